From an optimization exercise on the open Yosys and OpenROAD flow, aimed at small area; shortcuts taken in it are not production practice.
Only simulation tests tie the RTL to the original design; equivalence was not proved.
Runs are listed by start time; runs that overlapped did not see each other's results, and the first one shown may already differ from the original design.
The series may have gaps, and a smaller design here may also do less where the tests do not look.
Power and IR drop assume default switching activity.

`flow/config.mk`:
```
export PLATFORM = sky130hd
export DESIGN_NAME = rv_core_top
export DESIGN_NICKNAME = rv_core_top
export VERILOG_FILES = /design/flow/design.v
export SDC_FILE = /design/flow/constraint.sdc
export NUM_CORES = 4
export LEC_CHECK = 0
export CAP_MARGIN = 20
export CORE_MARGIN = 2
export CORE_UTILIZATION = 40
export SLEW_MARGIN = 20
```
`flow/constraint.sdc`:
```
create_clock -name core_clock -period 5.2 [get_ports {clk}]
set_input_delay 1.0400 -clock core_clock [delete_from_list [all_inputs] [get_ports {clk}]]
set_output_delay 1.0400 -clock core_clock [all_outputs]
set_load 0.01 [all_outputs]
```
`flow/design.v`:
```
package rv_core_pkg;
    typedef logic [32-1:0] word_t;
    typedef logic [$clog2(32)-1:0] reg_idx_t;
    typedef logic [3:0] funct_t;
    typedef enum logic [3:0] {
        ALU_ADD  = 4'b0000,
        ALU_SUB  = 4'b0001,
        ALU_SLT  = 4'b0010,   
        ALU_SLTU = 4'b0011,   
        ALU_SLL  = 4'b0100,
        ALU_SRL  = 4'b0101,
        ALU_XOR  = 4'b0110,
        ALU_OR   = 4'b0111,
        ALU_AND  = 4'b1000,
        ALU_SRA  = 4'b1001    
    } alu_op_t;
endpackage
`timescale 1ns/1ps
module rv_core_top (
    input  logic     clk,
    input  logic     rst_n,
    input  rv_core_pkg::word_t    imem_insn,      
    output rv_core_pkg::word_t    imem_addr,
    output logic     retire_valid,   
    output rv_core_pkg::reg_idx_t retire_rd,
    output rv_core_pkg::word_t    retire_data
);
    logic [32:0] cnt;     
    logic        first;   
    always_ff @(posedge clk or negedge rst_n) begin
        if (!rst_n) begin
            cnt   <= '0;
            first <= 1'b1;
        end else begin
            cnt   <= cnt + 33'd1;
            if (cnt[2:0] == 3'd7) first <= 1'b0;
        end
    end
    logic [2:0] ph;
    logic       ph0, ph1, ph7;
    assign ph  = cnt[2:0];
    assign ph0 = (ph == 3'd0);
    assign ph1 = (ph == 3'd1);
    assign ph7 = (ph == 3'd7);
    assign imem_addr = {cnt[32:3], 2'b00};
    logic [31:0] insn;
    logic        is_op, is_imm, writes, alt, fb, sub, cmp, is_sll, is_srl;
    logic [4:0]  rs1, rs2, rd;
    logic [2:0]  fn;
    assign insn   = imem_insn;
    assign is_op  = (insn[6:0] == 7'b0110011);
    assign is_imm = (insn[6:0] == 7'b0010011);
    assign rd     = insn[11:7];
    assign rs1    = insn[19:15];
    assign rs2    = insn[24:20];
    assign writes = (is_op || is_imm) && (rd != 5'd0);
    assign alt    = is_op && insn[30];
    assign fb     = alt && (insn[14:12] != 3'b000) && (insn[14:12] != 3'b101);
    assign fn     = fb ? 3'b000 : insn[14:12];
    assign sub    = alt && (insn[14:12] == 3'b000);
    assign cmp    = (fn[2:1] == 2'b01);
    assign is_sll = (fn == 3'b001);
    assign is_srl = (fn == 3'b101);
    logic [4:0] rd_w;     
    logic [3:0] wd;       
    logic [127:0] tailv;  
    assign tailv[3:0] = 4'd0;
    for (genvar r = 1; r < 32; r++) begin : g_reg
        logic [31:0] q;   
        logic        we;
        assign we       = first || (rd_w == 5'(r));
        assign tailv[4*r +: 4] = we ? wd : q[3:0];
        always_ff @(posedge clk) begin
            q <= {tailv[4*r +: 4], q[31:4]};
        end
    end
    logic [3:0] a, b, rd2, immn;
    assign a   = tailv[{rs1, 2'b00} +: 4];
    assign rd2 = tailv[{rs2, 2'b00} +: 4];
    always_comb begin
        case (ph)
            3'd0:    immn = insn[23:20];
            3'd1:    immn = insn[27:24];
            3'd2:    immn = insn[31:28];
            default: immn = {4{insn[31]}};
        endcase
    end
    assign b = is_op ? rd2 : immn;
    logic [31:0] h;       
    logic [4:0]  s;       
    logic [4:0]  sh;      
    always_ff @(posedge clk) begin
        h <= {a, h[31:4]};
        if (ph0) s[3:0] <= b;
        if (ph1) s[4]   <= b[0];
    end
    assign sh = {ph0 ? 1'b0 : (ph1 ? b[0] : s[4]), ph0 ? b : s[3:0]};
    logic       c;
    logic       cin, inv;
    logic [3:0] bx;
    logic [4:0] sum;
    logic       lt;
    logic [35:0] y;
    logic [35:0] ysh;
    logic [3:0] sll_n;
    logic [3:0] res;
    assign inv = sub || cmp;
    assign cin = ph0 ? inv : c;
    assign bx  = b ^ {4{inv}};
    assign sum = {1'b0, a} + {1'b0, bx} + {4'd0, cin};
    always_ff @(posedge clk) begin
        c <= sum[4];
    end
    assign lt = ~sum[4] ^ (fn[0] ? 1'b0 : (a[3] ^ b[3]));
    assign y   = {a, h};
    assign ysh = y << sh;
    for (genvar j = 0; j < 4; j++) begin : g_sll
        assign sll_n[j] = ({ph, 2'(j)} >= sh) ? ysh[32 + j] : 1'b0;
    end
    always_comb begin
        case (fn)
            3'b000:  res = sum[3:0];
            3'b001:  res = sll_n;
            3'b100:  res = a ^ b;
            3'b110:  res = a | b;
            3'b111:  res = a & b;
            default: res = 4'd0;   
        endcase
    end
    logic [31:0] r_q;
    always_ff @(posedge clk) begin
        r_q[31:28] <= res;
        r_q[27:24] <= r_q[31:28] & ~{4{ph1 && is_sll && b[0]}};
        r_q[23:1]  <= r_q[27:5];
        r_q[0]     <= r_q[4] | (ph7 && cmp && lt);
    end
    logic       srl_w, sra_w, sgn_w;
    logic [4:0] s_w;
    always_ff @(posedge clk) begin
        if (ph7) begin
            rd_w  <= writes ? rd : 5'd0;
            srl_w <= is_srl;
            sra_w <= insn[30];
            s_w   <= s;
            sgn_w <= a[3];
        end
    end
    logic [31:0] hsh;
    logic [3:0]  srl_n;
    assign hsh = h >> s_w;
    for (genvar j = 0; j < 4; j++) begin : g_srl
        assign srl_n[j] = (({1'b0, ph, 2'(j)} + {1'b0, s_w}) > 6'd31) ? (sra_w & sgn_w) : hsh[j];
    end
    logic [3:0] w;
    assign w  = srl_w ? srl_n : r_q[3:0];
    assign wd = first ? 4'd0 : w;
    logic [27:0] rt;
    always_ff @(posedge clk) begin
        rt <= {w, rt[27:4]};
    end
    assign retire_valid = ph7 && !first && (rd_w != 5'd0);
    assign retire_rd    = rd_w;
    assign retire_data  = {w, rt};
endmodule
```
`flow/run.sh`:
```
#!/bin/bash
# synth_recipe.tcl (not shown) runs the flow's synth.tcl, then flattens the netlist and writes it again
# the make line also repeats each setting of config.mk as NAME=value (left out here)
make -C /OpenROAD-flow-scripts/flow DESIGN_CONFIG=/design/flow/config.mk WORK_HOME=/design/flow/orfs CLKGATE_MAP_FILE= SYNTH_SCRIPT=/design/flow/synth_recipe.tcl finish
```
==> results of run 1 <==
## metal layers
metal  GRT usage [%]  wire length (um)
met2            45.4             56900
met4            11.3              5380
met1            42.2             60300
met5               0                58
met3            5.99              9710
## flip-flops by register name (all words and copies together) (netlist names)
name / cells
h: 32
cnt: 33
c: 1
r_q: 32
s_w: 5
sgn_w: 1
s: 5
rd_w: 5
srl_w: 1
rt: 28
sra_w: 1
first: 1
g.q: 992
## placed cells by master, fill, tap and decap left out, drive strengths merged, types with 47 or more instances in the layout
master	synthesis	final
nand3	79	79
a21oi	121	121
inv	45	47
buf	75	767
clkbuf	96	140
nand2	239	239
mux2i	71	71
o21ai	104	104
clkdlybuf4s50	0	98
dfxtp	1090	1090
nor2	192	192
a31oi	52	52
## timing repair
item | in CTS | in global routing
gates cloned | 4 | 0
setup buffers | 14 | 13
resized for setup | 119 | 71
hold buffers | 0 | 0
setup endpoints to repair | 5 | 5
pin swaps | 27 | 44
## logic make-up after synthesis
group           synth area share [%]
flops                           67.6
simple gates                    10.7
compound gates                  12.1
buf+inv                         3.07
mux                             4.61
xor+xnor                       0.950
fa+ha+maj                      0.961
other cells                   0.0110
## critical path: stages (launching register included)
cell and delay, ns:
edfxtp_1 0.44, buf_6 0.17, buf_8 0.13, buf_8 0.15
mux2i_2 0.16, buf_4 0.15, a2bb2oi_2 0.22, a31oi_4 0.15
buf_4 0.18, nand2_1 0.13, buf_4 0.23, o21ai_1 0.08
buf_4 0.14, buf_4 0.16, o21ai_0 0.48, o221a_2 0.46
nand3_1 0.12, o211ai_1 0.15, buf_4 0.19, ha_1 0.27
xor2_2 0.21, nor2_1 0.05, a31oi_1 0.14, o21ai_1 0.10
a221oi_2 0.33, o41ai_2 0.12, a211o_1 0.25
## worst paths after layout
kind / to / slack [ns] / cells past startpoint
setup reg to reg: r_q[31] / -0.28 / 26
hold / removal: g_reg[8].q[13] / 0.30 / 0
max in group asynchronous: cnt[2] / 4.15 / 1
hold reg to reg: g_reg[8].q[13] / 0.30 / 0
min in group asynchronous: cnt[11] / 0.44 / 1
setup / recovery: r_q[31] / -0.28 / 26
## power groups by stage
stage                     logic [mW]  registers, mW  clock network, mW
after floorplan                0.390           9.05                  0
after global placement         0.963           9.05                  0
after detailed placement       0.959           9.05                  0
after CTS                       1.01           8.86               7.91
after global routing            1.10           8.86               8.25
final                           1.05           8.86               7.73
## metrics by stage
step	hold slack [ns]	power, mW	cell area [um^2]	setup TNS, ns
after floorplan	0.310	9.44	34100	0
after global placement	0.309	10.0	41700	-5.23
after detailed placement	0.312	10.0	41700	-5.39
after CTS	0.302	17.8	46000	-0.398
after global routing	0.314	18.2	46400	-0.953
final	0.303	17.6	46500	-0.613
## layout make-up
| cell class | instances | area (um^2) | area share [%] |
|---|---|---|---|
| Sequential cell | 1137 | 23100 | 49.7 |
| Tap cell | 1144 | 1430 | 3.08 |
| Multi-Input combinational cell | 1535 | 10800 | 23.3 |
| Antenna cell | 5 | 12.5 | 0.0269 |
| Clock inverter | 43 | 687 | 1.48 |
| Clock buffer | 140 | 2880 | 6.19 |
| Timing Repair Buffer | 868 | 7380 | 15.9 |
| Inverter | 48 | 190 | 0.409 |
==> impl_metrics.py, run 1 <==
metrics = {
    "synthesis": {
        "synth_most_common_cell": "dfxtp_1",
        "synth-edff-count": 13,
        "ys_seq_area_share_pct": 67.6,
        "syn_inst": 2890,
        "dominantRegCellSynth": "dfxtp_1",
        "synth.distinct_cells": 104,
        "yosys.area.top_type_share_pct": 63.9,
        "synth_seq_cells": 1137,
        "async_flop_share_pct": 2.99,
        "syn_area_um2": 34100,
        "yosysTopAreaCell": "dfxtp_1",
        "synthTopCellsByCount": "dfxtp_1, nand2_1, nor2_1",
        "syn_area_per_cell_um2": 11.8,
        "synth_area_leaders": "dfxtp_1, nand2_1, dfrtp_1",
        "synth-warning-count": 1,
    },
    "timing": {
        "slew_viol_final": 0,
        "setup_viol": 3,
        "maxSlewHeadroom_pct": 38.8,
        "worst_slack_ns": -0.283,
        "timing.final.crit_share_pct": 105,
        "post-route-min-period_ns": 5.48,
        "skew_ns": 0.0495,
        "rsz0062_at_grt": "true",
        "worst_slew_pin_slew_ns": 0.918,
        "max_freq_mhz": 182,
        "hold_violations": 0,
    },
    "floorplanning": {
        "die_w_um": 296,
        "fp.dieArea_um2": 87700,
        "initial_core_util_pct": 40.2,
        "rows": 107,
        "coreArea_um2": 84900,
        "die_height_um": 296,
        "io_pins": 104,
    },
    "clocking": {
        "cts_tree": "done",
        "htreeDepth": 3,
        "path_clk_slew_ns": 0.07,
        "clk_latency_ns": 0.71,
        "cts-root-buf": "clkbuf_16",
        "cts_made_buffers": 100,
        "clockBufferDepth": 3,
        "clock-sinks": 1137,
    },
    "critical_path": {
        "cp-end-kind": "register",
        "critPathKind": "register to register",
        "cp-start-kind": "register",
        "cp.arrival_ns": 6.07,
        "crit_fanout": 12,
        "r2r_start": "s_w[0]",
        "cp.required_ns": 5.79,
        "startpoint": "s_w[0]",
    },
    "global_route": {
        "grt_usage_pct": 30.0,
        "grt_pass1_wl_mm": 186,
        "antenna_found_initial": 9,
        "grt_pass1_vias": 25600,
        "grt_max_degree": 35,
        "grt_remaining_overflow": 0,
    },
    "placement": {
        "place_hpwl_mm": 102,
        "port_buffers": 101,
        "finalWeightedCongestion": 1.01,
        "dp_slack_ns": -1.31,
        "dp_cells": 4705,
    },
    "pwr": {
        "switching_share_pct": 21.9,
        "p_seq_share_pct": 50.2,
        "peakVddDrop_mv": 0.377,
        "power_density_nw_per_um2": 380,
        "pwr-share-clk_pct": 43.8,
        "p_int_mw": 13.8,
        "p_switching_mw": 3.86,
        "combinationalPowerShare_pct": 6.0,
        "p_leak_nw": 19.4,
    },
    "drt": {
        "antenna_left": 0,
        "routed_wl_mm": 132,
        "avgRoutedWirePerCell_um": 26.9,
        "drt_iter0_markers": 2437,
        "via_per_inst": 5.24,
        "drt-pass1-iter-count": 6,
        "vias": 25800,
        "drc": 0,
    },
    "cells_and_area": {
        "syn2layout_area_growth_pct": 36.1,
        "postLayoutCoreUtil_pct": 54.7,
        "drive_above_1_share_pct": 29.8,
        "layoutNonFillerInstCount": 4920,
        "fin_nets": 3749,
        "fillCellCount": 7297,
    },
    "hold_path": {
        "hold_path_class": "register to register",
        "hold_path.startpoint": "g_reg[8].q[17]",
    },
    "run_status": {
        "status": "finished with violations",
        "violations": "setup timing",
    },
    "job": {
        "maxCapViolCount": 0,
    },
}
==> run 2: changes to the inputs <==
--- a/flow/design.v
+++ b/flow/design.v
@@ -15,6 +15,73 @@
         ALU_SRA  = 4'b1001    
     } alu_op_t;
 endpackage
+`timescale 1ns/1ps
+module rv_aoi222 (
+    input  logic [2:0] s,
+    input  logic [2:0] d,
+    output logic       y_n
+);
+    assign y_n = ~|(s & d);
+endmodule
+module rv_nand4 (
+    input  logic [3:0] a,
+    output logic       y
+);
+    assign y = ~&a;
+endmodule
+module rv_regfile (
+    input  logic       clk,
+    input  logic       first,   
+    input  logic [4:0] rd_w,    
+    input  logic [3:0] wd,      
+    input  logic [4:0] rs1,
+    input  logic [4:0] rs2,
+    output logic [3:0] a,       
+    output logic [3:0] rd2      
+);
+    logic [127:0] head;   
+    assign head[3:0] = 4'd0;   
+    for (genvar r = 1; r < 32; r++) begin : g_reg
+        logic [31:0] q;   
+        logic        we;
+        assign we = first || (rd_w == 5'(r));
+        assign head[4*r +: 4] = q[3:0];
+        always_ff @(posedge clk) begin
+            q <= {we ? wd : q[3:0], q[31:4]};
+        end
+    end
+    for (genvar p = 0; p < 2; p++) begin : g_port
+        logic [4:0]  rs;
+        logic [31:0] sel;
+        logic [3:0]  o, m;
+        logic        fwd;
+        assign rs  = p ? rs2 : rs1;
+        assign fwd = first || ((rs == rd_w) && (rd_w != 5'd0));
+        for (genvar r = 0; r < 32; r++) begin : g_sel
+            assign sel[r] = (rs == 5'(r));
+        end
+        for (genvar j = 0; j < 4; j++) begin : g_bit
+            logic [11:0] t_n;   
+            logic [2:0]  u;
+            for (genvar m = 0; m < 10; m++) begin : g_aoi
+                rv_aoi222 aoi (
+                    .s (sel[3*m+3:3*m+1]),
+                    .d ({head[4*(3*m+3)+j], head[4*(3*m+2)+j], head[4*(3*m+1)+j]}),
+                    .y_n (t_n[m])
+                );
+            end
+            assign t_n[10] = ~(sel[31] & head[4*31+j]);
+            assign t_n[11] = 1'b1;
+            rv_nand4 n0 (.a(t_n[3:0]),  .y(u[0]));
+            rv_nand4 n1 (.a(t_n[7:4]),  .y(u[1]));
+            rv_nand4 n2 (.a(t_n[11:8]), .y(u[2]));
+            assign m[j] = |u;
+        end
+        assign o = fwd ? wd : m;
+    end
+    assign a   = g_port[0].o;
+    assign rd2 = g_port[1].o;
+endmodule
 `timescale 1ns/1ps
 module rv_core_top (
     input  logic     clk,
@@ -63,20 +130,17 @@
     assign is_srl = (fn == 3'b101);
     logic [4:0] rd_w;     
     logic [3:0] wd;       
-    logic [127:0] tailv;  
-    assign tailv[3:0] = 4'd0;
-    for (genvar r = 1; r < 32; r++) begin : g_reg
-        logic [31:0] q;   
-        logic        we;
-        assign we       = first || (rd_w == 5'(r));
-        assign tailv[4*r +: 4] = we ? wd : q[3:0];
-        always_ff @(posedge clk) begin
-            q <= {tailv[4*r +: 4], q[31:4]};
-        end
-    end
     logic [3:0] a, b, rd2, immn;
-    assign a   = tailv[{rs1, 2'b00} +: 4];
-    assign rd2 = tailv[{rs2, 2'b00} +: 4];
+    rv_regfile rf (
+        .clk   (clk),
+        .first (first),
+        .rd_w  (rd_w),
+        .wd    (wd),
+        .rs1   (rs1),
+        .rs2   (rs2),
+        .a     (a),
+        .rd2   (rd2)
+    );
     always_comb begin
         case (ph)
             3'd0:    immn = insn[23:20];
@@ -127,38 +191,46 @@
             default: res = 4'd0;   
         endcase
     end
-    logic [31:0] r_q;
-    always_ff @(posedge clk) begin
-        r_q[31:28] <= res;
-        r_q[27:24] <= r_q[31:28] & ~{4{ph1 && is_sll && b[0]}};
-        r_q[23:1]  <= r_q[27:5];
-        r_q[0]     <= r_q[4] | (ph7 && cmp && lt);
-    end
     logic       srl_w, sra_w, sgn_w;
     logic [4:0] s_w;
     always_ff @(posedge clk) begin
-        if (ph7) begin
-            rd_w  <= writes ? rd : 5'd0;
+        if (ph == 3'd6) begin
             srl_w <= is_srl;
             sra_w <= insn[30];
             s_w   <= s;
+        end
+        if (ph7) begin
+            rd_w  <= writes ? rd : 5'd0;
             sgn_w <= a[3];
         end
     end
-    logic [31:0] hsh;
+    logic [31:0] ysr;
+    logic [2:0]  kn;      
+    logic        fill;
     logic [3:0]  srl_n;
-    assign hsh = h >> s_w;
+    assign ysr  = {a, h[31:4]} >> s_w;
+    assign kn   = ph + 3'd1;
+    assign fill = sra_w && (ph7 ? a[3] : sgn_w);
     for (genvar j = 0; j < 4; j++) begin : g_srl
-        assign srl_n[j] = (({1'b0, ph, 2'(j)} + {1'b0, s_w}) > 6'd31) ? (sra_w & sgn_w) : hsh[j];
-    end
-    logic [3:0] w;
-    assign w  = srl_w ? srl_n : r_q[3:0];
-    assign wd = first ? 4'd0 : w;
+        assign srl_n[j] = (({1'b0, kn, 2'(j)} + {1'b0, s_w}) > 6'd31) ? fill : ysr[j];
+    end
+    logic [31:0] r_q;
+    always_ff @(posedge clk) begin
+        r_q[31:28] <= res;
+        r_q[27:24] <= r_q[31:28] & ~{4{ph1 && is_sll && b[0]}};
+        r_q[23:4]  <= r_q[27:8];
+        if (srl_w) begin
+            r_q[3:0] <= srl_n;
+        end else begin
+            r_q[3:0] <= {r_q[7:5], r_q[4] | (ph7 && cmp && lt)};
+        end
+    end
+    assign wd = first ? 4'd0 : r_q[3:0];
     logic [27:0] rt;
     always_ff @(posedge clk) begin
-        rt <= {w, rt[27:4]};
+        rt <= {r_q[3:0], rt[27:4]};
     end
     assign retire_valid = ph7 && !first && (rd_w != 5'd0);
     assign retire_rd    = rd_w;
-    assign retire_data  = {w, rt};
-endmodule
+    assign retire_data  = {r_q[3:0], rt};
+endmodule
--- a/flow/config.mk
+++ b/flow/config.mk
@@ -7,5 +7,9 @@
 export LEC_CHECK = 0
 export CAP_MARGIN = 20
 export CORE_MARGIN = 2
-export CORE_UTILIZATION = 40
+export CORE_UTILIZATION = 60
+export CTS_BUF_LIST = sky130_fd_sc_hd__clkbuf_8
+export CTS_CLUSTER_DIAMETER = 50
+export CTS_CLUSTER_SIZE = 16
 export SLEW_MARGIN = 20
+export SYNTH_HIERARCHICAL = 1
==> run 2 against run 1 <==
  * Worst setup slack better by 0.67 ns
  * Routed wire length down 51%
  * Non-clock buffer count down 604
  * The run now finishes clean
  * Die area down 40%
  * Worst hold slack better by 0.0061 ns
  * Count of clock-buffer cells in the layout down 49
  * Total power down 23%
==> impl_metrics.py, run 2 <==
metrics = {
    "run_status": {
        "status": "finished clean",
    },
    "critical_path": {
        "cp.arrival_ns": 5.37,
        "crit_fanout": 5,
        "cp-end-kind": "register",
        "cp.required_ns": 5.76,
        "cp-start-kind": "input pin",
        "r2r_start": "rd_w[3]",
        "startpoint": "imem_insn[15]",
        "critPathKind": "input pin to register",
    },
    "cells_and_area": {
        "diodes": 0,
        "top_register": "rf.g.q",
        "fin_nets": 2425,
        "syn2layout_area_growth_pct": 13.7,
        "layoutNonFillerInstCount": 3073,
        "fillCellCount": 3487,
        "drive_above_1_share_pct": 20.3,
        "largest_reg_flops": 992,
        "layout.cells.most_common": "dfxtp_1",
        "reg_top3": "rf.g.q x992, cnt x33, r_q x32",
        "mostFrequentLayoutCells": "dfxtp_1, buf_4, mux2_2",
        "postLayoutCoreUtil_pct": 69.2,
    },
    "synthesis": {
        "yosys.area.top_type_share_pct": 71.3,
        "syn_inst": 2107,
        "synth_seq_cells": 1136,
        "async_flop_share_pct": 2.99,
        "synth_most_common_cell": "dfxtp_1",
        "synth-edff-count": 12,
        "synthTopCellsByCount": "dfxtp_1, mux2_2, nor2_1",
        "synth.distinct_cells": 78,
        "yosysTopAreaCell": "dfxtp_1",
        "ys_seq_area_share_pct": 75.3,
        "syn_area_um2": 30600,
        "synth_area_leaders": "dfxtp_1, mux2_2, a222oi_1",
        "synth-warning-count": 8,
        "dominantRegCellSynth": "dfxtp_1",
        "syn_area_per_cell_um2": 14.5,
    },
    "placement": {
        "dp_cells": 2946,
        "port_buffers": 101,
        "finalWeightedCongestion": 0.934,
        "place_hpwl_mm": 46.3,
    },
    "drt": {
        "wl_met1_mm": 30.4,
        "wl_met2_mm": 29.2,
        "routed_wl_mm": 65.4,
        "avgRoutedWirePerCell_um": 21.3,
        "wl_met3_mm": 3.89,
        "vias": 16600,
        "top_layer": "met4",
        "drt-pass1-iter-count": 10,
        "via_per_inst": 5.41,
        "drt_iter0_markers": 1646,
        "drc": 0,
        "antenna_left": 0,
    },
    "timing": {
        "setup_viol": 0,
        "worst_slew_pin_slew_ns": 0.787,
        "slew_viol_final": 0,
        "max_freq_mhz": 208,
        "post-route-min-period_ns": 4.81,
        "hold_violations": 0,
        "timing.final.crit_share_pct": 92.5,
        "maxSlewHeadroom_pct": 46.8,
        "rsz0062_at_grt": "false",
        "skew_ns": 0.0299,
    },
    "clocking": {
        "path_clk_slew_ns": 0.09,
        "clk_latency_ns": 0.70,
        "clockBufferDepth": 3,
        "cts_tree": "done",
        "cts-root-buf": "clkbuf_8",
        "clock-sinks": 1136,
        "cts_made_buffers": 87,
        "htreeDepth": 3,
    },
    "floorplanning": {
        "die_w_um": 230,
        "coreArea_um2": 50300,
        "die_height_um": 230,
        "fp.dieArea_um2": 52800,
        "io_pins": 104,
        "rows": 82,
        "initial_core_util_pct": 60.8,
    },
    "pwr": {
        "combinationalPowerShare_pct": 3.6,
        "p_int_mw": 10.7,
        "switching_share_pct": 21.7,
        "peakVddDrop_mv": 0.300,
        "p_seq_share_pct": 64.8,
        "p_leak_nw": 14.2,
        "p_switching_mw": 2.96,
        "pwr-share-clk_pct": 31.6,
        "power_density_nw_per_um2": 393,
    },
    "global_route": {
        "antenna_found_initial": 0,
        "grt_remaining_overflow": 0,
        "grt_pass1_vias": 16800,
        "grt_usage_pct": 24.9,
        "grt_max_degree": 42,
        "grt_pass1_wl_mm": 99.6,
    },
    "hold_path": {
        "hold_path_class": "register to register",
        "hold_path.startpoint": "rf.g_reg[9].q[7]",
    },
    "job": {
        "maxCapViolCount": 0,
    },
}
==> run 2: logic make-up (layout without fill, tap and decap cells) <==
kind of cell,after synthesis,in the layout,share of synthesized area (%)
buf+inv,124,410,2.10
fa+ha+maj,24,24,1.02
xor+xnor,47,47,1.35
flops,1136,1136,75.3
compound gates,241,241,6.12
simple gates,320,320,5.33
other cells,2,10,0.0246
mux,213,213,8.76
==> run 2: final timing paths <==
check / end / slack (ns) / cells past startpoint
hold / removal: rf.g_reg[9].q[3] / 0.31 / 0
setup / recovery: r_q[31] / 0.39 / 19
max in group asynchronous: cnt[7] / 4.27 / 1
hold reg to reg: rf.g_reg[9].q[3] / 0.31 / 0
min in group asynchronous: cnt[21] / 0.42 / 1
setup reg to reg: r_q[0] / 0.83 / 16
==> run 2: layout make-up <==
type | instances | area, um^2 | area share (%)
flip-flops and latches | 1136 | 23000 | 66.2
repair buffers | 264 | 2350 | 6.75
multi-input cells | 855 | 6970 | 20.0
inverters | 24 | 92.6 | 0.266
clock inverters | 31 | 245 | 0.705
well taps | 672 | 841 | 2.42
clock buffers | 91 | 1250 | 3.60
==> run 2: modules after synthesis, one instance, submodules excluded <==
module	flops+latches	cell area [um^2]
rv_nand4	0	6.26
rv_core_top	144	7270
rv_aoi222	0	10.0
rv_regfile	992	22400
==> run 2: power by group through the flow <==
stage	combinational (mW)	sequential, mW	clock (mW)
after floorplan	0.244	9.04	0
after global placement	0.481	9.05	0
after detailed placement	0.484	9.06	0
after CTS	0.486	8.85	4.43
after global routing	0.530	8.87	4.75
final	0.495	8.85	4.32
==> run 2: routing by layer <==
layer,track usage [%],up-vias
met3,4.20,128
li1,-,7825
met5,0,-
met1,35.7,8088
met4,8.10,0
met2,38.7,579
==> run 2: critical path: stages <==
cell and delay, ns:
clkdlybuf4s50_1 0.60, nand2b_1 0.25, buf_4 0.19, nor2_1 0.07, buf_4 0.14, a222oi_1 0.44, nand4_1 0.28, or3_1 0.42
mux2_2 0.38, ha_1 0.32, a21o_1 0.17, a21oi_1 0.17, xnor2_1 0.11, a21oi_1 0.14, o21ai_0 0.09, buf_4 0.16
a31o_2 0.20, nor3_1 0.14, nor3_1 0.07
==> run 2: metrics by stage <==
step / hold slack, ns / power (mW) / TNS [ns] / setup slack, ns / cell area (um^2)
2_1_floorplan: 0.310 / 9.28 / 0 / 0.195 / 30600
3_3_place_gp: 0.310 / 9.53 / -2.10 / -0.545 / 33200
3_5_place_dp: 0.312 / 9.54 / -2.70 / -0.662 / 33200
4_1_cts: 0.310 / 13.8 / 0 / 0.0687 / 34700
5_1_grt: 0.319 / 14.1 / 0 / 0.177 / 34800
6_report: 0.309 / 13.7 / 0 / 0.391 / 34800
==> run 2: repair_timing <==
item / 4_1_cts / 5_1_grt
setup endpoints to repair: 0 / 3
hold buffers: 0 / 0
setup buffers: 0 / 3
gates resized for setup: 0 / 11
==> run 3: changes to the inputs <==
--- a/flow/design.v
+++ b/flow/design.v
@@ -172,10 +172,13 @@
     assign cin = ph0 ? inv : c;
     assign bx  = b ^ {4{inv}};
     assign sum = {1'b0, a} + {1'b0, bx} + {4'd0, cin};
-    always_ff @(posedge clk) begin
-        c <= sum[4];
-    end
-    assign lt = ~sum[4] ^ (fn[0] ? 1'b0 : (a[3] ^ b[3]));
+    logic ltx, cmp_d;
+    always_ff @(posedge clk) begin
+        c     <= sum[4];
+        ltx   <= !fn[0] && (a[3] ^ b[3]);   
+        cmp_d <= ph7 && cmp;
+    end
+    assign lt = cmp_d && (!c ^ ltx);
     assign y   = {a, h};
     assign ysh = y << sh;
     for (genvar j = 0; j < 4; j++) begin : g_sll
@@ -219,16 +222,14 @@
         r_q[31:28] <= res;
         r_q[27:24] <= r_q[31:28] & ~{4{ph1 && is_sll && b[0]}};
         r_q[23:4]  <= r_q[27:8];
-        if (srl_w) begin
-            r_q[3:0] <= srl_n;
-        end else begin
-            r_q[3:0] <= {r_q[7:5], r_q[4] | (ph7 && cmp && lt)};
-        end
-    end
-    assign wd = first ? 4'd0 : r_q[3:0];
+        r_q[3:0]   <= srl_w ? srl_n : r_q[7:4];
+    end
+    logic [3:0] w;
+    assign w  = {r_q[3:1], r_q[0] | lt};
+    assign wd = first ? 4'd0 : w;
     logic [27:0] rt;
     always_ff @(posedge clk) begin
-        rt <= {r_q[3:0], rt[27:4]};
+        rt <= {w, rt[27:4]};
     end
     assign retire_valid = ph7 && !first && (rd_w != 5'd0);
     assign retire_rd    = rd_w;
--- a/flow/config.mk
+++ b/flow/config.mk
@@ -11,5 +11,6 @@
 export CTS_BUF_LIST = sky130_fd_sc_hd__clkbuf_8
 export CTS_CLUSTER_DIAMETER = 50
 export CTS_CLUSTER_SIZE = 16
+export GPL_TIMING_DRIVEN = 0
 export SLEW_MARGIN = 20
 export SYNTH_HIERARCHICAL = 1
==> run 3 against run 2 <==
  * The layout now fails its checks (setup timing)
  * First-iteration DRC count grew 28%
  * Worst setup slack lost 0.40 ns
  * Cell area shrank 1.7%
  * Via count shrank 0.25%
  * Global-route usage shrank 0.70 points
  * Cell count shrank 1.3%
  * Sequential share of layout area grew 1.3 points
  * Die area shrank 0.15%
  * Fmax shrank 7.8%
  * Total power grew 0.88%
  * Largest power group unchanged
==> impl_metrics.py, run 3 <==
metrics = {
    "critical_path": {
        "r2r_start": "c",
        "cp.buffers_inverters": 4,
        "cp.arrival_ns": 5.78,
        "reg2reg_depth": 16,
        "cp-end-kind": "register",
        "cp.required_ns": 5.77,
        "r2r-end": "r_q[28]",
        "crit_path_cell_trace": "clkdlybuf4s50_1 > buf_6 > nand3b_1 > nor2_1 > a222oi_1 > nand4_1 > or3_1 > mux2_2 > o31a_1 > a22oi_4 > inv_4 > buf_6 > mux2i_2 > mux2i_1 > a22oi_2 > a211oi_1 > or3_1",
        "critPathKind": "input pin to register",
        "cp-start-kind": "input pin",
        "slowest_delay_ns": 0.55,
        "reg2reg_slack_ns": 0.70,
        "worst-path-stages": 17,
        "cpMaxStageDelayCell": "a222oi_1",
        "crit_fanout": 10,
        "cpLargestDelayFamily": "compound AO/OA/AOI/OAI gates",
        "startpoint": "imem_insn[22]",
    },
    "synthesis": {
        "async_flop_share_pct": 2.99,
        "synth-warning-count": 8,
        "synth.distinct_cells": 75,
        "synthTopCellsByCount": "dfxtp_1, mux2_2, nor2_1",
        "syn_inst": 2127,
        "yosys.area.top_type_share_pct": 71.6,
        "syn_area_um2": 30500,
        "ys_seq_area_share_pct": 75.6,
        "syn_area_per_cell_um2": 14.4,
        "synth-edff-count": 12,
        "yosysTopAreaCell": "dfxtp_1",
        "dominantRegCellSynth": "dfxtp_1",
        "synth_area_leaders": "dfxtp_1, mux2_2, a222oi_1",
        "synth_seq_cells": 1138,
        "synth_most_common_cell": "dfxtp_1",
    },
    "timing": {
        "timing.final.crit_share_pct": 100,
        "skew_ns": 0.0206,
        "post-route-min-period_ns": 5.21,
        "finalSetupTns_ns": -0.0130,
        "worst_slew_pin_slew_ns": 0.860,
        "maxSlewHeadroom_pct": 42.5,
        "worst_slack_ns": -0.0130,
        "hold_violations": 0,
        "setup_viol": 1,
        "slew_viol_final": 0,
        "max_freq_mhz": 192,
    },
    "drt": {
        "drt_iter0_markers": 2108,
        "routed_wl_mm": 63.7,
        "antenna_left": 0,
        "drc": 0,
        "avgRoutedWirePerCell_um": 21.0,
        "via_per_inst": 5.47,
        "vias": 16600,
        "drt-pass1-iter-count": 14,
    },
    "cells_and_area": {
        "mostFrequentLayoutCells": "dfxtp_1, mux2_2, nor2_1",
        "drive_above_1_share_pct": 15.9,
        "syn2layout_area_growth_pct": 11.9,
        "layout.cells.most_common": "dfxtp_1",
        "postLayoutCoreUtil_pct": 68.1,
        "reg_top3": "rf.g.q x992, cnt x33, r_q x32",
        "top_register": "rf.g.q",
        "largest_reg_flops": 992,
        "fin_nets": 2378,
        "final_cell_area_um2": 34200,
    },
    "clocking": {
        "htreeDepth": 3,
        "clk_latency_ns": 0.70,
        "clockBufferDepth": 3,
        "cts-root-buf": "clkbuf_8",
        "cts_made_buffers": 89,
        "cts_tree": "done",
        "hold_buffers": 0,
        "clock-sinks": 1138,
        "path_clk_slew_ns": 0.10,
    },
    "hold_path": {
        "hold_path_class": "input pin to async pin",
    },
    "placement": {
        "dpl_cell_area_um2": 32400,
        "finalWeightedCongestion": 0.933,
        "port_buffers": 97,
        "place_hpwl_mm": 44.1,
    },
    "run_status": {
        "status": "finished with violations",
        "violations": "setup timing",
    },
    "pwr": {
        "p_switching_mw": 3.00,
        "peakVddDrop_mv": 0.450,
        "p_leak_nw": 13.9,
        "p_int_mw": 10.8,
        "p_seq_share_pct": 64.3,
        "combinationalPowerShare_pct": 3.2,
        "pwr-share-clk_pct": 32.5,
        "power_density_nw_per_um2": 403,
        "switching_share_pct": 21.7,
    },
    "floorplanning": {
        "io_pins": 104,
        "die_w_um": 230,
        "fp.dieArea_um2": 52700,
        "initial_core_util_pct": 60.9,
        "die_height_um": 230,
        "rows": 82,
        "coreArea_um2": 50200,
    },
    "global_route": {
        "top_usage_layer": "met2",
        "grt_max_degree": 27,
        "grt_util_met1_pct": 34.1,
        "met3_usage_pct": 5.12,
        "grt_use_met2_pct": 37.2,
        "grt_pass1_wl_mm": 96.9,
        "grt_usage_pct": 24.2,
        "grt_remaining_overflow": 0,
        "grt_pass1_vias": 16500,
        "antenna_found_initial": 5,
    },
    "job": {
        "maxCapViolCount": 0,
    },
}
run 3: what timing repair did:
action | in CTS | in global routing
setup buffers | 1 | 2
setup endpoints to repair | 5 | 4
pin swaps | 3 | 18
gates resized for setup | 31 | 27
run 3: through the flow:
| step | hold slack (ns) | total power [mW] | setup WS, ns | std cells |
|---|---|---|---|---|
| after floorplan | 0.310 | 9.28 | 0.560 | 2135 |
| after global placement | 0.310 | 9.47 | -1.66 | 2904 |
| after detailed placement | 0.312 | 9.47 | -1.68 | 2905 |
| after CTS | 0.125 | 13.9 | 0.00870 | 3027 |
| after global routing | 0.138 | 14.3 | -0.000135 | 3030 |
| final | 0.184 | 13.8 | -0.0130 | 3032 |
run 3: cell type report:
type | instances | area [um^2]
Sequential cell | 1138 | 23100
Fill cell | 3493 | 16000
Multi-Input combinational cell | 876 | 7010
Clock buffer | 89 | 1220
Timing Repair Buffer | 101 | 1010
Tap cell | 672 | 841
Buffer | 93 | 562
Clock inverter | 38 | 374
Inverter | 22 | 87.6
Antenna cell | 3 | 7.51
run 3: worst max-delay path by stage:
stage / slack, ns / endpoint
detailed placement: -1.68 / r_q[28]
floorplan: 0.56 / r_q[28]
CTS: 0.009 / r_q[28]
finish: -0.01 / r_q[28]
global placement: -1.66 / r_q[28]
global route: -0.0001 / r_q[31]
run 3: modules after synthesis (local to each module, per instance):
module | copies in the design | cell area, um^2 | flip-flops and latches | cells
rv_aoi222 | 80 | 10.0 | 0 | 1
rv_nand4 | 24 | 6.26 | 0 | 1
rv_regfile | 1 | 22400 | 992 | 1323
rv_core_top | 1 | 7230 | 146 | 700
run 3: power groups by stage:
stage                     Sequential [mW]  Combinational (mW)  Clock (mW)
after detailed placement             9.07               0.409           0
after global routing                 8.87               0.461        4.94
after floorplan                      9.05               0.225           0
after global placement               9.06               0.408           0
after CTS                            8.86               0.419        4.62
final                                8.86               0.436        4.49
run 3: cells by family after synthesis:
kind of cell | share of synthesized area [%]
DFF | 75.6
and+or+nand+nor | 5.39
muxes | 8.62
AOI/OAI and AO/OA | 5.99
buffers and inverters | 2.09
xor gates and xnor gates | 1.35
adders and majority gates | 0.991
other | 0.0246
run 3: metal layers:
| metal | up-vias | wire length [um] |
|---|---|---|
| met1 | 7970 | 29300 |
| met3 | 186 | 4170 |
| met4 | 4 | 1960 |
| met5 | - | 30 |
| met2 | 677 | 28300 |
| li1 | 7742 | - |
==> run 4: changes to the inputs <==
==> flow/config.mk (replaced) <==
export PLATFORM = sky130hd
export DESIGN_NAME = rv_core_top
export DESIGN_NICKNAME = rv_core_top
export VERILOG_FILES = /design/flow/design.v
export SDC_FILE = /design/flow/constraint.sdc
export NUM_CORES = 4
export LEC_CHECK = 0
export CAP_MARGIN = 10
export CORE_MARGIN = 2
export CORE_UTILIZATION = 70
export CTS_BUF_LIST = sky130_fd_sc_hd__clkbuf_8
export CTS_CLUSTER_DIAMETER = 45
export CTS_CLUSTER_SIZE = 18
export SLEW_MARGIN = 10
export SYNTH_HIERARCHICAL = 1
==> run 4 against run 3 <==
  * Now clean on timing, DRC and antenna
  * Register-to-register slack better by 0.43 ns
  * Flip-flop and latch count unchanged
  * Count of clock-buffer cells in the layout down 6
  * Cell count down 3.3%
  * Core utilization up 11 points
  * Cell area down 0.61%
  * Die area down 14%
  * Sequential share of layout area up 0.42 points
  * Sequential power about the same
  * Clock skew up 0.014 ns
  * Worst hold slack better by 0.13 ns
  * Critical endpoint is now r_q[31]
  * Largest cell class unchanged
  * Highest routed layer unchanged
==> impl_metrics.py, run 4 <==
metrics = {
    "clocking": {
        "cts-root-buf": "clkbuf_8",
        "clk_latency_ns": 0.72,
        "clock-sinks": 1138,
        "hold_buffers": 0,
        "cts_setup_buffers": 0,
        "path_clk_slew_ns": 0.10,
        "cts_made_buffers": 81,
        "cts_resized": 0,
        "htreeDepth": 3,
        "clockBufferDepth": 3,
        "cts_tree": "done",
    },
    "timing": {
        "rsz0062_at_grt": "false",
        "worst_slew_pin_slew_ns": 1.07,
        "timing.final.crit_share_pct": 94.6,
        "setup_viol": 0,
        "max_freq_mhz": 203,
        "maxSlewHeadroom_pct": 28.2,
        "hold_violations": 0,
        "skew_ns": 0.0343,
        "post-route-min-period_ns": 4.92,
        "slew_viol_final": 0,
    },
    "critical_path": {
        "slowest_delay_ns": 0.63,
        "crit_path_cell_trace": "clkdlybuf4s50_1 > nand3b_1 > nor2_1 > buf_4 > a222oi_1 > nand4_1 > or3_1 > mux2_2 > nor2_1 > nor2_1 > inv_1 > xnor2_1 > ha_1 > a21o_1 > a21oi_1 > xnor2_1 > nand2_1 > a21boi_0 > a221oi_1 > o311ai_1",
        "cpMaxStageDelayCell": "clkdlybuf4s50_1",
        "reg2reg_depth": 12,
        "cp.buffers_inverters": 3,
        "worst-path-stages": 20,
        "cp.arrival_ns": 5.49,
        "cp-end-kind": "register",
        "critPathKind": "input pin to register",
        "cp.required_ns": 5.77,
        "cpLargestDelayFamily": "simple AND/OR/NAND/NOR gates",
        "cpMostUsedCell": "nor2_1",
        "crit_fanout": 8,
        "cp-start-kind": "input pin",
    },
    "drt": {
        "avgRoutedWirePerCell_um": 24.1,
        "vias": 16900,
        "drt-pass1-iter-count": 7,
        "wl_met2_mm": 34.0,
        "wl_met3_mm": 4.49,
        "drt_iter0_markers": 2086,
        "via_per_inst": 5.76,
        "top_layer": "met5",
        "drc": 0,
        "antenna_left": 0,
        "routed_wl_mm": 70.7,
        "wl_met1_mm": 29.9,
    },
    "floorplanning": {
        "io_pins": 104,
        "die_height_um": 213,
        "fp.dieArea_um2": 45300,
        "coreArea_um2": 43100,
        "rows": 76,
        "die_w_um": 213,
        "initial_core_util_pct": 70.9,
    },
    "global_route": {
        "antenna_found_initial": 3,
        "grt_usage_pct": 31.4,
        "grt_pass1_wl_mm": 104,
        "grt_remaining_overflow": 0,
        "grt_max_degree": 37,
        "grt_pass1_vias": 17200,
    },
    "synthesis": {
        "syn_inst": 2127,
        "async_flop_share_pct": 2.99,
        "syn_area_per_cell_um2": 14.4,
        "dominantRegCellSynth": "dfxtp_1",
        "ys_seq_area_share_pct": 75.6,
        "synthTopCellsByCount": "dfxtp_1, mux2_2, nor2_1",
        "synth.distinct_cells": 75,
        "yosys.area.top_type_share_pct": 71.6,
        "synth-edff-count": 12,
        "synth_area_leaders": "dfxtp_1, mux2_2, a222oi_1",
        "syn_area_um2": 30500,
        "synth_seq_cells": 1138,
        "yosysTopAreaCell": "dfxtp_1",
        "synth_most_common_cell": "dfxtp_1",
        "synth-warning-count": 8,
    },
    "placement": {
        "port_buffers": 101,
        "place_hpwl_mm": 48.0,
        "dp_cells": 2808,
        "finalWeightedCongestion": 0.945,
    },
    "cells_and_area": {
        "multiInputGateArea_um2": 6870,
        "drive_above_1_share_pct": 15.9,
        "layoutNonFillerInstCount": 2932,
        "reg_top3": "rf.g.q x992, cnt x33, r_q x32",
        "seqCellArea_um2": 23100,
        "top_register": "rf.g.q",
        "syn2layout_area_growth_pct": 11.3,
        "layout.cells.most_common": "dfxtp_1",
        "fin_nets": 2363,
        "fillCellCount": 2209,
        "mostFrequentLayoutCells": "dfxtp_1, mux2_2, nor2_1",
        "largest_reg_flops": 992,
    },
    "pwr": {
        "p_leak_nw": 13.9,
        "power_density_nw_per_um2": 406,
        "peakVddDrop_mv": 0.396,
        "report.power.total_mw": 13.8,
    },
    "job": {
        "maxCapViolCount": 0,
    },
    "run_status": {
        "status": "finished clean",
    },
    "hold_path": {
        "hold_path_class": "register to register",
        "whs_path_depth": 0,
    },
}
## run 4: cell counts after synthesis
No cell type changed its count.
## run 4: where the power goes
part | total [mW] | internal [mW] | switching [mW] | leakage (nW)
combinational | 0.426 | 0.191 | 0.235 | 3.70
sequential | 8.87 | 8.81 | 0.0529 | 9.39
clock | 4.49 | 1.79 | 2.70 | 0.815
total | 13.8 | 10.8 | 2.99 | 13.9
## run 4: cells by family (layout without fill, tap and decap cells)
kind of cell	Yosys count	in the layout	synth area share [%]
mux	234	234	8.62
fa+ha+maj	23	23	0.991
xor+xnor	47	47	1.35
buf+inv	121	331	2.09
compound gates	232	232	5.99
simple gates	330	330	5.39
flops	1138	1138	75.6
other cells	2	12	0.0246
## run 4: cell type report
cell class	count	share of cell area, %
well taps	585	2.15
clock buffers	83	3.36
inverters	22	0.250
multi-input cells	876	20.2
diodes	2	0.0147
clock inverters	39	1.20
flip-flops and latches	1138	67.9
repair buffers	187	4.90
## run 4: path summary, 6_finish.rpt
| check | from | to | slack (ns) |
|---|---|---|---|
| max in group asynchronous | rst_n | cnt[1] | 4.29 |
| worst max-delay path | imem_insn[24] | r_q[31] | 0.28 |
| worst max register to register | rd_w[2] | r_q[30] | 1.13 |
| min in group asynchronous | rst_n | cnt[22] | 0.39 |
| worst min register to register | rf.g_reg[2].q[12] | rf.g_reg[2].q[8] | 0.32 |
| worst min-delay path | rf.g_reg[2].q[12] | rf.g_reg[2].q[8] | 0.32 |
## run 4: per-module statistics from Yosys, one instance, submodules excluded
| module | copies in the design | cell area, um^2 | flip-flops and latches | cells inside |
|---|---|---|---|---|
| rv_regfile | 1 | 22400 | 992 | 1323 |
| rv_core_top | 1 | 7230 | 146 | 700 |
| rv_nand4 | 24 | 6.26 | 0 | 1 |
| rv_aoi222 | 80 | 10.0 | 0 | 1 |
## run 4: per-stage QoR
stage	instance area, um^2	setup slack, ns	utilization (%)	setup TNS [ns]	hold WS [ns]
floorplan	30600	0.560	-	0	0.310
global placement	32400	-0.259	75.3	-0.693	0.310
detailed placement	32400	-0.286	75.3	-0.824	0.312
CTS	34000	0.457	78.9	0	0.314
global route	34000	0.0348	78.9	0	0.316
finish	34000	0.281	78.9	0	0.315
## run 4: metal layers
layer	global-route usage (%)	vias to the layer above
met3	6.59	163
met5	0	-
met1	41.4	8348
li1	-	7711
met2	50.9	662
met4	12.8	2
==> run 5: changes to the inputs <==
==> flow/flow/run.sh (new file) <==
#!/bin/bash
# The standard layout (standard.sh, unchanged synthesis) with three
# changes to how the layout is made:
#  - ports are buffered with the smallest buffer cell instead of a delay cell
#  - the clock tree gets no dummy balancing loads
# Everything else (floorplan, power grid, taps, placement, routing) is the
# standard flow. The make output goes to layout.log in this folder; ORFS's
# per-step logs stay under orfs/logs.
set -euo pipefail
export BUFFER_PORTS_ARGS="-buffer_cell sky130_fd_sc_hd__buf_1"
export CTS_ARGS="-sink_clustering_enable -repair_clock_nets -sink_clustering_size 18 -sink_clustering_max_diameter 45 -buf_list sky130_fd_sc_hd__clkbuf_8 -dont_use_dummy_load"
bash standard.sh > layout.log 2>&1
==> flow/standard.sh (new file) <==
#!/bin/bash
# synth_recipe.tcl (not shown) runs the flow's synth.tcl, then flattens the netlist and writes it again
# the make line also repeats each setting of config.mk as NAME=value (left out here)
make -C /OpenROAD-flow-scripts/flow DESIGN_CONFIG=/design/flow/config.mk WORK_HOME=/design/flow/orfs CLKGATE_MAP_FILE= SYNTH_SCRIPT=/design/flow/synth_recipe.tcl "${@:-finish}"
removed: flow/run.sh
==> run 5 against run 4 <==
  * Fmax increased by 2.9%
  * Sequential power barely moved
  * Worst hold slack lost 0.053 ns
  * Core utilization is 3.2 points lower
  * Clock power shrank 13%
  * Synthesized cell count did not move
==> impl_metrics.py, run 5 <==
metrics = {
    "placement": {
        "dp_cells": 2763,
        "finalWeightedCongestion": 0.932,
        "place_hpwl_mm": 45.9,
        "port_buffers": 101,
    },
    "global_route": {
        "grt_remaining_overflow": 0,
        "grt_usage_pct": 30.3,
        "grt_pass1_vias": 16900,
        "antenna_found_initial": 4,
        "grt_max_degree": 38,
        "grt_pass1_wl_mm": 101,
    },
    "clocking": {
        "clk_latency_ns": 0.71,
        "cts_made_buffers": 83,
        "hold_buffers": 0,
        "cts_resized": 0,
        "cts_tree": "done",
        "clockBufferDepth": 3,
        "cts-root-buf": "clkbuf_8",
        "cts_setup_buffers": 0,
        "htreeDepth": 3,
        "path_clk_slew_ns": 0.08,
        "clock-sinks": 1138,
    },
    "timing": {
        "timing.final.crit_share_pct": 92.0,
        "finalSetupTns_ns": 0,
        "post-route-min-period_ns": 4.78,
        "hold_violations": 0,
        "maxSlewHeadroom_pct": 31.2,
        "slew_viol_final": 0,
        "worst_slew_pin_slew_ns": 1.03,
        "max_freq_mhz": 209,
        "setup_viol": 0,
        "skew_ns": 0.0829,
        "holdWs_ns": 0.262,
        "rsz0062_at_grt": "false",
    },
    "critical_path": {
        "critPathKind": "input pin to register",
        "crit_fanout": 37,
        "r2r_start": "rd_w[0]",
        "cp-end-kind": "register",
        "r2r-end": "r_q[28]",
        "cp.arrival_ns": 5.30,
        "reg2reg_slack_ns": 0.96,
        "reg2reg_depth": 13,
        "cp-start-kind": "input pin",
        "cp.required_ns": 5.72,
    },
    "cells_and_area": {
        "mostFrequentLayoutCells": "dfxtp_1, mux2_2, nor2_1",
        "fillCellCount": 2432,
        "postLayoutCoreUtil_pct": 75.7,
        "layout.cells.most_common": "dfxtp_1",
        "largest_reg_flops": 992,
        "syn2layout_area_growth_pct": 6.74,
        "layoutNonFillerInstCount": 2848,
        "reg_top3": "rf.g.q x992, cnt x33, r_q x32",
        "top_register": "rf.g.q",
        "fin_nets": 2320,
        "drive_above_1_share_pct": 13.3,
    },
    "drt": {
        "via_per_inst": 5.82,
        "drt_iter0_markers": 2273,
        "drt-pass1-iter-count": 14,
        "drc": 0,
        "avgRoutedWirePerCell_um": 23.8,
        "routed_wl_mm": 67.8,
        "antenna_left": 0,
        "vias": 16600,
    },
    "synthesis": {
        "synth_comb_area_leader": "multiplexers",
        "synth_seq_cells": 1138,
        "yosysTopAreaCell": "dfxtp_1",
        "synth_adder_area_share_pct": 0.991,
        "syn_area_um2": 30500,
        "synth_simple_gate_area_share_pct": 5.39,
        "syn_inst": 2127,
        "synthTopCellsByCount": "dfxtp_1, mux2_2, nor2_1",
        "synth_compound_area_share_pct": 5.99,
        "synth.distinct_cells": 75,
        "yosys.area.top_type_share_pct": 71.6,
        "synth-edff-count": 12,
        "ys_seq_area_share_pct": 75.6,
        "synth_area_leaders": "dfxtp_1, mux2_2, a222oi_1",
        "synth_most_common_cell": "dfxtp_1",
        "yosys.area_share.xor_xnor_pct": 1.35,
        "synth-warning-count": 8,
        "synth_mux_area_share_pct": 8.62,
        "syn_area_per_cell_um2": 14.4,
        "async_flop_share_pct": 2.99,
        "dominantRegCellSynth": "dfxtp_1",
    },
    "floorplanning": {
        "die_height_um": 213,
        "io_pins": 104,
        "die_w_um": 213,
        "fp.dieArea_um2": 45300,
        "rows": 76,
        "initial_core_util_pct": 70.9,
        "coreArea_um2": 43100,
    },
    "hold_path": {
        "whs_path_depth": 0,
        "hold_path_class": "register to register",
        "hold_end": "rf.g_reg[6].q[23]",
        "hold_path.startpoint": "rf.g_reg[6].q[27]",
    },
    "pwr": {
        "power_density_nw_per_um2": 403,
        "report.power.total_mw": 13.1,
        "p_int_mw": 10.4,
        "switching_share_pct": 20.9,
        "p_switching_mw": 2.75,
        "combinationalPowerShare_pct": 2.8,
        "p_seq_share_pct": 67.5,
        "peakVddDrop_mv": 0.424,
        "p_leak_nw": 13.2,
        "pwr-share-clk_pct": 29.7,
    },
    "run_status": {
        "status": "finished clean",
    },
    "job": {
        "maxCapViolCount": 0,
    },
}
[run 5: cell count changes in the layout (fill, tap and decap cells not counted), sizes merged]
| cell | delta |
|---|---|
| clkbuf | +1 |
| clkinvlp | -6 |
| bufinv | -5 |
| clkdlybuf4s50 | -100 |
| inv | -21 |
| clkinv | -7 |
| buf | +54 |
[run 5: final cells by class]
cell class	count	area [um^2]	area share, %
Antenna cell	2	5.00	0.0154
Clock buffer	83	1140	3.50
Inverter	22	85.1	0.261
Multi-Input combinational cell	876	6870	21.1
Sequential cell	1138	23100	70.8
Tap cell	585	732	2.25
Timing Repair Buffer	142	688	2.11
[run 5: kinds of logic (layout without fill, tap and decap cells)]
| kind of cell | Yosys count | in the layout |
|---|---|---|
| AO/OA/AOI/OAI | 232 | 232 |
| XOR/XNOR | 47 | 47 |
| adder cells (fa/ha/maj) | 23 | 23 |
| buffers and inverters | 121 | 247 |
| flip-flops | 1138 | 1138 |
| multiplexers | 234 | 234 |
| other | 2 | 12 |
| AND/OR/NAND/NOR | 330 | 330 |
[run 5: metrics by stage]
step | area, um^2 | setup WS, ns
global route | 32600 | 0.196
detailed placement | 31500 | -0.135
CTS | 32600 | 0.551
floorplan | 30600 | 0.560
global placement | 31400 | -0.0645
finish | 32600 | 0.417
[run 5: how the worst max path moves through the flow]
| stage | endpoint | slack [ns] | cells after the start | startpoint |
|---|---|---|---|---|
| 2_1_floorplan | r_q[28] | 0.56 | 18 | imem_insn[23] |
| 4_1_cts | r_q[30] | 0.55 | 16 | imem_insn[21] |
| 3_3_place_gp | r_q[30] | -0.06 | 16 | imem_insn[23] |
| 6_report | r_q[28] | 0.42 | 16 | imem_insn[21] |
| 3_5_place_dp | r_q[30] | -0.13 | 16 | imem_insn[21] |
| 5_1_grt | r_q[30] | 0.20 | 16 | imem_insn[23] |
[run 5: power by group through the flow]
| stage | logic (mW) | registers [mW] | clock network, mW |
|---|---|---|---|
| floorplan | 0.225 | 9.05 | 0 |
| global placement | 0.356 | 9.07 | 0 |
| detailed placement | 0.358 | 9.07 | 0 |
| CTS | 0.360 | 8.87 | 3.96 |
| global route | 0.399 | 8.88 | 4.24 |
| finish | 0.367 | 8.87 | 3.90 |
[run 5: critical path, cell delays in order]
cell and delay [ns]:
buf_1 0.17, nand2b_1 0.40, nor2_1 0.19, a222oi_1 0.44, nand4_1 0.28, or3_1 0.42, mux2_2 0.28, buf_4 0.14
o31a_1 0.33, a22oi_4 0.21, inv_4 0.24, mux2i_1 0.33, mux2i_1 0.12, a32oi_1 0.21, a211oi_1 0.10, or3_1 0.39
[run 5: metal layers]
metal / global-route usage, % / wire length [um]
met1: 40.4 / 28800
met5: 0 / 27
met4: 11.4 / 2280
met2: 49.0 / 31800
met3: 6.43 / 4890
[run 5: per-module statistics from Yosys (local to each module, per instance)]
module / cells / area (um^2)
rv_core_top: 700 / 7230
rv_aoi222: 1 / 10.0
rv_regfile: 1323 / 22400
rv_nand4: 1 / 6.26
==> run 6: changes to the inputs <==
--- a/flow/flow/run.sh
+++ b/flow/flow/run.sh
@@ -3,10 +3,13 @@
 # changes to how the layout is made:
 #  - ports are buffered with the smallest buffer cell instead of a delay cell
 #  - the clock tree gets no dummy balancing loads
+#  - after global routing, cells off the critical paths are downsized
+#    (ORFS power recovery)
 # Everything else (floorplan, power grid, taps, placement, routing) is the
 # standard flow. The make output goes to layout.log in this folder; ORFS's
 # per-step logs stay under orfs/logs.
 set -euo pipefail
 export BUFFER_PORTS_ARGS="-buffer_cell sky130_fd_sc_hd__buf_1"
 export CTS_ARGS="-sink_clustering_enable -repair_clock_nets -sink_clustering_size 18 -sink_clustering_max_diameter 45 -buf_list sky130_fd_sc_hd__clkbuf_8 -dont_use_dummy_load"
+export RECOVER_POWER=100
 bash standard.sh > layout.log 2>&1
==> run 6 against run 5 <==
  * The layout now fails its checks (capacitance limit, slew limit)
  * Critical path depth stayed put
  * Total power hardly changed
  * Flip-flop and latch count stayed put
  * Register-to-register slack worse by 0.09 ns
  * Sequential power hardly changed
  * Clock skew hardly changed
  * Die area stayed put
  * Critical endpoint unchanged
==> impl_metrics.py, run 6 <==
metrics = {
    "synthesis": {
        "synth_simple_gate_area_share_pct": 5.39,
        "synth_most_common_cell": "dfxtp_1",
        "synth-warning-count": 8,
        "synthTopCellsByCount": "dfxtp_1, mux2_2, nor2_1",
        "synth_mux_area_share_pct": 8.62,
        "dominantRegCellSynth": "dfxtp_1",
        "yosys.area_share.xor_xnor_pct": 1.35,
        "synth_area_leaders": "dfxtp_1, mux2_2, a222oi_1",
        "synth_adder_area_share_pct": 0.991,
        "async_flop_share_pct": 2.99,
        "syn_inst": 2127,
        "synth_seq_cells": 1138,
        "synth-edff-count": 12,
        "syn_area_per_cell_um2": 14.4,
        "yosys.area.top_type_share_pct": 71.6,
        "ys_seq_area_share_pct": 75.6,
        "synth_comb_area_leader": "multiplexers",
        "yosysTopAreaCell": "dfxtp_1",
        "syn_area_um2": 30500,
        "synth_compound_area_share_pct": 5.99,
        "synth.distinct_cells": 75,
    },
    "floorplanning": {
        "initial_core_util_pct": 70.9,
        "fp.dieArea_um2": 45300,
        "rows": 76,
        "die_height_um": 213,
        "coreArea_um2": 43100,
        "die_w_um": 213,
        "io_pins": 104,
    },
    "placement": {
        "dpl_cell_area_um2": 31500,
        "place_hpwl_mm": 45.9,
        "finalWeightedCongestion": 0.932,
        "port_buffers": 101,
        "dp_slack_ns": -0.135,
    },
    "run_status": {
        "violations": "capacitance limit, slew limit",
        "status": "finished with violations",
    },
    "cells_and_area": {
        "largest_reg_flops": 992,
        "top_register": "rf.g.q",
        "postLayoutCoreUtil_pct": 75.5,
        "reg_top3": "rf.g.q x992, cnt x33, r_q x32",
        "drive_above_1_share_pct": 11.1,
        "fin_nets": 2320,
        "final_cell_area_um2": 32500,
        "syn2layout_area_growth_pct": 6.56,
        "mostFrequentLayoutCells": "dfxtp_1, nor2_1, mux2_2",
        "layout.cells.most_common": "dfxtp_1",
    },
    "timing": {
        "post-route-min-period_ns": 4.78,
        "slew_viol_final": 44,
        "worst_slack_ns": 0.420,
        "max_freq_mhz": 209,
        "rsz0062_at_grt": "false",
        "skew_ns": 0.0833,
        "setup_viol": 0,
        "maxSlewHeadroom_pct": -29.0,
        "hold_violations": 0,
        "timing.final.crit_share_pct": 91.9,
        "worst_slew_pin_slew_ns": 1.93,
    },
    "drt": {
        "vias": 16600,
        "avgRoutedWirePerCell_um": 23.8,
        "drt_iter0_markers": 2414,
        "wl_met2_mm": 31.9,
        "routed_wl_mm": 67.7,
        "drc": 0,
        "via_per_inst": 5.81,
        "antenna_left": 0,
        "wl_met3_mm": 4.68,
        "top_layer": "met5",
        "drt-pass1-iter-count": 12,
        "wl_met1_mm": 29.0,
    },
    "global_route": {
        "grt_remaining_overflow": 0,
        "grt_usage_pct": 30.3,
        "grt_max_degree": 38,
        "grt_pass1_vias": 16900,
        "antenna_found_initial": 4,
        "grt_pass1_wl_mm": 101,
    },
    "clocking": {
        "cts_resized": 0,
        "clk_latency_ns": 0.71,
        "cts_made_buffers": 83,
        "clockBufferDepth": 3,
        "hold_buffers": 0,
        "path_clk_slew_ns": 0.08,
        "cts_setup_buffers": 0,
        "cts-root-buf": "clkbuf_8",
        "htreeDepth": 3,
        "clock-sinks": 1138,
        "cts_tree": "done",
    },
    "pwr": {
        "combinationalPowerShare_pct": 2.8,
        "p_switching_mw": 2.75,
        "p_int_mw": 10.4,
        "pwr-share-clk_pct": 29.7,
        "report.power.total_mw": 13.1,
        "p_seq_share_pct": 67.5,
        "p_leak_nw": 13.2,
        "peakVddDrop_mv": 0.423,
        "switching_share_pct": 21.0,
        "power_density_nw_per_um2": 404,
    },
    "critical_path": {
        "cpLargestDelayFamily": "simple AND/OR/NAND/NOR gates",
        "cp-start-kind": "input pin",
        "cp.buffers_inverters": 3,
        "crit_path_cell_trace": "buf_1 > nand2b_1 > nor2_1 > a222oi_1 > nand4_1 > or3_1 > mux2_2 > clkbuf_4 > o31a_1 > a22oi_4 > inv_4 > mux2i_1 > mux2i_1 > a32oi_1 > a211oi_1 > or3_1",
        "crit_fanout": 37,
        "cp.arrival_ns": 5.29,
        "cp.required_ns": 5.71,
        "slowest_delay_ns": 0.44,
        "critPathKind": "input pin to register",
        "cp-end-kind": "register",
        "cpMaxStageDelayCell": "a222oi_1",
    },
    "hold_path": {
        "hold_path_class": "register to register",
    },
    "job": {
        "maxCapViolCount": 2,
    },
}
-- run 6: cell counts after synthesis --
No cell type changed its count.
-- run 6: layout make-up --
class / instances / area (um^2)
Antenna cell: 3 / 7.51
Clock buffer: 83 / 1140
Fill cell: 2436 / 10500
Inverter: 22 / 85.1
Multi-Input combinational cell: 876 / 6850
Sequential cell: 1138 / 23100
Tap cell: 585 / 732
Timing Repair Buffer: 142 / 649
-- run 6: modules after synthesis, one instance, submodules excluded --
module       copies in the design  cells inside  flops+latches
rv_core_top                     1           700            146
rv_nand4                       24             1              0
rv_regfile                      1          1323            992
rv_aoi222                      80             1              0
-- run 6: worst register-to-register path: stages, from the launching register on --
cell and delay (ns):
edfxtp_1 0.41, clkbuf_1 0.66, xor2_1 0.20, a211oi_1 0.08, a41oi_2 0.34, mux2_2 0.39
clkbuf_4 0.14, o31a_1 0.33, a22oi_4 0.21, inv_4 0.24, mux2i_1 0.35, mux2i_1 0.12
a32oi_1 0.23, a211oi_1 0.10, or3_1 0.38
-- run 6: worst paths after layout --
kind,endpoint,slack (ns),cells past startpoint,start
setup reg to reg,r_q[28],0.87,14,rd_w[3]
hold reg to reg,rf.g_reg[6].q[23],0.26,0,rf.g_reg[6].q[27]
hold / removal,rf.g_reg[6].q[23],0.26,0,rf.g_reg[6].q[27]
min in group asynchronous,cnt[25],0.85,1,rst_n
max in group asynchronous,cnt[2],3.19,1,rst_n
setup / recovery,r_q[28],0.42,16,imem_insn[21]
-- run 6: kinds of logic (layout without fill, tap and decap cells) --
kind of cell	count (synthesis)	in the layout
xor gates and xnor gates	47	47
AOI/OAI and AO/OA	232	232
DFF	1138	1138
muxes	234	234
and+or+nand+nor	330	330
adders and majority gates	23	23
buffers and inverters	121	247
other	2	13
-- run 6: power by group through the flow --
stage          Clock, mW  Combinational, mW  Sequential (mW)
2_1_floorplan          0              0.225             9.05
6_report            3.90              0.362             8.87
4_1_cts             3.96              0.360             8.87
3_5_place_dp           0              0.358             9.07
5_1_grt             4.24              0.394             8.88
3_3_place_gp           0              0.356             9.07
-- run 6: layer usage --
layer	GRT usage [%]	vias to the layer above
met5	0	-
met4	11.4	2
met3	6.43	180
met2	49.0	652
met1	40.4	8165
li1	-	7564
-- run 6: through the flow --
stage / TNS (ns) / std cells / hold slack [ns]
after floorplan: 0 / 2135 / 0.310
after global placement: -0.134 / 2763 / 0.309
after detailed placement: -0.342 / 2763 / 0.312
after CTS: 0 / 2846 / 0.258
after global routing: 0 / 2848 / 0.269
final: 0 / 2849 / 0.259
==> run 7: changes to the inputs <==
==> flow/flow/run.sh (replaced) <==
#!/bin/bash
# The standard layout (standard.sh, unchanged synthesis) with these
# changes to how the layout is made:
#  - ports are buffered with the smallest buffer cell instead of a delay cell
#  - the clock tree gets no dummy balancing loads
#  - timing-driven global placement keeps none of the buffers its trial
#    repairs insert (they are only used to weigh nets)
# Everything else (floorplan, power grid, taps, placement, routing) is the
# standard flow. The make output goes to layout.log in this folder; ORFS's
# per-step logs stay under orfs/logs.
set -euo pipefail
export BUFFER_PORTS_ARGS="-buffer_cell sky130_fd_sc_hd__buf_1"
export CTS_ARGS="-sink_clustering_enable -repair_clock_nets -sink_clustering_size 18 -sink_clustering_max_diameter 45 -buf_list sky130_fd_sc_hd__clkbuf_8 -dont_use_dummy_load"
export GPL_KEEP_OVERFLOW=0
bash standard.sh > layout.log 2>&1
==> run 7 against run 6 <==
  * Count of clock-buffer cells in the layout unchanged
  * First-iteration DRC count down 24%
  * Cell area down 0.11%
  * Sequential share of layout area up 0.076 points
  * Register-to-register slack worse by 0.18 ns
  * Largest power group unchanged
  * Fmax down 4.4%
  * Total power down 0.43%
  * The run now finishes clean
==> impl_metrics.py, run 7 <==
metrics = {
    "pwr": {
        "p_int_mw": 10.4,
        "p_seq_share_pct": 67.8,
        "p_leak_nw": 13.1,
        "switching_share_pct": 20.6,
        "combinationalPowerShare_pct": 2.8,
        "pwr-share-clk_pct": 29.4,
        "power_density_nw_per_um2": 402,
        "p_switching_mw": 2.70,
        "report.power.total_mw": 13.1,
        "peakVddDrop_mv": 0.376,
    },
    "synthesis": {
        "synth_area_leaders": "dfxtp_1, mux2_2, a222oi_1",
        "synthTopCellsByCount": "dfxtp_1, mux2_2, nor2_1",
        "async_flop_share_pct": 2.99,
        "syn_inst": 2127,
        "ys_seq_area_share_pct": 75.6,
        "dominantRegCellSynth": "dfxtp_1",
        "syn_area_um2": 30500,
        "synth-edff-count": 12,
        "yosysTopAreaCell": "dfxtp_1",
        "synth_most_common_cell": "dfxtp_1",
        "syn_area_per_cell_um2": 14.4,
        "synth.distinct_cells": 75,
        "yosys.area.top_type_share_pct": 71.6,
        "synth-warning-count": 8,
        "synth_seq_cells": 1138,
    },
    "critical_path": {
        "cpLargestDelayFamily": "simple AND/OR/NAND/NOR gates",
        "cp-start-kind": "input pin",
        "cp.buffers_inverters": 1,
        "crit_fanout": 10,
        "cp.arrival_ns": 5.50,
        "critPathKind": "input pin to register",
        "cp-end-kind": "register",
        "slowest_delay_ns": 0.49,
        "cpMostUsedCell": "fa_1",
        "cp.required_ns": 5.70,
        "cpMaxStageDelayCell": "buf_1",
        "reg2reg_slack_ns": 0.69,
        "crit_path_cell_trace": "buf_1 > or3b_2 > nor2_1 > a222oi_1 > nand4_1 > or3_1 > mux2_2 > mux2i_1 > xnor2_1 > fa_1 > fa_1 > xor2_1 > nand2_1 > o21ai_0 > a21oi_1 > o311ai_0",
    },
    "global_route": {
        "antenna_found_initial": 8,
        "grt_usage_pct": 27.7,
        "grt_pass1_wl_mm": 93.0,
        "grt_max_degree": 40,
        "grt_remaining_overflow": 0,
        "grt_pass1_vias": 15800,
    },
    "floorplanning": {
        "io_pins": 104,
        "coreArea_um2": 43100,
        "fp.dieArea_um2": 45300,
        "die_height_um": 213,
        "rows": 76,
        "die_w_um": 213,
        "initial_core_util_pct": 70.9,
    },
    "placement": {
        "finalWeightedCongestion": 0.941,
        "dpl_cell_area_um2": 31300,
        "place_hpwl_mm": 43.5,
        "port_buffers": 101,
    },
    "drt": {
        "top_layer": "met5",
        "routed_wl_mm": 62.7,
        "drt-pass1-iter-count": 8,
        "avgRoutedWirePerCell_um": 22.2,
        "via_per_inst": 5.73,
        "drc": 0,
        "vias": 16100,
        "wl_met3_mm": 4.41,
        "wl_met1_mm": 27.7,
        "drt_iter0_markers": 1824,
        "antenna_left": 0,
        "wl_met2_mm": 28.4,
    },
    "timing": {
        "worst_slew_pin_slew_ns": 1.16,
        "hold_violations": 0,
        "skew_ns": 0.103,
        "holdWs_ns": 0.258,
        "maxSlewHeadroom_pct": 22.5,
        "timing.final.crit_share_pct": 96.2,
        "max_freq_mhz": 200,
        "rsz0062_at_grt": "false",
        "setup_viol": 0,
        "post-route-min-period_ns": 5.00,
        "slew_viol_final": 0,
    },
    "clocking": {
        "htreeDepth": 3,
        "cts_made_buffers": 83,
        "path_clk_slew_ns": 0.10,
        "hold_buffers": 0,
        "clock-sinks": 1138,
        "clockBufferDepth": 3,
        "clk_latency_ns": 0.69,
        "cts-root-buf": "clkbuf_8",
        "cts_tree": "done",
    },
    "cells_and_area": {
        "drive_above_1_share_pct": 12.4,
        "reg_top3": "rf.g.q x992, cnt x33, r_q x32",
        "mostFrequentLayoutCells": "dfxtp_1, mux2_2, nor2_1",
        "fillCellCount": 2527,
        "largest_reg_flops": 992,
        "top_register": "rf.g.q",
        "seqCellArea_um2": 23100,
        "syn2layout_area_growth_pct": 6.44,
        "layout.cells.most_common": "dfxtp_1",
        "multiInputGateArea_um2": 6910,
        "final_cell_area_um2": 32500,
        "fin_nets": 2290,
    },
    "job": {
        "maxCapViolCount": 0,
    },
    "hold_path": {
        "hold_path_class": "register to register",
    },
    "run_status": {
        "status": "finished clean",
    },
}
-- run 7: cell counts after synthesis --
Identical to the previous run, type by type.
-- run 7: cells by family after synthesis --
family,Yosys count,share of synthesized area [%]
AOI/OAI and AO/OA,232,5.99
xor gates and xnor gates,47,1.35
adders and majority gates,23,0.991
buffers and inverters,121,2.09
DFF,1138,75.6
muxes,234,8.62
other,2,0.0246
and+or+nand+nor,330,5.39
-- run 7: power by group through the flow --
stage | sequential (mW) | clock [mW] | combinational (mW)
finish | 8.87 | 3.85 | 0.362
global placement | 9.06 | 0 | 0.339
global route | 8.88 | 4.21 | 0.392
detailed placement | 9.07 | 0 | 0.350
floorplan | 9.05 | 0 | 0.225
CTS | 8.87 | 3.92 | 0.353
-- run 7: through the flow --
stage,setup slack (ns),cells,util [%],setup TNS (ns)
CTS,0.0144,2813,75.4,0
floorplan,0.560,2135,-,0
finish,0.200,2818,75.5,0
detailed placement,-1.28,2728,72.6,-4.43
global route,0.0158,2818,75.5,0
global placement,-1.43,2722,72.3,-6.34
-- run 7: what timing repair did --
action	in CTS	in global routing
endpoints found under the setup margin	4	4
gates resized for setup	4	3
cloned	1	0
setup buffers	1	3
-- run 7: Yosys stat by module (local to each module, per instance) --
module | flip-flops and latches | cells | times used | cell area, um^2
rv_core_top | 146 | 700 | 1 | 7230
rv_nand4 | 0 | 1 | 24 | 6.26
rv_regfile | 992 | 1323 | 1 | 22400
rv_aoi222 | 0 | 1 | 80 | 10.0
-- run 7: worst register-to-register path, cell delays in order (launching register included) --
cell and delay [ns]:
edfxtp_1 0.72, nor3_4 0.52, a211oi_1 0.18, a41oi_2 0.36
mux2_2 0.26, nand2_1 0.05, o21ai_0 0.14, a31o_2 0.25
clkinv_1 0.37, ha_1 0.46, a21oi_1 0.14, o21ai_0 0.13
o21ai_0 0.32, a211oi_1 0.08, or3_1 0.38
-- run 7: worst paths after layout --
check | startpoint | endpoint | depth (start not counted)
worst min register to register | rf.g_reg[6].q[20] | rf.g_reg[6].q[16] | 0
max in group asynchronous | rst_n | cnt[3] | 1
worst max-delay path | imem_insn[23] | r_q[30] | 16
min in group asynchronous | rst_n | cnt[30] | 1
worst max register to register | rd_w[2] | r_q[28] | 14
worst min-delay path | rf.g_reg[6].q[20] | rf.g_reg[6].q[16] | 0
-- run 7: per-layer routing --
layer  vias to the layer above  GRT usage [%]
li1                       7524              -
met1                      7757           38.0
met2                       663           43.3
met3                       180           6.62
met4                        12           9.81
met5                         -              0
-- run 7: area by class of cell --
type                       instances  share of cell area (%)
sequential                      1138                    71.0
tap                              585                    2.25
timing repair inverter             1                  0.0154
inverter                          22                   0.277
timing repair buffer             111                    1.69
clock buffer                      83                    3.51
multi-input combinational        876                    21.3
antenna                            2                  0.0154
==> run 8: changes to the inputs <==
--- a/flow/design.v
+++ b/flow/design.v
@@ -81,6 +81,37 @@
     end
     assign a   = g_port[0].o;
     assign rd2 = g_port[1].o;
+endmodule
+`timescale 1ns/1ps
+module rv_mux4 (
+    input  logic [3:0] d,
+    input  logic [1:0] s,
+    output logic       y
+);
+    assign y = d[s];
+endmodule
+module rv_funnel #(
+    parameter int N = 32
+) (
+    input  logic [N-1:0] v,
+    input  logic [4:0]   u,
+    output logic [3:0]   o
+);
+    logic [34:0] v0;
+    logic [10:0] w3;
+    logic [4:0]  w1;
+    for (genvar i = 0; i < 35; i++) begin : g_v0
+        assign v0[i] = (i < N) ? v[(i < N) ? i : N-1] : v[N-1];
+    end
+    for (genvar i = 0; i < 11; i++) begin : g_w3
+        rv_mux4 m (.d({v0[i+24], v0[i+16], v0[i+8], v0[i]}), .s(u[4:3]), .y(w3[i]));
+    end
+    for (genvar i = 0; i < 5; i++) begin : g_w1
+        rv_mux4 m (.d({w3[i+6], w3[i+4], w3[i+2], w3[i]}), .s(u[2:1]), .y(w1[i]));
+    end
+    for (genvar i = 0; i < 4; i++) begin : g_o
+        assign o[i] = u[0] ? w1[i+1] : w1[i];
+    end
 endmodule
 `timescale 1ns/1ps
 module rv_core_top (
@@ -164,8 +195,8 @@
     logic [3:0] bx;
     logic [4:0] sum;
     logic       lt;
-    logic [35:0] y;
-    logic [35:0] ysh;
+    logic [6:0] ylo;
+    logic [3:0] ysh, yhi;
     logic [3:0] sll_n;
     logic [3:0] res;
     assign inv = sub || cmp;
@@ -179,10 +210,15 @@
         cmp_d <= ph7 && cmp;
     end
     assign lt = cmp_d && (!c ^ ltx);
-    assign y   = {a, h};
-    assign ysh = y << sh;
+    assign ylo = {a, h[31:29]};
+    logic [4:0] shf;
+    assign shf = {s[4] && !ph0 && !ph1, s[3:0]};
+    rv_funnel #(.N(31)) f_sll (.v(h[31:1]), .u(~shf), .o(yhi));
+    for (genvar j = 0; j < 4; j++) begin : g_sll_lo
+        assign ysh[j] = (sh[4:2] != 3'd0) ? yhi[j] : ylo[3 + j - sh[1:0]];
+    end
     for (genvar j = 0; j < 4; j++) begin : g_sll
-        assign sll_n[j] = ({ph, 2'(j)} >= sh) ? ysh[32 + j] : 1'b0;
+        assign sll_n[j] = ({ph, 2'(j)} >= sh) ? ysh[j] : 1'b0;
     end
     always_comb begin
         case (fn)
@@ -207,11 +243,16 @@
             sgn_w <= a[3];
         end
     end
-    logic [31:0] ysr;
+    logic [3:0]  ysr, ysr_h;
     logic [2:0]  kn;      
     logic        fill;
     logic [3:0]  srl_n;
-    assign ysr  = {a, h[31:4]} >> s_w;
+    rv_funnel #(.N(28)) f_srl (.v(h[31:4]), .u(s_w), .o(ysr_h));
+    for (genvar j = 0; j < 4; j++) begin : g_srl_lo
+        logic [4:0] t;
+        assign t      = s_w + 5'(j);
+        assign ysr[j] = (s_w >= 5'(28 - j)) ? a[t[1:0]] : ysr_h[j];
+    end
     assign kn   = ph + 3'd1;
     assign fill = sra_w && (ph7 ? a[3] : sgn_w);
     for (genvar j = 0; j < 4; j++) begin : g_srl
==> run 8 against run 7 <==
  * Non-clock buffer count shrank 6
  * Critical path depth grew 1
  * Clock power hardly changed
  * Via count decreased by 4.5%
  * Combinational power decreased by 4%
  * Count of clock-buffer cells in the layout did not move
  * Global-route usage grew 0.50 points
  * Sequential share of layout area increased by 0.95 points
  * Synthesized cell count decreased by 5.8%
  * Critical path type unchanged
==> impl_metrics.py, run 8 <==
metrics = {
    "critical_path": {
        "cpLargestDelayFamily": "simple AND/OR/NAND/NOR gates",
        "r2r_start": "first",
        "cp.required_ns": 5.73,
        "cp.arrival_ns": 5.60,
        "cp-end-kind": "register",
        "crit_fanout": 8,
        "reg2reg_depth": 13,
        "critPathKind": "input pin to register",
        "startpoint": "imem_insn[20]",
        "cp-start-kind": "input pin",
        "cpMaxStageDelayCell": "fa_1",
        "crit_path_cell_trace": "buf_1 > nand2b_2 > nor2_1 > a222oi_1 > nand4_1 > or3_1 > mux2_2 > nor3_2 > a31oi_1 > xnor2_1 > fa_1 > fa_1 > o21bai_1 > a31oi_1 > a211oi_1 > nand4_1 > a2bb2oi_1",
        "slowest_delay_ns": 0.54,
        "cp.buffers_inverters": 1,
        "worst-path-stages": 17,
    },
    "clocking": {
        "hold_buffers": 0,
        "path_clk_slew_ns": 0.09,
        "clockBufferDepth": 3,
        "htreeDepth": 3,
        "cts_tree": "done",
        "cts-root-buf": "clkbuf_8",
        "clock-sinks": 1138,
        "cts_setup_buffers": 0,
        "cts_resized": 0,
        "cts_made_buffers": 83,
        "clk_latency_ns": 0.71,
    },
    "timing": {
        "setup_viol": 0,
        "finalSetupTns_ns": 0,
        "rsz0062_at_grt": "false",
        "maxSlewHeadroom_pct": 27.1,
        "timing.final.crit_share_pct": 97.4,
        "worst_slew_pin_slew_ns": 1.09,
        "skew_ns": 0.105,
        "post-route-min-period_ns": 5.07,
        "slew_viol_final": 0,
        "worst_slack_ns": 0.133,
        "hold_violations": 0,
        "max_freq_mhz": 197,
    },
    "synthesis": {
        "syn_area_per_cell_um2": 15.0,
        "dominantRegCellSynth": "dfxtp_1",
        "synth.distinct_cells": 74,
        "async_flop_share_pct": 2.99,
        "syn_inst": 2003,
        "synth-warning-count": 8,
        "yosysTopAreaCell": "dfxtp_1",
        "yosys.area.top_type_share_pct": 72.5,
        "ys_seq_area_share_pct": 76.5,
        "synth_most_common_cell": "dfxtp_1",
        "synthTopCellsByCount": "dfxtp_1, mux2_2, nor2_1",
        "synth_seq_cells": 1138,
        "synth-edff-count": 12,
        "synth_area_leaders": "dfxtp_1, mux2_2, a222oi_1",
        "syn_area_um2": 30100,
    },
    "global_route": {
        "grt_usage_pct": 28.2,
        "grt_pass1_wl_mm": 92.8,
        "antenna_found_initial": 0,
        "grt_remaining_overflow": 0,
        "grt_max_degree": 40,
        "grt_pass1_vias": 15600,
    },
    "drt": {
        "drc": 0,
        "vias": 15400,
        "drt-pass1-iter-count": 10,
        "routed_wl_mm": 62.3,
        "drt_iter0_markers": 1865,
        "via_per_inst": 5.78,
        "antenna_left": 0,
        "avgRoutedWirePerCell_um": 23.4,
    },
    "placement": {
        "finalWeightedCongestion": 0.914,
        "place_hpwl_mm": 42.9,
        "dpl_cell_area_um2": 30900,
        "dp_slack_ns": -0.582,
        "port_buffers": 101,
    },
    "floorplanning": {
        "rows": 76,
        "die_w_um": 212,
        "die_height_um": 212,
        "coreArea_um2": 42800,
        "io_pins": 104,
        "fp.dieArea_um2": 44700,
        "initial_core_util_pct": 70.4,
    },
    "cells_and_area": {
        "mostFrequentLayoutCells": "dfxtp_1, mux2_2, nor2_1, buf_1, a222oi_1",
        "postLayoutCoreUtil_pct": 75.0,
        "layout.cells.most_common": "dfxtp_1",
        "drive_above_1_share_pct": 14.4,
        "reg_top3": "rf.g.q x992, cnt x33, r_q x32",
        "fin_nets": 2183,
        "diodes": 0,
        "largest_reg_flops": 992,
        "final_cell_area_um2": 32100,
        "syn2layout_area_growth_pct": 6.42,
        "top_register": "rf.g.q",
    },
    "run_status": {
        "status": "finished clean",
    },
    "pwr": {
        "power_density_nw_per_um2": 408,
        "peakVddDrop_mv": 0.430,
        "p_leak_nw": 12.7,
    },
    "hold_path": {
        "hold_path.startpoint": "rf.g_reg[28].q[11]",
        "whs_path_depth": 0,
        "hold_path_class": "register to register",
    },
    "job": {
        "maxCapViolCount": 0,
    },
}
==> run 8: changes by cell type after synthesis, moves of 6 or more <==
cell	previous run	this run
nand2_1	72	42
mux2i_1	83	18
a211oi_1	12	4
inv_1	18	26
nand3_1	25	18
a21oi_1	48	38
nor2_1	109	96
ha_1	21	27
buf_2	15	5
o21ai_0	22	12
mux4_2	9	35
nand4_1	29	35
a32oi_1	7	1
==> run 8: worst paths after layout <==
kind	to	slack [ns]
worst max-delay path	r_q[29]	0.13
worst min-delay path	rf.g_reg[28].q[7]	0.28
worst max register to register	r_q[29]	0.45
worst min register to register	rf.g_reg[28].q[7]	0.28
max in group asynchronous	cnt[1]	4.24
min in group asynchronous	cnt[0]	0.42
==> run 8: per-layer routing <==
| layer | routed length, um | vias up | track usage, % | share of wire, % |
|---|---|---|---|---|
| li1 | - | 7147 | - | - |
| met1 | 27600 | 7540 | 38.5 | 44 |
| met2 | 28900 | 578 | 44.7 | 46 |
| met3 | 3850 | 137 | 6.08 | 6.2 |
| met4 | 1940 | 0 | 10.5 | 3.1 |
| met5 | 0 | - | 0 | 0 |
==> run 8: area by class of cell <==
cell class	count	area, um^2
fill	2432	10700
tap	546	683
inverter	27	109
multi-input combinational	765	6580
timing repair buffer	105	495
clock buffer	83	1140
sequential	1138	23100
==> run 8: cell families (layout without fill, tap and decap cells) <==
family / Yosys count / in the layout / synth area share [%]
flops: 1138 / 1138 / 76.5
mux: 200 / 200 / 8.72
compound gates: 189 / 189 / 5.12
fa+ha+maj: 29 / 29 / 1.25
other cells: 2 / 10 / 0.0249
simple gates: 291 / 291 / 5.13
buf+inv: 108 / 215 / 1.87
xor+xnor: 46 / 46 / 1.34
==> run 8: per-stage QoR <==
step	hold slack, ns	std cells	power (mW)
after floorplan	0.310	2011	9.27
after global placement	0.309	2577	9.38
after detailed placement	0.312	2581	9.41
after CTS	0.284	2664	13.2
after global routing	0.274	2664	13.5
final	0.280	2664	13.1
==> run 8: Yosys stat by module, one instance, submodules excluded, a selection <==
module | cell area [um^2] | times used | flops+latches | cells inside
rv_core_top | 6020 | 1 | 146 | 536
rv_regfile | 22400 | 1 | 992 | 1323
rv_aoi222 | 10.0 | 80 | 0 | 1
rv_nand4 | 6.26 | 24 | 0 | 1
rv_mux4 | 22.5 | 32 | 0 | 1
==> run 8: where the power goes <==
group	internal (mW)	switching (mW)	total (mW)
Combinational	0.142	0.206	0.347
Sequential	8.82	0.0454	8.86
Clock	1.43	2.44	3.88
==> run 9: changes to the inputs <==
==> flow/design.v: back to that of run 3 <==
--- a/flow/flow/run.sh
+++ b/flow/flow/run.sh
@@ -10,6 +10,6 @@
 # per-step logs stay under orfs/logs.
 set -euo pipefail
 export BUFFER_PORTS_ARGS="-buffer_cell sky130_fd_sc_hd__buf_1"
-export CTS_ARGS="-sink_clustering_enable -repair_clock_nets -sink_clustering_size 18 -sink_clustering_max_diameter 45 -buf_list sky130_fd_sc_hd__clkbuf_8 -dont_use_dummy_load"
+export CTS_ARGS="-sink_clustering_enable -repair_clock_nets -sink_clustering_size 30 -sink_clustering_max_diameter 60 -buf_list sky130_fd_sc_hd__clkbuf_16 -dont_use_dummy_load"
 export GPL_KEEP_OVERFLOW=0
 bash standard.sh > layout.log 2>&1
==> run 9 against run 8 <==
  * Clock skew decreased by 0.010 ns
  * Clock power increased by 6.4%
  * Count of clock-buffer cells in the layout decreased by 34
  * Routed wire length increased by 4.7%
  * Still clean
  * Critical path type unchanged
  * Non-clock buffer count increased by 6
  * Worst hold slack got worse by 0.033 ns
  * Die area increased by 1.3%
  * Combinational power increased by 5%
  * Flip-flop and latch count unchanged
==> impl_metrics.py, run 9 <==
metrics = {
    "timing": {
        "slew_viol_final": 0,
        "maxSlewHeadroom_pct": 21.6,
        "holdWs_ns": 0.247,
        "rsz0062_at_grt": "false",
        "worst_slack_ns": 0.179,
        "worst_slew_pin_slew_ns": 1.18,
        "timing.final.crit_share_pct": 96.6,
        "skew_ns": 0.0945,
        "hold_violations": 0,
        "setup_viol": 0,
        "post-route-min-period_ns": 5.02,
        "max_freq_mhz": 199,
    },
    "cells_and_area": {
        "drive_above_1_share_pct": 11.2,
        "syn2layout_area_growth_pct": 6.68,
        "largest_reg_flops": 992,
        "reg_top3": "rf.g.q x992, cnt x33, r_q x32",
        "postLayoutCoreUtil_pct": 75.6,
        "final_cell_area_um2": 32600,
        "top_register": "rf.g.q",
        "fin_nets": 2256,
        "mostFrequentLayoutCells": "dfxtp_1, mux2_2, nor2_1",
        "layout.cells.most_common": "dfxtp_1",
    },
    "synthesis": {
        "syn_area_um2": 30500,
        "synth_area_leaders": "dfxtp_1, mux2_2, a222oi_1",
        "syn_area_per_cell_um2": 14.4,
        "synth_most_common_cell": "dfxtp_1",
        "yosysTopAreaCell": "dfxtp_1",
        "synthTopCellsByCount": "dfxtp_1, mux2_2, nor2_1",
        "synth-warning-count": 8,
        "async_flop_share_pct": 2.99,
        "syn_inst": 2127,
        "synth_seq_cells": 1138,
        "dominantRegCellSynth": "dfxtp_1",
        "yosys.area.top_type_share_pct": 71.6,
        "synth.distinct_cells": 75,
        "ys_seq_area_share_pct": 75.6,
        "synth-edff-count": 12,
    },
    "placement": {
        "place_hpwl_mm": 43.5,
        "port_buffers": 101,
        "finalWeightedCongestion": 0.941,
        "dpl_cell_area_um2": 31300,
        "dp_slack_ns": -1.28,
    },
    "critical_path": {
        "crit_fanout": 15,
        "cp.arrival_ns": 5.46,
        "cp-end-kind": "register",
        "cpLargestDelayFamily": "compound AO/OA/AOI/OAI gates",
        "crit_path_cell_trace": "buf_1 > nand2b_2 > nor2_1 > a222oi_1 > nand4_1 > or3_1 > mux2_2 > nor2_1 > o31a_1 > clkinv_2 > mux4_2 > nand2_1 > o21ai_0 > o311ai_0",
        "cp-start-kind": "input pin",
        "cp.required_ns": 5.64,
        "critPathKind": "input pin to register",
        "cpMostUsedCell": "nor2_1",
        "cpMaxStageDelayCell": "o31a_1",
        "cp.buffers_inverters": 2,
        "slowest_delay_ns": 0.60,
    },
    "global_route": {
        "grt_remaining_overflow": 0,
        "grt_pass1_vias": 16000,
        "antenna_found_initial": 6,
        "grt_pass1_wl_mm": 96.5,
        "grt_max_degree": 40,
        "grt_usage_pct": 28.7,
    },
    "clocking": {
        "clock-sinks": 1138,
        "clk_latency_ns": 0.63,
        "cts_tree": "done",
        "hold_buffers": 0,
        "htreeDepth": 2,
        "path_clk_slew_ns": 0.11,
        "cts_made_buffers": 49,
        "cts-root-buf": "clkbuf_16",
        "clockBufferDepth": 3,
    },
    "floorplanning": {
        "die_height_um": 213,
        "die_w_um": 213,
        "fp.dieArea_um2": 45300,
        "io_pins": 104,
        "initial_core_util_pct": 70.9,
        "rows": 76,
        "coreArea_um2": 43100,
    },
    "pwr": {
        "power_density_nw_per_um2": 410,
        "report.power.total_mw": 13.4,
        "p_leak_nw": 13.1,
        "peakVddDrop_mv": 0.356,
        "switching_share_pct": 20.4,
        "p_switching_mw": 2.72,
        "pwr-share-clk_pct": 30.9,
        "p_seq_share_pct": 66.4,
        "p_int_mw": 10.6,
        "combinationalPowerShare_pct": 2.7,
    },
    "run_status": {
        "status": "finished clean",
    },
    "hold_path": {
        "hold_path_class": "register to register",
    },
    "drt": {
        "drt_iter0_markers": 1644,
        "drc": 0,
        "drt-pass1-iter-count": 10,
        "antenna_left": 0,
        "routed_wl_mm": 65.2,
        "avgRoutedWirePerCell_um": 23.4,
        "via_per_inst": 5.77,
        "vias": 16100,
    },
    "job": {
        "maxCapViolCount": 0,
    },
}
-- run 9: cell count changes after synthesis, sizes merged, moves of 8 or more --
| cell | delta |
|---|---|
| nand2 | +30 |
| mux2i | +65 |
| inv | -8 |
| buf | +12 |
| nor2 | +13 |
| o21ai | +11 |
| a21oi | +11 |
| mux4 | -26 |
| a211oi | +8 |
-- run 9: worst paths after layout --
check / end / slack, ns / startpoint / cells past startpoint
max in group asynchronous: cnt[0] / 4.15 / rst_n / 1
min in group asynchronous: cnt[31] / 0.48 / rst_n / 1
worst max register to register: r_q[28] / 0.67 / rd_w[2] / 14
worst min-delay path: rf.g_reg[8].q[23] / 0.25 / rf.g_reg[8].q[27] / 0
worst min register to register: rf.g_reg[8].q[23] / 0.25 / rf.g_reg[8].q[27] / 0
worst max-delay path: r_q[30] / 0.18 / imem_insn[20] / 14
-- run 9: area by class of cell --
class | count | area [um^2]
fill | 2495 | 10500
timing repair inverter | 1 | 5.00
clock buffer | 49 | 1230
multi-input combinational | 876 | 6910
antenna | 1 | 2.50
sequential | 1138 | 23100
inverter | 22 | 90.1
tap | 585 | 732
timing repair buffer | 111 | 539
-- run 9: per-stage QoR --
| stage | TNS [ns] | instances |
|---|---|---|
| 6_report | 0 | 2783 |
| 5_1_grt | 0 | 2782 |
| 4_1_cts | 0 | 2779 |
| 3_5_place_dp | -4.43 | 2728 |
| 3_3_place_gp | -6.34 | 2722 |
| 2_1_floorplan | 0 | 2135 |
-- run 9: worst reg2reg max path, cell delays in order, from the launching register on --
cell and delay (ns):
edfxtp_1 0.72, nor3_4 0.52, a211oi_1 0.17, a41oi_2 0.36, mux2_2 0.26, nand2_1 0.05
o21ai_0 0.14, a31o_2 0.25, clkinv_1 0.36, ha_1 0.46, a21oi_1 0.16, o21ai_0 0.15
o21ai_0 0.33, a211oi_1 0.08, or3_1 0.38
-- run 9: cells by family after synthesis --
logic type | after synthesis | share of synthesized area, %
flops | 1138 | 75.6
simple gates | 330 | 5.39
mux | 234 | 8.62
xor+xnor | 47 | 1.35
other cells | 2 | 0.0246
buf+inv | 121 | 2.09
fa+ha+maj | 23 | 0.991
compound gates | 232 | 5.99
-- run 9: power by group through the flow --
| stage | clock, mW | sequential (mW) | combinational (mW) |
|---|---|---|---|
| 2_1_floorplan | 0 | 9.05 | 0.225 |
| 3_3_place_gp | 0 | 9.06 | 0.339 |
| 3_5_place_dp | 0 | 9.07 | 0.350 |
| 4_1_cts | 4.17 | 8.87 | 0.354 |
| 5_1_grt | 4.45 | 8.88 | 0.392 |
| 6_report | 4.13 | 8.87 | 0.363 |
-- run 9: timing repair --
action	in CTS	in global routing
endpoints found under the setup margin	4	4
cloned	1	0
setup buffers	1	3
gates resized for setup	5	4
-- run 9: Yosys stat by module (local to each module, per instance) --
module	copies in the design	area (um^2)	cells
rv_aoi222	80	10.0	1
rv_core_top	1	7230	700
rv_nand4	24	6.26	1
rv_regfile	1	22400	1323
-- run 9: routing by layer --
metal	track usage [%]	routed length [um]	vias to the layer above	share of wire, %
met1	38.9	28400	7835	44
met5	0	74	-	0.11
met3	5.12	4040	160	6.2
li1	-	-	7463	-
met2	46.6	30500	591	47
met4	10.4	2150	12	3.3
==> run 10: changes to the inputs <==
--- a/flow/design.v
+++ b/flow/design.v
@@ -23,6 +23,13 @@
 );
     assign y_n = ~|(s & d);
 endmodule
+module rv_oai22 (
+    input  logic [1:0] s,
+    input  logic [1:0] d,
+    output logic       y_n
+);
+    assign y_n = ~&(s | d);
+endmodule
 module rv_nand4 (
     input  logic [3:0] a,
     output logic       y
@@ -31,6 +38,7 @@
 endmodule
 module rv_regfile (
     input  logic       clk,
+    input  logic       par,     
     input  logic       first,   
     input  logic [4:0] rd_w,    
     input  logic [3:0] wd,      
@@ -40,14 +48,20 @@
     output logic [3:0] rd2      
 );
     logic [127:0] head;   
+    logic [3:0]   wdp;    
     assign head[3:0] = 4'd0;   
+    assign wdp       = wd ^ {4{par}};
     for (genvar r = 1; r < 32; r++) begin : g_reg
         logic [31:0] q;   
+        logic [3:0]  t_n;
         logic        we;
         assign we = first || (rd_w == 5'(r));
         assign head[4*r +: 4] = q[3:0];
+        for (genvar j = 0; j < 4; j++) begin : g_tail
+            rv_oai22 tail (.s({!we, we}), .d({wdp[j], q[j]}), .y_n(t_n[j]));
+        end
         always_ff @(posedge clk) begin
-            q <= {we ? wd : q[3:0], q[31:4]};
+            q <= {t_n, q[31:4]};
         end
     end
     for (genvar p = 0; p < 2; p++) begin : g_port
@@ -71,16 +85,47 @@
                 );
             end
             assign t_n[10] = ~(sel[31] & head[4*31+j]);
-            assign t_n[11] = 1'b1;
+            assign t_n[11] = ~(sel[0] & par);   
             rv_nand4 n0 (.a(t_n[3:0]),  .y(u[0]));
             rv_nand4 n1 (.a(t_n[7:4]),  .y(u[1]));
             rv_nand4 n2 (.a(t_n[11:8]), .y(u[2]));
             assign m[j] = |u;
         end
-        assign o = fwd ? wd : m;
+        assign o = fwd ? wd : (m ^ {4{par}});
     end
     assign a   = g_port[0].o;
     assign rd2 = g_port[1].o;
+endmodule
+`timescale 1ns/1ps
+module rv_mux4 (
+    input  logic [3:0] d,
+    input  logic [1:0] s,
+    output logic       y
+);
+    assign y = d[s];
+endmodule
+module rv_funnel #(
+    parameter int N = 32
+) (
+    input  logic [N-1:0] v,
+    input  logic [4:0]   u,
+    output logic [3:0]   o
+);
+    logic [34:0] v0;
+    logic [10:0] w3;
+    logic [4:0]  w1;
+    for (genvar i = 0; i < 35; i++) begin : g_v0
+        assign v0[i] = (i < N) ? v[(i < N) ? i : N-1] : v[N-1];
+    end
+    for (genvar i = 0; i < 11; i++) begin : g_w3
+        rv_mux4 m (.d({v0[i+24], v0[i+16], v0[i+8], v0[i]}), .s(u[4:3]), .y(w3[i]));
+    end
+    for (genvar i = 0; i < 5; i++) begin : g_w1
+        rv_mux4 m (.d({w3[i+6], w3[i+4], w3[i+2], w3[i]}), .s(u[2:1]), .y(w1[i]));
+    end
+    for (genvar i = 0; i < 4; i++) begin : g_o
+        assign o[i] = u[0] ? w1[i+1] : w1[i];
+    end
 endmodule
 `timescale 1ns/1ps
 module rv_core_top (
@@ -94,13 +139,18 @@
 );
     logic [32:0] cnt;     
     logic        first;   
+    logic        par;     
     always_ff @(posedge clk or negedge rst_n) begin
         if (!rst_n) begin
             cnt   <= '0;
             first <= 1'b1;
+            par   <= 1'b0;
         end else begin
             cnt   <= cnt + 33'd1;
-            if (cnt[2:0] == 3'd7) first <= 1'b0;
+            if (cnt[2:0] == 3'd7) begin
+                first <= 1'b0;
+                par   <= !par;
+            end
         end
     end
     logic [2:0] ph;
@@ -133,6 +183,7 @@
     logic [3:0] a, b, rd2, immn;
     rv_regfile rf (
         .clk   (clk),
+        .par   (par),
         .first (first),
         .rd_w  (rd_w),
         .wd    (wd),
@@ -164,8 +215,8 @@
     logic [3:0] bx;
     logic [4:0] sum;
     logic       lt;
-    logic [35:0] y;
-    logic [35:0] ysh;
+    logic [6:0] ylo;
+    logic [3:0] ysh, yhi;
     logic [3:0] sll_n;
     logic [3:0] res;
     assign inv = sub || cmp;
@@ -179,10 +230,15 @@
         cmp_d <= ph7 && cmp;
     end
     assign lt = cmp_d && (!c ^ ltx);
-    assign y   = {a, h};
-    assign ysh = y << sh;
+    assign ylo = {a, h[31:29]};
+    logic [4:0] shf;
+    assign shf = {s[4] && !ph0 && !ph1, s[3:0]};
+    rv_funnel #(.N(31)) f_sll (.v(h[31:1]), .u(~shf), .o(yhi));
+    for (genvar j = 0; j < 4; j++) begin : g_sll_lo
+        assign ysh[j] = (sh[4:2] != 3'd0) ? yhi[j] : ylo[3 + j - sh[1:0]];
+    end
     for (genvar j = 0; j < 4; j++) begin : g_sll
-        assign sll_n[j] = ({ph, 2'(j)} >= sh) ? ysh[32 + j] : 1'b0;
+        assign sll_n[j] = ({ph, 2'(j)} >= sh) ? ysh[j] : 1'b0;
     end
     always_comb begin
         case (fn)
@@ -207,11 +263,16 @@
             sgn_w <= a[3];
         end
     end
-    logic [31:0] ysr;
+    logic [3:0]  ysr, ysr_h;
     logic [2:0]  kn;      
     logic        fill;
     logic [3:0]  srl_n;
-    assign ysr  = {a, h[31:4]} >> s_w;
+    rv_funnel #(.N(28)) f_srl (.v(h[31:4]), .u(s_w), .o(ysr_h));
+    for (genvar j = 0; j < 4; j++) begin : g_srl_lo
+        logic [4:0] t;
+        assign t      = s_w + 5'(j);
+        assign ysr[j] = (s_w >= 5'(28 - j)) ? a[t[1:0]] : ysr_h[j];
+    end
     assign kn   = ph + 3'd1;
     assign fill = sra_w && (ph7 ? a[3] : sgn_w);
     for (genvar j = 0; j < 4; j++) begin : g_srl
--- a/flow/flow/run.sh
+++ b/flow/flow/run.sh
@@ -10,6 +10,6 @@
 # per-step logs stay under orfs/logs.
 set -euo pipefail
 export BUFFER_PORTS_ARGS="-buffer_cell sky130_fd_sc_hd__buf_1"
-export CTS_ARGS="-sink_clustering_enable -repair_clock_nets -sink_clustering_size 30 -sink_clustering_max_diameter 60 -buf_list sky130_fd_sc_hd__clkbuf_16 -dont_use_dummy_load"
+export CTS_ARGS="-sink_clustering_enable -repair_clock_nets -sink_clustering_size 18 -sink_clustering_max_diameter 45 -buf_list sky130_fd_sc_hd__clkbuf_8 -dont_use_dummy_load"
 export GPL_KEEP_OVERFLOW=0
 bash standard.sh > layout.log 2>&1
--- a/flow/config.mk
+++ b/flow/config.mk
@@ -11,5 +11,6 @@
 export CTS_BUF_LIST = sky130_fd_sc_hd__clkbuf_8
 export CTS_CLUSTER_DIAMETER = 45
 export CTS_CLUSTER_SIZE = 18
+export SETUP_SLACK_MARGIN = 0.05
 export SLEW_MARGIN = 10
 export SYNTH_HIERARCHICAL = 1
==> run 10 against run 9 <==
  * Sequential share of layout area grew 1.9 points
  * Synthesized cell count fell by 4.3%
  * Synthesized area down 2.4%
  * Worst setup slack improved by 0.12 ns
  * Total power down 1.4%
  * Worst hold slack improved by 0.020 ns
  * Clock power fell by 7.5%
  * Flip-flop and latch count is 1 higher
  * Non-clock buffer count is 5 lower
  * Count of clock-buffer cells in the layout increased by 31
==> impl_metrics.py, run 10 <==
metrics = {
    "critical_path": {
        "cp-start-kind": "input pin",
        "cp.arrival_ns": 5.39,
        "cp-end-kind": "register",
        "crit_fanout": 9,
        "reg2reg_depth": 15,
        "worstSetupEndpoint": "r_q[30]",
        "r2r_start": "rd_w[2]",
        "critPathKind": "input pin to register",
        "r2r-end": "r_q[30]",
        "startpoint": "imem_insn[16]",
        "reg2reg_slack_ns": 0.59,
        "cp.required_ns": 5.69,
    },
    "synthesis": {
        "yosys.area.top_type_share_pct": 73.3,
        "dominantRegCellSynth": "dfxtp_1",
        "syn_inst": 2035,
        "synth_seq_cells": 1139,
        "synth-edff-count": 12,
        "synthTopCellsByCount": "dfxtp_1, o22ai_1, nor2_1",
        "syn_area_um2": 29800,
        "synth.distinct_cells": 76,
        "synth_most_common_cell": "dfxtp_1",
        "syn_area_per_cell_um2": 14.6,
        "synth-warning-count": 8,
        "yosysTopAreaCell": "dfxtp_1",
        "async_flop_share_pct": 3.07,
        "synth_area_leaders": "dfxtp_1, dfrtp_1, a222oi_1",
        "ys_seq_area_share_pct": 77.5,
    },
    "drt": {
        "drt-pass1-iter-count": 12,
        "antenna_left": 0,
        "wl_met1_mm": 27.3,
        "drt_iter0_markers": 2212,
        "wl_met3_mm": 5.85,
        "routed_wl_mm": 65.7,
        "drc": 0,
        "avgRoutedWirePerCell_um": 24.4,
        "via_per_inst": 6.04,
        "top_layer": "met5",
        "wl_met2_mm": 30.1,
        "vias": 16300,
    },
    "job": {
        "maxCapViolCount": 0,
    },
    "timing": {
        "rsz0062_at_grt": "false",
        "hold_violations": 0,
        "slew_viol_final": 0,
        "maxSlewHeadroom_pct": 8.62,
        "timing.final.crit_share_pct": 94.2,
        "post-route-min-period_ns": 4.90,
        "setup_viol": 0,
        "skew_ns": 0.120,
        "worst_slew_pin_slew_ns": 1.37,
        "max_freq_mhz": 204,
        "holdWs_ns": 0.267,
    },
    "floorplanning": {
        "coreArea_um2": 41900,
        "die_height_um": 210,
        "fp.dieArea_um2": 44300,
        "initial_core_util_pct": 71.1,
        "die_w_um": 210,
        "rows": 75,
        "io_pins": 104,
    },
    "placement": {
        "port_buffers": 101,
        "place_hpwl_mm": 44.2,
        "finalWeightedCongestion": 0.928,
    },
    "pwr": {
        "peakVddDrop_mv": 0.341,
        "report.power.total_mw": 13.2,
        "p_leak_nw": 12.7,
        "power_density_nw_per_um2": 415,
    },
    "cells_and_area": {
        "drive_above_1_share_pct": 8.36,
        "layout.cells.most_common": "dfxtp_1",
        "top_register": "rf.g.q",
        "fillCellCount": 2346,
        "fin_nets": 2217,
        "syn2layout_area_growth_pct": 6.57,
        "mostFrequentLayoutCells": "dfxtp_1, o22ai_1, nor2_1",
        "postLayoutCoreUtil_pct": 75.7,
        "largest_reg_flops": 992,
        "reg_top3": "rf.g.q x992, cnt x33, r_q x32",
    },
    "global_route": {
        "antenna_found_initial": 4,
        "grt_remaining_overflow": 0,
        "grt_max_degree": 40,
        "grt_pass1_wl_mm": 97.5,
        "grt_usage_pct": 29.8,
        "grt_pass1_vias": 16400,
    },
    "clocking": {
        "hold_buffers": 0,
        "clk_latency_ns": 0.72,
        "cts_tree": "done",
        "cts_made_buffers": 80,
        "htreeDepth": 3,
        "clock-sinks": 1139,
        "clockBufferDepth": 3,
        "path_clk_slew_ns": 0.10,
        "cts-root-buf": "clkbuf_8",
    },
    "run_status": {
        "status": "finished clean",
    },
    "hold_path": {
        "hold_path_class": "register to register",
    },
}
==> run 10: layer usage <==
layer | GRT usage, % | vias to the layer above
met4 | 11.5 | 4
met1 | 39.9 | 7863
met5 | 0 | -
met2 | 47.6 | 875
li1 | - | 7333
met3 | 7.24 | 192
==> run 10: kinds of logic (layout without fill, tap and decap cells) <==
kind of cell	count (synthesis)	in the layout	share of synthesized area (%)
DFF	1139	1139	77.5
AOI/OAI and AO/OA	318	318	8.22
and+or+nand+nor	292	292	5.12
buffers and inverters	125	241	2.12
muxes	71	71	4.02
xor gates and xnor gates	60	60	1.76
adders and majority gates	29	29	1.27
other	1	5	0.0126
==> run 10: how the worst min path moves through the flow <==
stage                        from                 end  slack (ns)  depth (start not counted)
6_report       rf.g_reg[17].q[29]  rf.g_reg[17].q[25]        0.27                          0
5_1_grt        rf.g_reg[17].q[15]  rf.g_reg[17].q[11]        0.26                          0
4_1_cts        rf.g_reg[17].q[15]  rf.g_reg[17].q[11]        0.26                          0
3_5_place_dp   rf.g_reg[15].q[30]  rf.g_reg[15].q[26]        0.31                          0
3_3_place_gp    rf.g_reg[9].q[11]    rf.g_reg[9].q[7]        0.31                          0
2_1_floorplan             r_q[14]             r_q[10]        0.31                          0
==> run 10: cell type report <==
| class | count | area, um^2 | area share (%) |
|---|---|---|---|
| Clock buffer | 80 | 1100 | 3.47 |
| Timing Repair Buffer | 106 | 504 | 1.59 |
| Inverter | 55 | 206 | 0.650 |
| Multi-Input combinational cell | 772 | 6180 | 19.4 |
| Tap cell | 539 | 674 | 2.12 |
| Antenna cell | 3 | 7.51 | 0.0236 |
| Sequential cell | 1139 | 23100 | 72.7 |
==> run 10: per-stage QoR <==
step	TNS, ns	cell area (um^2)	cells	worst slack [ns]
after global placement	-0.809	30400	2606	-0.516
after CTS	0	31700	2691	0.0923
final	0	31800	2694	0.303
after floorplan	0	29800	2036	0.464
after detailed placement	-1.02	30600	2611	-0.544
after global routing	0	31800	2692	0.0560
==> run 10: timing repair <==
item | in CTS | in global routing
endpoints found under the setup margin | 0 | 2
gates resized for setup | 0 | 10
setup buffers | 0 | 0
==> run 10: worst max-delay path, stage by stage <==
cell and delay (ns):
buf_1 0.21, nand2b_1 0.46, nor2_1 0.20, a222oi_1 0.58, nand4_1 0.16, nor3_1 0.43
xnor2_1 0.12, mux2_4 0.38, fa_1 0.49, fa_1 0.42, xnor2_1 0.24, nor2_1 0.06
a31oi_1 0.17, nor3_1 0.07, nor2_1 0.11, o21ai_0 0.08, o21bai_1 0.15
==> run 10: power by group <==
group	switching (mW)	leakage, nW	total [mW]	internal, mW
Clock	2.43	0.575	3.82	1.38
Sequential	0.0665	9.54	8.93	8.86
Combinational	0.248	2.57	0.429	0.180
==> run 10: Yosys stat by module, one instance, submodules excluded, a selection <==
module / flip-flops and latches / copies in the design / area, um^2
rv_aoi222: 0 / 80 / 10.0
rv_core_top: 147 / 1 / 5980
rv_mux4: 0 / 32 / 22.5
rv_nand4: 0 / 24 / 6.26
rv_oai22: 0 / 124 / 6.26
rv_regfile: 992 / 1 / 21300
==> run 11: changes to the inputs <==
--- a/flow/flow/run.sh
+++ b/flow/flow/run.sh
@@ -10,6 +10,6 @@
 # per-step logs stay under orfs/logs.
 set -euo pipefail
 export BUFFER_PORTS_ARGS="-buffer_cell sky130_fd_sc_hd__buf_1"
-export CTS_ARGS="-sink_clustering_enable -repair_clock_nets -sink_clustering_size 18 -sink_clustering_max_diameter 45 -buf_list sky130_fd_sc_hd__clkbuf_8 -dont_use_dummy_load"
+export CTS_ARGS="-sink_clustering_enable -repair_clock_nets -sink_clustering_size 20 -sink_clustering_max_diameter 40 -buf_list sky130_fd_sc_hd__clkbuf_8 -dont_use_dummy_load"
 export GPL_KEEP_OVERFLOW=0
 bash standard.sh > layout.log 2>&1
--- a/flow/config.mk
+++ b/flow/config.mk
@@ -9,8 +9,8 @@
 export CORE_MARGIN = 2
 export CORE_UTILIZATION = 70
 export CTS_BUF_LIST = sky130_fd_sc_hd__clkbuf_8
-export CTS_CLUSTER_DIAMETER = 45
-export CTS_CLUSTER_SIZE = 18
+export CTS_CLUSTER_DIAMETER = 40
+export CTS_CLUSTER_SIZE = 20
 export SETUP_SLACK_MARGIN = 0.05
 export SLEW_MARGIN = 10
 export SYNTH_HIERARCHICAL = 1
==> run 11 against run 10 <==
  * Critical path depth grew 2
  * Fmax grew 1.5%
  * Worst hold slack got worse by 0.024 ns
  * Cell area up 0.42%
  * Routed wire length shrank 0.54%
==> impl_metrics.py, run 11 <==
metrics = {
    "critical_path": {
        "cp-start-kind": "input pin",
        "cp.arrival_ns": 5.32,
        "cp-end-kind": "register",
        "crit_fanout": 8,
        "critPathKind": "input pin to register",
        "cp.required_ns": 5.70,
        "slowest_delay_ns": 0.46,
        "crit_path_cell_trace": "clkbuf_2 > nand2_1 > nor2_1 > a222oi_1 > nand4_1 > nor3_1 > xnor2_1 > mux2_4 > o22ai_2 > xnor2_1 > fa_1 > fa_1 > xnor2_1 > nor2_1 > a31oi_1 > nor3_1 > nor2_1 > o21ai_0 > o21bai_1",
        "cpMaxStageDelayCell": "fa_1",
    },
    "cells_and_area": {
        "reg_top3": "rf.g.q x992, cnt x33, r_q x32",
        "mostFrequentLayoutCells": "dfxtp_1, o22ai_1, nor2_1",
        "drive_above_1_share_pct": 8.79,
        "fin_nets": 2227,
        "layout.cells.most_common": "dfxtp_1",
        "syn2layout_area_growth_pct": 7.02,
        "final_cell_area_um2": 31900,
        "top_register": "rf.g.q",
        "largest_reg_flops": 992,
        "postLayoutCoreUtil_pct": 76.1,
    },
    "clocking": {
        "clk_latency_ns": 0.73,
        "path_clk_slew_ns": 0.10,
        "hold_buffers": 0,
        "cts_made_buffers": 90,
        "cts_setup_buffers": 0,
        "clock-sinks": 1139,
        "cts-root-buf": "clkbuf_8",
        "cts_tree": "done",
        "clockBufferDepth": 3,
        "htreeDepth": 3,
    },
    "pwr": {
        "p_int_mw": 10.6,
        "switching_share_pct": 20.8,
        "power_density_nw_per_um2": 419,
        "combinationalPowerShare_pct": 3.2,
        "report.power.total_mw": 13.4,
        "pwr-share-clk_pct": 30.1,
        "p_leak_nw": 12.8,
        "peakVddDrop_mv": 0.437,
        "p_switching_mw": 2.79,
        "p_seq_share_pct": 66.8,
    },
    "timing": {
        "setup_viol": 0,
        "skew_ns": 0.126,
        "hold_violations": 0,
        "finalSetupTns_ns": 0,
        "post-route-min-period_ns": 4.82,
        "rsz0062_at_grt": "false",
        "maxSlewHeadroom_pct": 15.1,
        "max_freq_mhz": 207,
        "worst_slew_pin_slew_ns": 1.27,
        "timing.final.crit_share_pct": 92.7,
        "slew_viol_final": 0,
    },
    "drt": {
        "drt_iter0_markers": 2389,
        "vias": 16200,
        "routed_wl_mm": 65.3,
        "antenna_left": 0,
        "via_per_inst": 6.01,
        "drc": 0,
        "avgRoutedWirePerCell_um": 24.2,
        "drt-pass1-iter-count": 13,
    },
    "placement": {
        "port_buffers": 101,
        "finalWeightedCongestion": 0.928,
        "dpl_cell_area_um2": 30600,
        "place_hpwl_mm": 44.2,
    },
    "synthesis": {
        "synth_seq_cells": 1139,
        "synth.distinct_cells": 76,
        "syn_area_per_cell_um2": 14.6,
        "synthTopCellsByCount": "dfxtp_1, o22ai_1, nor2_1",
        "syn_inst": 2035,
        "yosys.area.top_type_share_pct": 73.3,
        "synth_most_common_cell": "dfxtp_1",
        "async_flop_share_pct": 3.07,
        "synth-edff-count": 12,
        "ys_seq_area_share_pct": 77.5,
        "synth-warning-count": 8,
        "synth_area_leaders": "dfxtp_1, dfrtp_1, a222oi_1",
        "dominantRegCellSynth": "dfxtp_1",
        "syn_area_um2": 29800,
        "yosysTopAreaCell": "dfxtp_1",
    },
    "global_route": {
        "antenna_found_initial": 3,
        "top_usage_layer": "met2",
        "grt_pass1_vias": 16200,
        "met3_usage_pct": 7.00,
        "grt_max_degree": 40,
        "grt_pass1_wl_mm": 97.0,
        "grt_util_met1_pct": 40.4,
        "grt_use_met2_pct": 46.8,
        "grt_usage_pct": 29.6,
        "grt_remaining_overflow": 0,
    },
    "run_status": {
        "status": "finished clean",
    },
    "job": {
        "maxCapViolCount": 0,
    },
    "floorplanning": {
        "io_pins": 104,
        "die_height_um": 210,
        "coreArea_um2": 41900,
        "die_w_um": 210,
        "rows": 75,
        "fp.dieArea_um2": 44300,
        "initial_core_util_pct": 71.1,
    },
    "hold_path": {
        "hold_path_class": "register to register",
    },
}
## run 11: final timing paths
kind,start,to,slack [ns],depth (start not counted)
setup reg to reg,rd_w[2],r_q[30],0.64,15
setup / recovery,imem_insn[20],r_q[30],0.38,19
min in group asynchronous,rst_n,cnt[7],0.42,1
hold / removal,rf.g_reg[17].q[15],rf.g_reg[17].q[11],0.24,0
max in group asynchronous,rst_n,cnt[1],4.22,1
hold reg to reg,rf.g_reg[17].q[15],rf.g_reg[17].q[11],0.24,0
## run 11: metal layers
metal / part of all wire, % / vias to the layer above
li1: - / 7351
met1: 42 / 7832
met2: 45 / 837
met3: 8.7 / 225
met4: 4.1 / 4
met5: 0.040 / -
## run 11: area by class of cell
cell class / instances / area (um^2)
Timing Repair Buffer: 106 / 504
Tap cell: 539 / 674
Inverter: 55 / 206
Fill cell: 2310 / 10000
Antenna cell: 2 / 5.00
Multi-Input combinational cell: 772 / 6180
Sequential cell: 1139 / 23100
Clock buffer: 90 / 1240
## run 11: critical path, delay by kind of cell
| family | cells | cell delay (ns) |
|---|---|---|
| multiplexers | 1 | 0.33 |
| AO/OA/AOI/OAI | 5 | 1.07 |
| XOR/XNOR | 3 | 0.49 |
| AND/OR/NAND/NOR | 7 | 1.31 |
| adder cells (fa/ha/maj) | 2 | 0.88 |
| buffers and inverters | 1 | 0.18 |
## run 11: Yosys stat by module, one instance, submodules excluded, a selection
module	copies in the design	cells inside
rv_oai22	124	1
rv_nand4	24	1
rv_core_top	1	533
rv_aoi222	80	1
rv_regfile	1	1234
rv_mux4	32	1
## run 11: logic make-up (layout without fill, tap and decap cells)
group / count (synthesis) / after routing / synth area share (%)
compound gates: 318 / 318 / 8.22
xor+xnor: 60 / 60 / 1.76
fa+ha+maj: 29 / 29 / 1.27
buf+inv: 125 / 251 / 2.12
flops: 1139 / 1139 / 77.5
mux: 71 / 71 / 4.02
other cells: 1 / 4 / 0.0126
simple gates: 292 / 292 / 5.12
## run 11: power by group through the flow
stage | clock network (mW) | registers (mW) | logic (mW)
floorplan | 0 | 9.11 | 0.252
global placement | 0 | 9.12 | 0.376
detailed placement | 0 | 9.13 | 0.419
CTS | 4.10 | 8.93 | 0.419
global route | 4.38 | 8.94 | 0.452
finish | 4.02 | 8.93 | 0.426
## run 11: metrics by stage
| stage | hold slack [ns] | setup WS, ns | cells |
|---|---|---|---|
| 6_report | 0.242 | 0.378 | 2703 |
| 5_1_grt | 0.232 | 0.0426 | 2701 |
| 4_1_cts | 0.238 | 0.0899 | 2701 |
| 3_5_place_dp | 0.312 | -0.544 | 2611 |
| 3_3_place_gp | 0.309 | -0.516 | 2606 |
| 2_1_floorplan | 0.310 | 0.464 | 2036 |
## run 11: what timing repair did
action,CTS,global route
endpoints found under the hold margin,0,0
resized for setup,0,9
endpoints found under the setup margin,0,2
==> run 12: changes to the inputs <==
--- a/flow/flow/run.sh
+++ b/flow/flow/run.sh
@@ -10,6 +10,6 @@
 # per-step logs stay under orfs/logs.
 set -euo pipefail
 export BUFFER_PORTS_ARGS="-buffer_cell sky130_fd_sc_hd__buf_1"
-export CTS_ARGS="-sink_clustering_enable -repair_clock_nets -sink_clustering_size 20 -sink_clustering_max_diameter 40 -buf_list sky130_fd_sc_hd__clkbuf_8 -dont_use_dummy_load"
+export CTS_ARGS="-sink_clustering_enable -repair_clock_nets -sink_clustering_size 18 -sink_clustering_max_diameter 45 -buf_list sky130_fd_sc_hd__clkbuf_8 -dont_use_dummy_load"
 export GPL_KEEP_OVERFLOW=0
 bash standard.sh > layout.log 2>&1
--- a/flow/config.mk
+++ b/flow/config.mk
@@ -7,10 +7,10 @@
 export LEC_CHECK = 0
 export CAP_MARGIN = 10
 export CORE_MARGIN = 2
-export CORE_UTILIZATION = 70
+export CORE_UTILIZATION = 65
 export CTS_BUF_LIST = sky130_fd_sc_hd__clkbuf_8
-export CTS_CLUSTER_DIAMETER = 40
-export CTS_CLUSTER_SIZE = 20
+export CTS_CLUSTER_DIAMETER = 45
+export CTS_CLUSTER_SIZE = 18
 export SETUP_SLACK_MARGIN = 0.05
 export SLEW_MARGIN = 10
 export SYNTH_HIERARCHICAL = 1
==> run 12 against run 11 <==
  * Critical path depth unchanged
  * Routed wire length is 11% lower
  * Critical path type unchanged
  * Critical endpoint unchanged
  * Cell count grew 2.1%
  * Global-route usage is 4.7 points lower
  * Largest power group unchanged
  * Highest routed layer unchanged
==> impl_metrics.py, run 12 <==
metrics = {
    "cells_and_area": {
        "reg_top3": "rf.g.q x992, cnt x33, r_q x32",
        "layoutNonFillerInstCount": 2759,
        "layout.cells.most_common": "dfxtp_1",
        "top_register": "rf.g.q",
        "drive_above_1_share_pct": 8.62,
        "syn2layout_area_growth_pct": 7.03,
        "mostFrequentLayoutCells": "dfxtp_1, o22ai_1, nor2_1",
        "fin_nets": 2222,
        "largest_reg_flops": 992,
    },
    "critical_path": {
        "crit_fanout": 8,
        "critPathKind": "input pin to register",
        "cpLargestDelayFamily": "simple AND/OR/NAND/NOR gates",
        "cp.buffers_inverters": 1,
        "slowest_delay_ns": 0.46,
        "crit_path_cell_trace": "clkbuf_2 > nand2b_2 > nor2_1 > a222oi_1 > nand4_1 > nor3_1 > xnor2_1 > mux2_4 > o22ai_2 > xnor2_1 > fa_1 > fa_1 > xnor2_1 > nor2_1 > a31oi_1 > nor3_1 > nor2_1 > o21ai_0 > o21bai_1",
        "cp-end-kind": "register",
        "cp.arrival_ns": 5.31,
        "cp-start-kind": "input pin",
        "cpMaxStageDelayCell": "fa_1",
        "cp.required_ns": 5.71,
    },
    "timing": {
        "slew_viol_final": 0,
        "max_freq_mhz": 208,
        "skew_ns": 0.0807,
        "setup_viol": 0,
        "rsz0062_at_grt": "false",
        "holdWs_ns": 0.289,
        "worst_slew_pin_slew_ns": 1.11,
        "timing.final.crit_share_pct": 92.4,
        "maxSlewHeadroom_pct": 26.3,
        "hold_violations": 0,
        "post-route-min-period_ns": 4.80,
        "worst_slack_ns": 0.397,
    },
    "drt": {
        "via_per_inst": 5.67,
        "routed_wl_mm": 58.5,
        "avgRoutedWirePerCell_um": 21.2,
        "vias": 15600,
        "drc": 0,
        "drt_iter0_markers": 1607,
        "antenna_left": 0,
        "drt-pass1-iter-count": 12,
    },
    "pwr": {
        "p_leak_nw": 12.7,
        "power_density_nw_per_um2": 414,
        "peakVddDrop_mv": 0.353,
    },
    "clocking": {
        "clock-sinks": 1139,
        "cts-root-buf": "clkbuf_8",
        "cts_made_buffers": 85,
        "clockBufferDepth": 3,
        "path_clk_slew_ns": 0.09,
        "cts_setup_buffers": 0,
        "htreeDepth": 3,
        "cts_tree": "done",
        "clk_latency_ns": 0.70,
    },
    "synthesis": {
        "synth_area_leaders": "dfxtp_1, dfrtp_1, a222oi_1",
        "syn_area_um2": 29800,
        "syn_inst": 2035,
        "syn_area_per_cell_um2": 14.6,
        "synth_most_common_cell": "dfxtp_1",
        "yosysTopAreaCell": "dfxtp_1",
        "synth-warning-count": 8,
        "ys_seq_area_share_pct": 77.5,
        "yosys.area.top_type_share_pct": 73.3,
        "async_flop_share_pct": 3.07,
        "dominantRegCellSynth": "dfxtp_1",
        "synth.distinct_cells": 76,
        "synth_seq_cells": 1139,
        "synth-edff-count": 12,
        "synthTopCellsByCount": "dfxtp_1, o22ai_1, nor2_1",
    },
    "hold_path": {
        "hold_path_class": "register to register",
    },
    "placement": {
        "place_hpwl_mm": 41.2,
        "dp_cells": 2672,
        "port_buffers": 101,
        "dp_slack_ns": -0.476,
        "finalWeightedCongestion": 0.881,
    },
    "global_route": {
        "antenna_found_initial": 2,
        "grt_usage_pct": 24.9,
        "grt_max_degree": 40,
        "grt_pass1_vias": 15300,
        "grt_remaining_overflow": 0,
        "grt_pass1_wl_mm": 88.2,
    },
    "run_status": {
        "status": "finished clean",
    },
    "floorplanning": {
        "die_height_um": 218,
        "die_w_um": 218,
        "rows": 78,
        "initial_core_util_pct": 65.8,
        "coreArea_um2": 45300,
        "fp.dieArea_um2": 47600,
        "io_pins": 104,
    },
    "job": {
        "maxCapViolCount": 0,
    },
}
## run 12: where the power goes
part	internal [mW]	leakage, nW	switching (mW)
registers	8.86	9.54	0.0646
logic	0.179	2.57	0.249
clock network	1.47	0.611	2.38
total	10.5	12.7	2.69
## run 12: logic make-up (layout without fill, tap and decap cells)
family / after synthesis / in the layout / share of synthesized area (%)
compound gates: 318 / 318 / 8.22
xor+xnor: 60 / 60 / 1.76
fa+ha+maj: 29 / 29 / 1.27
buf+inv: 125 / 246 / 2.12
flops: 1139 / 1139 / 77.5
mux: 71 / 71 / 4.02
other cells: 1 / 4 / 0.0126
simple gates: 292 / 292 / 5.12
## run 12: path summary, 6_finish.rpt
| check | end | depth (start not counted) | from | slack [ns] |
|---|---|---|---|---|
| worst max-delay path | r_q[30] | 19 | imem_insn[20] | 0.40 |
| worst min-delay path | rf.g_reg[10].q[14] | 0 | rf.g_reg[10].q[18] | 0.29 |
| worst max register to register | r_q[30] | 17 | par | 0.52 |
| worst min register to register | rf.g_reg[10].q[14] | 0 | rf.g_reg[10].q[18] | 0.29 |
| max in group asynchronous | par | 1 | rst_n | 4.21 |
| min in group asynchronous | cnt[12] | 1 | rst_n | 0.43 |
## run 12: what timing repair did
item / in CTS / in global routing
hold buffers: 0 / 0
gates resized for setup: 0 / 9
setup endpoints to repair: 0 / 2
## run 12: Yosys stat by module, one instance, submodules excluded, excerpt
module       cells  cell area, um^2  times used
rv_aoi222        1             10.0          80
rv_core_top    533             5980           1
rv_mux4          1             22.5          32
rv_nand4         1             6.26          24
rv_oai22         1             6.26         124
rv_regfile    1234            21300           1
## run 12: area by class of cell
cell class	instances	area [um^2]
sequential	1139	23100
timing repair buffer	106	497
inverter	55	206
tap	600	751
antenna	2	5.00
multi-input combinational	772	6180
fill	3023	13400
clock buffer	85	1170
## run 12: layer usage
layer  part of all wire (%)  global-route usage [%]
met1                     45                    35.0
met3                    6.8                    4.91
met5                  0.039                       0
met4                    3.1                    10.6
met2                     45                    38.2
## run 12: metrics by stage
stage / setup TNS, ns / cell area [um^2] / total power [mW] / utilization [%]
2_1_floorplan: 0 / 29800 / 9.36 / -
3_3_place_gp: -0.456 / 30500 / 9.50 / 67.4
3_5_place_dp: -0.805 / 30700 / 9.55 / 67.8
4_1_cts: 0 / 31900 / 13.3 / 70.4
5_1_grt: 0 / 31900 / 13.7 / 70.5
6_report: 0 / 31900 / 13.2 / 70.5

afterwards: timing with drivers on the ports:
The flow's constraints put no driver on any port. The routed layouts listed below were extracted and timed again, unchanged, in two steps. Step 1 (the two cells are an assumption about what drives the block):
set clk [get_ports {clk}]
set_driving_cell -lib_cell sky130_fd_sc_hd__clkbuf_16 $clk
set_driving_cell -lib_cell sky130_fd_sc_hd__buf_2 [delete_from_list [all_inputs] $clk]
Step 2 also shifts input and output timing later by t, the mid clock arrival at the registers, as if the neighbouring blocks saw the same clock. Slacks: no drivers / after step 1 / after step 2; pairs: no drivers / after step 1.
run | shift t [ns] | setup slack, ns | worst setup path at the end | cell pins on the clock port's net
run 1 | 0.760 | -0.283 / -0.283 / -0.856 | input to register | 1
run 2 | 0.749 | 0.391 / 0.427 / -0.322 | input to register | 1
run 3 | 0.742 | -0.013 / 0.016 / -0.726 | input to register | 1
run 4 | 0.756 | 0.281 / 0.212 / -0.544 | input to register | 1
run 5 | 0.712 | 0.417 / 0.406 / -0.306 | input to register | 1
run 6 | 0.712 | 0.420 / 0.411 / -0.301 | input to register | 1
run 7 | 0.696 | 0.200 / 0.183 / -0.513 | input to register | 1
run 8 | 0.709 | 0.133 / 0.163 / -0.545 | input to register | 1
run 9 | 0.643 | 0.179 / 0.161 / -0.483 | input to register | 1
run 10 | 0.717 | 0.303 / 0.281 / -0.436 | input to register | 1
run 11 | 0.720 | 0.378 / 0.403 / -0.317 | input to register | 1
run 12 | 0.710 | 0.397 / 0.398 / -0.311 | input to register | 1
The setup slack of run 4, which loses most, moves by -0.069 ns with the drivers and by -0.825 ns with both steps.
